This is an optimization exercise on Yosys and OpenROAD, whose aim is a short achievable clock period and few clock cycles per item, not a production implementation.
Only simulation tests tie the RTL to the original design; equivalence was not proved.
Runs are listed by start time; runs that overlapped did not see each other's results, and the first one shown may already differ from the original design.
Not every run is shown, and edits may drop behaviour that the tests do not exercise.
Power and IR drop assume default switching activity.

File: flow/run.sh
#!/bin/bash
# synth_recipe.tcl (not shown) runs the flow's synth.tcl, then flattens the netlist and writes it again
# the make line also repeats each setting of config.mk as NAME=value (left out here)
make -C /OpenROAD-flow-scripts/flow DESIGN_CONFIG=/design/flow/config.mk WORK_HOME=/design/flow/orfs CLKGATE_MAP_FILE= SYNTH_SCRIPT=/design/flow/synth_recipe.tcl finish
File: flow/config.mk
export PLATFORM = sky130hd
export DESIGN_NAME = sw_top
export DESIGN_NICKNAME = sw_top
export VERILOG_FILES = /design/flow/design.v
export SDC_FILE = /design/flow/constraint.sdc
export NUM_CORES = 4
export LEC_CHECK = 0
export CAP_MARGIN = 20
export CORE_MARGIN = 2
export CORE_UTILIZATION = 40
export SLEW_MARGIN = 20
File: flow/constraint.sdc
create_clock -name core_clock -period 11.0 [get_ports {clk}]
set_input_delay 2.2000 -clock core_clock [delete_from_list [all_inputs] [get_ports {clk}]]
set_output_delay 2.2000 -clock core_clock [all_outputs]
set_load 0.01 [all_outputs]
File: flow/design.v
package sw_pkg;
    localparam int REF_LEN   = 64;
    localparam int QUERY_LEN = 16;
    typedef logic [1:0]                   base_t;
    typedef logic signed [7:0]            score_t;
    typedef logic [6:0]                   ref_pos_t;
    typedef logic [5:0]                   query_pos_t;
    typedef logic [$clog2(REF_LEN)-1:0]   ref_addr_t;
    typedef logic [$clog2(QUERY_LEN)-1:0] pe_idx_t;
    localparam score_t MATCH_SCORE    = 8'sd2;
    localparam score_t MISMATCH_SCORE = -8'sd1;
    localparam score_t GAP_OPEN       = 8'sd2;
    localparam score_t GAP_EXTEND     = 8'sd1;
    localparam score_t NEG_INF        = -8'sd8;
    typedef struct packed {
        score_t     score;
        ref_pos_t   ref_pos;
        query_pos_t query_pos;
    } best_t;
    localparam int BEST_W = 21;
    localparam int LINK_W = 27;
    typedef struct packed {
        logic     valid;
        logic     first;
        base_t    base;
        ref_pos_t ref_pos;
        score_t   high;
        score_t   del;
    } pe_link_t;
    typedef enum logic [2:0] {IDLE, LOAD, STREAM, DRAIN, REDUCE} ctrl_state_t;
    function automatic score_t max_score(input score_t a, input score_t b);
        max_score = (a > b) ? a : b;
    endfunction
endpackage
`timescale 1ns/1ps
module seq_buffer (
    input  logic                                clk,
    input  logic                                reset,
    input  logic                                load_en_i,
    input  logic                                valid_i,
    input  sw_pkg::ref_addr_t                   wr_addr_i,
    input  sw_pkg::base_t                       data_ref_i,
    input  sw_pkg::base_t                       data_query_i,
    input  sw_pkg::ref_addr_t                   rd_addr_i,
    output sw_pkg::base_t                       ref_base_o,
    output logic [2*sw_pkg::QUERY_LEN-1:0]      query_o
);
    sw_pkg::base_t                 ref_mem [0:sw_pkg::REF_LEN-1];
    logic [2*sw_pkg::QUERY_LEN-1:0] query_q;
    sw_pkg::pe_idx_t       query_idx;
    logic                  wr_en;
    assign wr_en = load_en_i && valid_i;
    assign query_idx = sw_pkg::pe_idx_t'(wr_addr_i);
    always_ff @(posedge clk) begin
        if (wr_en) begin
            ref_mem[wr_addr_i] <= data_ref_i;
        end
    end
    assign ref_base_o = ref_mem[rd_addr_i];
    always_ff @(posedge clk or posedge reset) begin
        if (reset) begin
            query_q <= '0;
        end else if (wr_en && (wr_addr_i < sw_pkg::QUERY_LEN)) begin
            query_q[2*query_idx +: 2] <= data_query_i;
        end
    end
    assign query_o = query_q;
endmodule
`timescale 1ns/1ps
module fill_ctrl (
    input  logic              clk,
    input  logic              reset,
    input  logic              valid_i,
    input  sw_pkg::base_t     ref_base_i,
    output logic              load_en_o,
    output sw_pkg::ref_addr_t wr_addr_o,
    output sw_pkg::ref_addr_t rd_addr_o,
    output logic              job_start_o,
    output sw_pkg::pe_link_t  link_o,
    output logic              reduce_en_o,
    output sw_pkg::pe_idx_t   reduce_idx_o,
    output logic              finish_o
);
    sw_pkg::ctrl_state_t state_q;
    sw_pkg::ctrl_state_t next_state;
    sw_pkg::ref_addr_t   cnt_q;
    sw_pkg::ref_addr_t   next_cnt;
    logic        finish_q;
    logic        next_finish;
    always_comb begin
        next_state  = state_q;
        next_cnt    = cnt_q;
        next_finish = 1'b0;
        case (state_q)
            sw_pkg::IDLE: begin
                if (valid_i) begin
                    next_cnt   = cnt_q + 1'b1;
                    next_state = sw_pkg::LOAD;
                end
            end
            sw_pkg::LOAD: begin
                if (valid_i) begin
                    next_cnt = (cnt_q == sw_pkg::REF_LEN - 1) ? '0 : cnt_q + 1'b1;
                    if (cnt_q == sw_pkg::REF_LEN - 1) begin
                        next_state = sw_pkg::STREAM;
                    end
                end
            end
            sw_pkg::STREAM: begin
                next_cnt = (cnt_q == sw_pkg::REF_LEN - 1) ? '0 : cnt_q + 1'b1;
                if (cnt_q == sw_pkg::REF_LEN - 1) begin
                    next_state = sw_pkg::DRAIN;
                end
            end
            sw_pkg::DRAIN, sw_pkg::REDUCE: begin
                next_cnt = (cnt_q == sw_pkg::QUERY_LEN - 1) ? '0 : cnt_q + 1'b1;
                if (cnt_q == sw_pkg::QUERY_LEN - 1) begin
                    next_state  = (state_q == sw_pkg::DRAIN) ? sw_pkg::REDUCE : sw_pkg::IDLE;
                    next_finish = (state_q == sw_pkg::REDUCE);
                end
            end
            default: next_state = sw_pkg::IDLE;
        endcase
    end
    always_ff @(posedge clk or posedge reset) begin
        if (reset) begin
            state_q  <= sw_pkg::IDLE;
            cnt_q    <= '0;
            finish_q <= 1'b0;
        end else begin
            state_q  <= next_state;
            cnt_q    <= next_cnt;
            finish_q <= next_finish;
        end
    end
    assign load_en_o    = (state_q == sw_pkg::IDLE) || (state_q == sw_pkg::LOAD);
    assign wr_addr_o    = cnt_q;
    assign rd_addr_o    = cnt_q;
    assign job_start_o  = (state_q == sw_pkg::IDLE) && valid_i;
    assign reduce_en_o  = (state_q == sw_pkg::REDUCE);
    assign reduce_idx_o = sw_pkg::pe_idx_t'(cnt_q);
    assign finish_o     = finish_q;
    always_comb begin
        link_o = '0;
        if (state_q == sw_pkg::STREAM) begin
            link_o.valid   = 1'b1;
            link_o.first   = (cnt_q == '0);
            link_o.base    = ref_base_i;
            link_o.ref_pos = sw_pkg::ref_pos_t'(cnt_q) + 7'd1;
            link_o.high    = '0;
            link_o.del     = sw_pkg::NEG_INF;
        end
    end
endmodule
`timescale 1ns/1ps
module sw_pe (
    input  logic               clk,
    input  logic               reset,
    input  logic               clear_i,
    input  sw_pkg::base_t      query_base_i,
    input  sw_pkg::query_pos_t query_pos_i,
    input  sw_pkg::pe_link_t   link_i,
    output sw_pkg::pe_link_t   link_o,
    output sw_pkg::best_t      best_o
);
    sw_pkg::score_t   high_up_q;
    sw_pkg::score_t   ins_up_q;
    sw_pkg::score_t   high_diag_q;
    sw_pkg::pe_link_t link_q;
    sw_pkg::best_t    best_q;
    sw_pkg::score_t   upper_high;
    sw_pkg::score_t   upper_ins;
    sw_pkg::score_t   diag_high;
    sw_pkg::score_t   sub_score;
    sw_pkg::score_t   ins_new;
    sw_pkg::score_t   del_new;
    sw_pkg::score_t   high_new;
    always_comb begin
        if (link_i.first) begin
            upper_high = '0;
            upper_ins  = sw_pkg::NEG_INF;
            diag_high  = '0;
        end else begin
            upper_high = high_up_q;
            upper_ins  = ins_up_q;
            diag_high  = high_diag_q;
        end
        sub_score = (link_i.base == query_base_i) ? sw_pkg::MATCH_SCORE : sw_pkg::MISMATCH_SCORE;
        ins_new   = sw_pkg::max_score(upper_high - sw_pkg::GAP_OPEN, upper_ins - sw_pkg::GAP_EXTEND);
        del_new   = sw_pkg::max_score(link_i.high - sw_pkg::GAP_OPEN, link_i.del - sw_pkg::GAP_EXTEND);
        high_new  = sw_pkg::max_score(sw_pkg::max_score(diag_high + sub_score, ins_new),
                              sw_pkg::max_score(del_new, sw_pkg::score_t'(0)));
    end
    always_ff @(posedge clk or posedge reset) begin
        if (reset) begin
            high_up_q   <= '0;
            ins_up_q    <= sw_pkg::NEG_INF;
            high_diag_q <= '0;
            link_q      <= '0;
            best_q      <= '0;
        end else if (clear_i) begin
            high_up_q   <= '0;
            ins_up_q    <= sw_pkg::NEG_INF;
            high_diag_q <= '0;
            link_q      <= '0;
            best_q      <= '0;
        end else if (link_i.valid) begin
            high_up_q      <= high_new;
            ins_up_q       <= ins_new;
            high_diag_q    <= link_i.high;
            link_q.valid   <= 1'b1;
            link_q.first   <= link_i.first;
            link_q.base    <= link_i.base;
            link_q.ref_pos <= link_i.ref_pos;
            link_q.high    <= high_new;
            link_q.del     <= del_new;
            if (high_new > best_q.score) begin
                best_q.score     <= high_new;
                best_q.ref_pos   <= link_i.ref_pos;
                best_q.query_pos <= query_pos_i;
            end
        end else begin
            link_q.valid <= 1'b0;
        end
    end
    assign link_o = link_q;
    assign best_o = best_q;
endmodule
`timescale 1ns/1ps
module pe_array (
    input  logic                                  clk,
    input  logic                                  reset,
    input  logic                                  clear_i,
    input  logic [2*sw_pkg::QUERY_LEN-1:0]        query_i,
    input  sw_pkg::pe_link_t                      link_i,
    output logic [sw_pkg::BEST_W*sw_pkg::QUERY_LEN-1:0] best_o
);
    logic [sw_pkg::LINK_W*(sw_pkg::QUERY_LEN+1)-1:0] links;
    assign links[sw_pkg::LINK_W-1:0] = link_i;
    for (genvar k = 0; k < sw_pkg::QUERY_LEN; k++) begin : g_pe
        sw_pe u_pe (
            .clk          (clk),
            .reset        (reset),
            .clear_i      (clear_i),
            .query_base_i (query_i[2*k +: 2]),
            .query_pos_i  (sw_pkg::query_pos_t'(k + 1)),
            .link_i       (links[sw_pkg::LINK_W*k +: sw_pkg::LINK_W]),
            .link_o       (links[sw_pkg::LINK_W*(k+1) +: sw_pkg::LINK_W]),
            .best_o       (best_o[sw_pkg::BEST_W*k +: sw_pkg::BEST_W])
        );
    end
endmodule
`timescale 1ns/1ps
module max_reduce (
    input  logic                                  clk,
    input  logic                                  reset,
    input  logic                                  clear_i,
    input  logic                                  reduce_en_i,
    input  sw_pkg::pe_idx_t                       reduce_idx_i,
    input  logic [sw_pkg::BEST_W*sw_pkg::QUERY_LEN-1:0] pe_best_i,
    output sw_pkg::best_t                         best_o
);
    sw_pkg::best_t work_q;
    sw_pkg::best_t best_q;
    sw_pkg::best_t sel_best;
    sw_pkg::best_t pick;
    assign sel_best = pe_best_i[sw_pkg::BEST_W*reduce_idx_i +: sw_pkg::BEST_W];
    assign pick = (sel_best.score > work_q.score) ? sel_best : work_q;
    always_ff @(posedge clk or posedge reset) begin
        if (reset) begin
            work_q <= '0;
            best_q <= '0;
        end else if (clear_i) begin
            work_q <= '0;
        end else if (reduce_en_i) begin
            work_q <= pick;
            if (reduce_idx_i == sw_pkg::QUERY_LEN - 1) begin
                best_q <= pick;
            end
        end
    end
    assign best_o = best_q;
endmodule
`timescale 1ns/1ps
module sw_top (
    input  logic          clk,
    input  logic          reset,
    input  logic          valid_i,
    input  logic [1:0]    data_ref_i,
    input  logic [1:0]    data_query_i,
    output logic          finish_o,
    output logic [20:0]   best_o
);
    logic                  load_en;
    sw_pkg::ref_addr_t             wr_addr;
    sw_pkg::ref_addr_t             rd_addr;
    sw_pkg::base_t                 ref_base;
    logic [2*sw_pkg::QUERY_LEN-1:0] query;
    logic                  job_start;
    sw_pkg::pe_link_t              link;
    logic [sw_pkg::BEST_W*sw_pkg::QUERY_LEN-1:0] pe_best;
    logic                  reduce_en;
    sw_pkg::pe_idx_t               reduce_idx;
    seq_buffer u_seq_buffer (
        .clk(clk), .reset(reset), .load_en_i(load_en), .valid_i(valid_i),
        .wr_addr_i(wr_addr), .data_ref_i(data_ref_i), .data_query_i(data_query_i),
        .rd_addr_i(rd_addr), .ref_base_o(ref_base), .query_o(query)
    );
    fill_ctrl u_fill_ctrl (
        .clk(clk), .reset(reset), .valid_i(valid_i), .ref_base_i(ref_base),
        .load_en_o(load_en), .wr_addr_o(wr_addr), .rd_addr_o(rd_addr),
        .job_start_o(job_start), .link_o(link), .reduce_en_o(reduce_en),
        .reduce_idx_o(reduce_idx), .finish_o(finish_o)
    );
    pe_array u_pe_array (
        .clk(clk), .reset(reset), .clear_i(job_start), .query_i(query),
        .link_i(link), .best_o(pe_best)
    );
    max_reduce u_max_reduce (
        .clk(clk), .reset(reset), .clear_i(job_start), .reduce_en_i(reduce_en),
        .reduce_idx_i(reduce_idx), .pe_best_i(pe_best), .best_o(best_o)
    );
endmodule
==> results of run 1 <==
==> flip-flops by register name, indices dropped and copies added (netlist names) <==
name                              count
u_pe_array.g_pe.u_pe.high_up_q        8
u_pe_array.g_pe.u_pe.high_diag_q    120
u_pe_array.g_pe.u_pe.link_q         399
u_seq_buffer.query_q                 32
u_fill_ctrl.state_q                   3
u_fill_ctrl.cnt_q                     6
u_max_reduce.best_q                  21
u_pe_array.g_pe.u_pe.best_q         256
u_pe_array.g_pe.u_pe.ins_up_q       128
u_seq_buffer.ref_mem                128
u_fill_ctrl.finish_q                  1
u_max_reduce.work_q                  21
==> synthesized netlist by cell type, types with 20 or more instances <==
cell type / n
nor2_1: 1088
dfrtp_1: 915
nand2_1: 837
ha_1: 728
inv_1: 673
mux2i_1: 665
o21ai_0: 499
a21oi_1: 442
clkbuf_1: 339
nand3_1: 257
o21a_1: 247
xnor2_1: 247
nor2b_1: 227
nor3_1: 191
edfxtp_1: 128
mux2_2: 117
a22o_1: 113
xor2_1: 110
nand4_1: 104
a21o_1: 101
nand2b_1: 95
o211ai_1: 86
a211oi_1: 83
dfstp_2: 80
and2_1: 69
or3_1: 68
a22oi_1: 67
o31ai_1: 57
a31oi_1: 55
and3_1: 49
buf_1: 49
nor4_1: 44
a21boi_0: 30
a221oi_1: 30
buf_2: 25
and4_1: 22
or4_1: 22
o22ai_1: 21
o31a_1: 20
==> worst max-delay path: cells and delay by family, from the launching register on <==
family / cells / cell delay [ns]
AOI/OAI and AO/OA: 19 / 3.75
muxes: 6 / 2.18
adders and majority gates: 4 / 1.21
buffers and inverters: 5 / 1.20
and+or+nand+nor: 6 / 0.96
DFF: 1 / 0.53
xor gates and xnor gates: 1 / 0.35
==> worst max-delay path by stage <==
stage / startpoint / end / depth (start not counted) / slack, ns
after CTS: u_pe_array.g_pe[12].u_pe.ins_up_q[0]$_DFFE_PP0P_ / u_pe_array.g_pe[12].u_pe.best_q[18]$_DFFE_PP0P_ / 45 / 0.44
after floorplan: reset / u_fill_ctrl.cnt_q[0]$_DFFE_PP0P_ / 1 / -4.84
after detailed placement: u_pe_array.g_pe[12].u_pe.ins_up_q[0]$_DFFE_PP0P_ / u_pe_array.g_pe[12].u_pe.best_q[18]$_DFFE_PP0P_ / 45 / 0.51
after global placement: u_pe_array.g_pe[12].u_pe.ins_up_q[0]$_DFFE_PP0P_ / u_pe_array.g_pe[12].u_pe.best_q[18]$_DFFE_PP0P_ / 43 / 0.73
final: u_pe_array.g_pe[10].u_pe.link_q[25]$_DFFE_PP0P_ / u_pe_array.g_pe[11].u_pe.best_q[10]$_DFFE_PP0P_ / 41 / 0.65
after global routing: u_pe_array.g_pe[10].u_pe.link_q[25]$_DFFE_PP0P_ / u_pe_array.g_pe[11].u_pe.best_q[10]$_DFFE_PP0P_ / 41 / 0.01
==> routing by layer <==
layer / global-route usage [%] / wire length, microns / share of wire, % / vias up
met1: 30.5 / 108000 / 44 / 34041
met3: 3.32 / 13000 / 5.3 / 451
met2: 38.0 / 115000 / 47 / 1804
met5: 0 / 39 / 0.016 / -
li1: - / - / - / 33267
met4: 7.57 / 8060 / 3.3 / 6
==> cell type report <==
cell class              instances  area (sq um)  share of cell area, %
diodes                          1          2.50                0.00276
clock buffers                 188          3840                   4.24
clock inverters                59           658                  0.725
inverters                     689          2590                   2.86
multi-input cells            7189         49700                   54.8
flip-flops and latches       1123         28900                   31.8
well taps                    2688          3360                   3.71
repair buffers                194          1680                   1.85
==> cell families after synthesis <==
logic type / count (synthesis) / share of synthesized area (%)
muxes: 802 / 10.2
buffers and inverters: 1107 / 5.10
AOI/OAI and AO/OA: 2125 / 17.2
DFF: 1123 / 34.9
xor gates and xnor gates: 357 / 3.79
other: 1 / 0.00454
adders and majority gates: 733 / 11.1
and+or+nand+nor: 3156 / 17.7
==> what timing repair did <==
action,4_1_cts,5_1_grt
gates resized for setup,0,11
setup endpoints to repair,0,73
setup buffers,0,2
==> through the flow <==
stage	hold WS, ns	std cells	util (%)	area (sq um)	TNS [ns]
after floorplan	0.441	9419	-	82600	-4505.88
after global placement	0.459	11878	42.0	86100	0
after detailed placement	0.466	11878	42.0	86100	0
after CTS	0.479	12125	44.2	90600	0
after global routing	0.496	12130	44.3	90700	0
final	0.475	12131	44.3	90700	0
==> implementation parameters, run 1 <==
Parameter                              Value

Run status
  Run status  timing/DRC/antenna clean

Detailed routing
  Via count normalized by instance count    5.73
  Number of DRC violations after detailed-routing iteration 0    5437
  Number of detailed-route iterations in the first pass    9
  Average routed wire per standard cell    20.2 microns
  Via count    69569
  Remaining antenna violation count    0
  Total detailed-routing wirelength    245 mm
  DRC violations left    0

Finish
  Final layout net count    10069
  Share of cells above drive strength 1    7.57%
  Commonest non-fill, non-tap cells in the layout    nor2_1, dfrtp_1, nand2_1
  Fillers    19906
  Most common cell after layout, fill and taps aside    nor2_1
  Area growth from synthesis to layout    9.89%

GRT
  Global-route usage over all layers    22.9%
  Antenna violations before repair    3
  Pin count of the biggest net entering global routing    198
  GRT overflow    0
  Number of global-route vias before repair    68314
  Global-route wire length before repair    388 mm

STA
  Max-slew violations    0
  RSZ-0062 raised after global routing    false
  Setup WS post-layout    0.652 ns
  Final worst path period need    10.35 ns
  Achievable frequency    0.0966 GHz
  Number of hold-slack violations in the final timing report    0
  Worst-Margin Slew    1.15 ns
  Number of endpoints failing setup at the final stage    0
  Crit share post-route    94.1%
  Max transition margin    23.0%
  Final Skew    0.0302 ns

Worst setup path
  Most frequent CP cell    o21a_1
  Crit path DAT    10.96 ns
  CP peak stage delay    0.54 ns
  Critical path's slowest cell    mux2i_1
  Origin of the critical flop-to-flop path    u_pe_array.g_pe[10].u_pe.link_q[25]$_DFFE_PP0P_
  Worst setup slack for register-to-register paths    0.65 ns
  Maximum fanout encountered on the critical timing path    17
  Critical path start-end classification    register to register
  Crit start category    register
  End of the worst register-to-register path    u_pe_array.g_pe[11].u_pe.best_q[10]$_DFFE_PP0P_
  Worst Setup End Kind    register
  Cells on worst reg2reg path    41
  Required time of the critical path    11.61 ns

Die
  Width of the die    458 microns
  Initial Util    40.3%
  Die extent in y    458 microns
  Core outline area    0.205 sq mm
  Count of pins on the block boundary    29
  Site Rows    166
  Full die area    0.210 sq mm

Logic synthesis
  Post-synthesis cell type with the largest combined area    dfrtp_1
  Flip-flop and latch count after synthesis    1123
  Share of the synthesized area in the top cell type    27.7%
  Post-synthesis cell area    0.0826 sq mm
  Yosys Warn Count    4
  Most used DFF post-synth    dfrtp_1
  Number of synthesized flops with an enable pin    128
  Count of distinct cell types in the synthesized netlist    108
  Portion of the post-synthesis area used by sequential elements    34.9%
  Cells taking the most area after synthesis    dfrtp_1, ha_1, mux2i_1, nor2_1, edfxtp_1
  Gate Count Post-Synth    9404
  Avg Inst Size Synth    8.78 sq um
  Async set-or-reset flop fraction in the synthesized netlist    88.6%

Placement
  Port Buffer Count    28
  DPL Wire Length    178 mm
  Final weighted congestion in routability-driven placement    0.910
  Place WS    0.511 ns

Clock tree
  Insertion delay of the later-clocked pin in the worst-skew pair    0.77 ns
  Clk buf depth    3
  Number of buffers added by the clock tree synthesis step    137
  Cell chosen for the clock root    clkbuf_16
  Maximum level of the CTS H-tree    4
  Clock sink count    1123
  Clk pin slew, worst setup/hold paths    0.06 ns
  Clock tree from TritonCTS    built
  Count of hold buffers inserted by post-cts repair    0

Worst hold path
  Worst hold start    u_max_reduce.work_q[7]$_DFFE_PP0P_
  Path category of the worst min-delay check    register to register
  Capture endpoint of the worst hold path    u_max_reduce.work_q[7]$_DFFE_PP0P_
  WHS Path Cells    1

Run
  Number of max-capacitance violations reported    0
Testbench counts, summed over its fixed seeds: cycles 30,720, jobs 192.
Power of run 1 is not shown: default switching activity piles up to over one toggle a cycle in this logic, so the estimate is an artifact.
==> run 2, diff against run 1 <==
==> flow/design.v (replaced) <==
package sw_pkg;
    localparam int REF_LEN   = 64;
    localparam int QUERY_LEN = 16;
    localparam int TW = 2 * QUERY_LEN;
    function automatic logic [TW-1:0] col_mask(input int c);
        col_mask = '0;
        for (int x = 0; x < TW; x++) begin
            if (x < 2 * (c + 1)) col_mask[x] = 1'b1;
        end
    endfunction
endpackage
`timescale 1ns/1ps
module sw_row (
    input  logic [sw_pkg::QUERY_LEN*sw_pkg::TW-1:0] h_up_i,
    input  logic [sw_pkg::QUERY_LEN*sw_pkg::TW-1:0] ins_up_i,
    input  logic [sw_pkg::QUERY_LEN-1:0]            match_i,
    output logic [sw_pkg::QUERY_LEN*sw_pkg::TW-1:0] h_o,
    output logic [sw_pkg::QUERY_LEN*sw_pkg::TW-1:0] ins_o
);
    localparam int N  = sw_pkg::QUERY_LEN;
    localparam int TW = sw_pkg::TW;
    logic [N*TW-1:0] a;
    always_comb begin
        logic [TW-1:0] diag;
        logic [TW-1:0] ins;
        logic [TW-1:0] h;
        for (int c = 0; c < N; c++) begin
            diag = (c == 0) ? '0 : h_up_i[TW*(c-1) +: TW];
            ins  = (h_up_i[TW*c +: TW] >> 2) | (ins_up_i[TW*c +: TW] >> 1);
            ins_o[TW*c +: TW] = ins & sw_pkg::col_mask(c);
            a[TW*c +: TW] = (match_i[c] ? ((diag << 2) | TW'(3)) : (diag >> 1)) | ins;
        end
        for (int c = 0; c < N; c++) begin
            h = a[TW*c +: TW];
            for (int k = 0; k < c; k++) begin
                h = h | (a[TW*k +: TW] >> (c - k + 1));
            end
            h_o[TW*c +: TW] = h & sw_pkg::col_mask(c);
        end
    end
endmodule
`timescale 1ns/1ps
module sw_top (
    input  logic          clk,
    input  logic          reset,
    input  logic          valid_i,
    input  logic [1:0]    data_ref_i,
    input  logic [1:0]    data_query_i,
    output logic          finish_o,
    output logic [20:0]   best_o
);
    localparam int N  = sw_pkg::QUERY_LEN;
    localparam int TW = sw_pkg::TW;
    localparam int RW = N * TW;
    logic        active_q;      
    logic [6:0]  cnt_q;         
    logic        full_q;        
    logic [6:0]  rd_q;          
    logic [4:0]  occ_q;         
    logic        occ1_q, occ2_q;    
    logic        qready_q;      
    logic        last_q;        
    logic        fin_q;
    logic        start;
    logic        take;          
    logic        row1, row2;    
    logic        sel_af, sel_bf;
    logic [1:0]  nfifo;         
    logic [4:0]  occ_n;
    assign start  = !active_q && valid_i;
    assign take   = active_q && valid_i && !full_q;
    assign sel_af = qready_q && occ1_q;             
    assign sel_bf = qready_q && occ2_q;             
    assign row1   = sel_af;
    assign row2   = sel_bf;
    assign nfifo  = sel_bf ? 2'd2 : sel_af ? 2'd1 : 2'd0;
    assign occ_n  = start ? 5'd1 : occ_q - 5'(nfifo) + 5'(take);
    always_ff @(posedge clk or posedge reset) begin
        if (reset) begin
            active_q <= 1'b0;
            qready_q <= 1'b0;
            last_q   <= 1'b0;
            fin_q    <= 1'b0;
        end else begin
            fin_q  <= last_q;
            last_q <= (rd_q == 7'd63 && row1) || (rd_q == 7'd62 && row2);
            if (start)       active_q <= 1'b1;
            else if (last_q) active_q <= 1'b0;
            if (start || last_q) qready_q <= 1'b0;
            else if (take && cnt_q == 7'(N - 1)) qready_q <= 1'b1;
        end
    end
    always_ff @(posedge clk) begin
        if (start) begin
            cnt_q  <= 7'd1;
            full_q <= 1'b0;
            rd_q   <= 7'd0;
        end else begin
            cnt_q  <= cnt_q + 7'(take);
            full_q <= full_q || (take && cnt_q == 7'd63);
            rd_q   <= rd_q + (row2 ? 7'd2 : row1 ? 7'd1 : 7'd0);
        end
        occ_q  <= occ_n;
        occ1_q <= (occ_n == 5'd1);
        occ2_q <= (occ_n >= 5'd2);
    end
    logic [1:0]     fifo_q [0:N-1];
    logic [1:0]     fifo_n [0:N-1];
    logic [2*N-1:0] query_q, query_n;
    logic [N-1:0]   ma_q, mb_q;         
    always_comb begin
        for (int k = 0; k < N; k++) begin
            fifo_n[k] = fifo_q[k];
            if (start) begin
                if (k == 0) fifo_n[k] = data_ref_i;
            end else if (take && (5'(k) == occ_q - 5'(nfifo))) begin
                fifo_n[k] = data_ref_i;
            end else if (nfifo == 2'd2) begin
                if (k + 2 < N) fifo_n[k] = fifo_q[k+2];
            end else if (nfifo == 2'd1) begin
                if (k + 1 < N) fifo_n[k] = fifo_q[k+1];
            end
        end
        for (int c = 0; c < N; c++) begin
            query_n[2*c +: 2] = query_q[2*c +: 2];
            if ((start && c == 0) || (take && cnt_q == 7'(c))) query_n[2*c +: 2] = data_query_i;
        end
    end
    always_ff @(posedge clk) begin
        for (int k = 0; k < N; k++) fifo_q[k] <= fifo_n[k];
        query_q <= query_n;
        for (int c = 0; c < N; c++) begin
            ma_q[c] <= (fifo_n[0] == query_n[2*c +: 2]);
            mb_q[c] <= (fifo_n[1] == query_n[2*c +: 2]);
        end
    end
    logic [RW-1:0] h_q, ins_q;
    logic [RW-1:0] h_af, h_bf, ins_a, ins_b;
    sw_row u_row_af (.h_up_i(h_q),  .ins_up_i(ins_q), .match_i(ma_q), .h_o(h_af), .ins_o(ins_a));
    sw_row u_row_bf (.h_up_i(h_af), .ins_up_i(ins_a), .match_i(mb_q), .h_o(h_bf), .ins_o(ins_b));
    always_ff @(posedge clk) begin
        if (!active_q) begin
            h_q   <= '0;
            ins_q <= '0;
        end else if (row1 || row2) begin
            h_q   <= row2 ? h_bf : h_af;
            ins_q <= row2 ? ins_b : ins_a;
        end
    end
    logic [RW-1:0] pa_q;
    always_ff @(posedge clk) begin
        if (!active_q) begin
            pa_q <= '0;
        end else if (row2) begin
            pa_q <= h_af;
        end
    end
    logic [RW-1:0]  bv_q, bv_n;
    logic [7*N-1:0] bi_q, bi_n;
    always_comb begin
        logic [TW-1:0] v;
        logic [TW-1:0] va;
        logic [TW-1:0] vb;
        logic [6:0]    p;
        for (int c = 0; c < N; c++) begin
            v  = bv_q[TW*c +: TW];
            va = pa_q[TW*c +: TW];
            vb = h_q[TW*c +: TW];
            p  = bi_q[7*c +: 7];
            if (|(vb & ~v & ~va))    p = rd_q;
            else if (|(va & ~v))     p = rd_q - 7'd1;
            bv_n[TW*c +: TW] = v | va | vb;
            bi_n[7*c +: 7]   = p;
        end
    end
    always_ff @(posedge clk) begin
        if (!active_q) begin
            bv_q <= '0;
            bi_q <= '0;
        end else begin
            bv_q <= bv_n;
            bi_q <= bi_n;
        end
    end
    logic [N-1:0]  win;
    logic [TW-1:0] vmax;
    logic [20:0]   result;
    always_comb begin
        logic [N*N-1:0] gt;
        logic [5:0]     score;
        logic [6:0]     rpos;
        logic [5:0]     qpos;
        for (int c = 0; c < N; c++) begin
            for (int k = 0; k < N; k++) begin
                gt[N*c + k] = |(bv_n[TW*c +: TW] & ~bv_n[TW*k +: TW]);
            end
        end
        vmax = '0;
        for (int c = 0; c < N; c++) begin
            vmax = vmax | bv_n[TW*c +: TW];
            win[c] = 1'b1;
            for (int k = 0; k < N; k++) begin
                if (k < c) win[c] = win[c] & gt[N*c + k];
                if (k > c) win[c] = win[c] & !gt[N*k + c];
            end
        end
        score = '0;
        for (int x = 1; x <= TW; x++) begin
            if (vmax[x-1] && (x == TW || !vmax[x])) score = score | 6'(x);
        end
        rpos = '0;
        qpos = '0;
        for (int c = 0; c < N; c++) begin
            if (win[c]) begin
                rpos = rpos | bi_n[7*c +: 7];
                qpos = qpos | 6'(c + 1);
            end
        end
        if (!vmax[0]) qpos = '0;
        result = {2'b00, score, rpos, qpos};
    end
    always_ff @(posedge clk or posedge reset) begin
        if (reset) begin
            best_o <= '0;
        end else if (last_q) begin
            best_o <= result;
        end
    end
    assign finish_o = fin_q;
endmodule
==> flow/flow/run.sh (new file) <==
#!/bin/bash
set -euo pipefail
bash standard.sh SETUP_SLACK_MARGIN=7.5 TNS_END_PERCENT=10 finish > standard_flow.log 2>&1
==> flow/standard.sh (new file) <==
#!/bin/bash
# synth_recipe.tcl (not shown) runs the flow's synth.tcl, then flattens the netlist and writes it again
# the make line also repeats each setting of config.mk as NAME=value (left out here)
make -C /OpenROAD-flow-scripts/flow DESIGN_CONFIG=/design/flow/config.mk WORK_HOME=/design/flow/orfs CLKGATE_MAP_FILE= SYNTH_SCRIPT=/design/flow/synth_recipe.tcl "${@:-finish}"
--- a/flow/config.mk
+++ b/flow/config.mk
@@ -9,3 +9,3 @@
 export CORE_MARGIN = 2
-export CORE_UTILIZATION = 40
+export CORE_UTILIZATION = 35
 export SLEW_MARGIN = 20
removed: flow/run.sh
==> run 2 against run 1 <==
Net effect: die area up 3.0%; register-to-register slack better by 6.5 ns; final cell count up 9.1%; highest routed layer unchanged; still clean on timing, DRC and antenna; worst hold slack worse by 0.024 ns; critical path depth down 32; wire length up 110%; first-iteration DRC count rose to 3.2 times the previous value; utilization down 1.2 points.
==> implementation parameters, run 2 <==
Parameter                              Value

Placement
  Final weighted congestion in routability-driven placement    1.11 (was 0.910)
  Port Buffer Count    25 (was 28)
  Placed instance area    0.0799 sq mm (was 0.0861 sq mm)
  Instance count after placement with tap cells included    12685 (was 11878)
  Place WS    5.66 ns (was 0.511 ns)
  DPL Wire Length    372 mm (was 178 mm)

Logic synthesis
  Avg Inst Size Synth    7.37 sq um (was 8.78 sq um)
  Leading post-synthesis cells by instance count    nor2_1, dfxtp_1, nand2_1 (was nor2_1, dfrtp_1, nand2_1)
  Most used DFF post-synth    dfxtp_1 (was dfrtp_1)
  Async set-or-reset flop fraction in the synthesized netlist    1.74% (was 88.6%)
  Portion of the post-synthesis area used by sequential elements    34.4% (was 34.9%)
  Yosys Warn Count    5 (was 4)
  Cells taking the most area after synthesis    dfxtp_1, nor2_1, o22ai_1, nand2_1, a21oi_1 (was dfrtp_1, ha_1, mux2i_1, nor2_1, edfxtp_1)
  Number of synthesized flops with an enable pin    28 (was 128)
  Count of distinct cell types in the synthesized netlist    94 (was 108)
  Post-synthesis cell area    0.0744 sq mm (was 0.0826 sq mm)
  Share of the synthesized area in the top cell type    32.6% (was 27.7%)
  Post-synthesis cell type with the largest combined area    dfxtp_1 (was dfrtp_1)
  Gate Count Post-Synth    10107 (was 9404)
  Flip-flop and latch count after synthesis    1261 (was 1123)
  Cell with the most instances after synthesis    nor2_1 (unchanged)

Finish
  Largest reg by FF count    bv_q (was u_pe_array.g_pe.u_pe.link_q)
  Area growth from synthesis to layout    22.4% (was 9.89%)
  Number of flip-flops in the largest register    272 (was 399)
  Finished layout cell area    0.0911 sq mm (was 0.0907 sq mm)
  Share of cells above drive strength 1    18.0% (was 7.57%)
  Commonest non-fill, non-tap cells in the layout    nor2_1, dfxtp_1, nand2_1 (was nor2_1, dfrtp_1, nand2_1)
  Most common cell after layout, fill and taps aside    nor2_1 (unchanged)
  Final layout net count    10272 (was 10069)
  Post-route insts no fill    13235 (was 12131)
  Leading registers by flop count    bv_q: 272 flops, h_q: 256 flops, pa_q: 256 flops (was u_pe_array.g_pe.u_pe.link_q: 399 flops, u_pe_array.g_pe.u_pe.best_q: 256 flops)
  Final design utilization    43.1% (was 44.3%)

Worst setup path
  Crit start category    register (unchanged)
  Required time of the critical path    11.68 ns (was 11.61 ns)
  Worst Setup End Kind    register (unchanged)
  Maximum fanout encountered on the critical timing path    31 (was 17)
  Critical path start-end classification    register to register (unchanged)
  Crit path DAT    4.51 ns (was 10.96 ns)

Detailed routing
  Via count normalized by instance count    7.13 (was 5.73)
  Number of DRC violations after detailed-routing iteration 0    17602 (was 5437)
  Total detailed-routing wirelength    509 mm (was 245 mm)
  Remaining antenna violation count    0 (unchanged)
  Via count    94355 (was 69569)
  DRC violations left    0 (unchanged)
  Average routed wire per standard cell    38.5 microns (was 20.2 microns)
  Number of detailed-route iterations in the first pass    13 (was 9)

GRT
  Pin count of the biggest net entering global routing    178 (was 198)
  Global-route wire length before repair    685 mm (was 388 mm)
  Antenna violations before repair    48 (was 3)
  Global-route usage over all layers    44.3% (was 22.9%)
  Number of global-route vias before repair    84096 (was 68314)
  GRT overflow    0 (unchanged)

STA
  Setup WS post-layout    7.17 ns (was 0.652 ns)
  Max transition margin    5.50% (was 23.0%)
  Total negative slack    0 ns (unchanged)
  WHS    0.451 ns (was 0.475 ns)
  Number of endpoints failing setup at the final stage    0 (unchanged)
  Achievable frequency    0.261 GHz (was 0.0966 GHz)
  Number of hold-slack violations in the final timing report    0 (unchanged)
  Final Skew    0.0532 ns (was 0.0302 ns)
  Final worst path period need    3.83 ns (was 10.35 ns)
  Crit share post-route    34.8% (was 94.1%)
  Worst-Margin Slew    1.41 ns (was 1.15 ns)
  RSZ-0062 raised after global routing    true (was false)
  Max-slew violations    0 (unchanged)

Clock tree
  Number of buffers added by the clock tree synthesis step    152 (was 137)
  Clk buf depth    3 (unchanged)
  Cell chosen for the clock root    clkbuf_16 (unchanged)
  Insertion delay of the later-clocked pin in the worst-skew pair    0.89 ns (was 0.77 ns)
  Count of hold buffers inserted by post-cts repair    0 (unchanged)
  Clock tree from TritonCTS    built (unchanged)
  Clk pin slew, worst setup/hold paths    0.06 ns (about the same)
  Maximum level of the CTS H-tree    4 (unchanged)
  Clock sink count    1261 (was 1123)

Pwr
  VDD IR-drop max    0.275 mV
  Power density over cell area    360 mW/mm^2
  Total leakage power    34.1 nW
  Overall power consumption    32.8 mW

Worst hold path
  Path category of the worst min-delay check    register to register (unchanged)

Die
  Site Rows    169 (was 166)
  Core outline area    0.212 sq mm (was 0.205 sq mm)
  Die extent in y    465 microns (was 458 microns)
  Initial Util    35.2% (was 40.3%)
  Full die area    0.216 sq mm (was 0.210 sq mm)
  Count of pins on the block boundary    29 (unchanged)
  Width of the die    465 microns (was 458 microns)

Run status
  Run status  timing/DRC/antenna clean (unchanged)

Run
  Number of max-capacitance violations reported    0 (unchanged)
==> run 2: cell types whose count changed in the layout (fill, tap and decap cells not counted), moves of 247 or more <==
cell | previous run | this run
inv_1 | 672 | 270
ha_1 | 727 | 10
nor2_1 | 1085 | 1607
dfxtp_1 | 0 | 1153
a211oi_1 | 82 | 329
buf_4 | 153 | 671
dfrtp_1 | 898 | 14
mux2i_1 | 664 | 230
o22ai_1 | 21 | 588
==> run 2: where the power goes <==
part / switching, mW / internal, mW
logic: 11.4 / 5.96
clock network: 2.32 / 3.09
registers: 3.15 / 6.89
==> run 2: path summary, 6_finish.rpt <==
check	cells past startpoint	endpoint	slack [ns]	startpoint
worst max register to register	9	h_q[465]$_SDFFE_PN0P_	7.17	ma_q[11]$_DFF_P_
max in group asynchronous	3	active_q$_DFFE_PP0N_	8.75	reset
worst min register to register	2	ins_q[491]$_SDFFE_PN0P_	0.45	ins_q[491]$_SDFFE_PN0P_
min in group asynchronous	3	best_o[13]$_DFFE_PP0P_	1.78	reset
worst max-delay path	9	h_q[465]$_SDFFE_PN0P_	7.17	ma_q[11]$_DFF_P_
worst min-delay path	2	ins_q[491]$_SDFFE_PN0P_	0.45	ins_q[491]$_SDFFE_PN0P_
==> run 2: what timing repair did <==
item | in CTS | in global routing
setup buffers | 42 | 177
gates resized for setup | 389 | 536
endpoints found under the setup margin | 564 | 469
endpoints found under the hold margin | 0 | 0
gates cloned | 6 | 7
pin swaps | 29 | 117
==> run 2: worst max-delay path: stages (launching register included) <==
cell      delay, ns
dfxtp_1        0.35
buf_8          0.32
mux2i_1        0.36
nand2_1        0.24
nor2_1         1.10
a21oi_1        0.26
nor3_1         0.38
nand2_1        0.20
o221ai_1       0.26
a21oi_1        0.13
==> run 2: cell type report <==
cell class                 instances  area (sq um)
timing repair inverter             3          26.3
sequential                      1261         25700
fill                           21377        121000
clock buffer                     225          4520
tap                             2821          3530
clock inverter                    54           753
multi-input combinational       7765         48700
antenna                           37          92.6
timing repair buffer             785          6660
inverter                         284          1130
==> run 2: logic make-up after synthesis <==
group,share of synthesized area (%)
flops,34.4
xor+xnor,0.965
buf+inv,5.55
simple gates,29.8
mux,5.07
fa+ha+maj,0.239
compound gates,23.9
other cells,0.00504
==> run 2: per-layer routing <==
layer	routed length, microns	vias to the layer above	global-route usage [%]
li1	-	37865	-
met1	194000	45678	57.9
met2	193000	8635	59.6
met3	85200	2133	20.6
met4	36100	44	23.7
met5	580	-	0.307
Testbench counts for the RTL of run 2, summed over its fixed seeds: cycles 12,672, jobs 192.
==> run 3, diff against run 2 <==
==> flow/flow/run.sh (replaced) <==
#!/bin/bash
set -euo pipefail
bash standard.sh SETUP_SLACK_MARGIN=8 TNS_END_PERCENT=10 finish > standard_flow.log 2>&1
--- a/flow/config.mk
+++ b/flow/config.mk
@@ -9,3 +9,3 @@
 export CORE_MARGIN = 2
-export CORE_UTILIZATION = 35
+export CORE_UTILIZATION = 25
 export SLEW_MARGIN = 20
==> run 3 against run 2 <==
Net effect: still clean; cell area up 6.8%; total power up 2.1%; clock skew up 0.041 ns; register-to-register slack better by 0.13 ns; utilization down 10 points; area after synthesis unchanged; critical endpoint is now best_o[15]$_DFFE_PP0P_; largest cell class unchanged.
==> implementation parameters, run 3 <==
Parameter                              Value

Logic synthesis
  Most used DFF post-synth    dfxtp_1 (unchanged)
  Cell with the most instances after synthesis    nor2_1 (unchanged)
  Count of distinct cell types in the synthesized netlist    94 (unchanged)
  Async set-or-reset flop fraction in the synthesized netlist    1.74% (unchanged)
  Post-synthesis cell area    0.0744 sq mm (unchanged)
  Portion of the post-synthesis area used by sequential elements    34.4% (unchanged)
  Gate Count Post-Synth    10107 (unchanged)
  Number of synthesized flops with an enable pin    28 (unchanged)
  Leading post-synthesis cells by instance count    nor2_1, dfxtp_1, nand2_1 (unchanged)
  Yosys Warn Count    5 (unchanged)
  Cells taking the most area after synthesis    dfxtp_1, nor2_1, o22ai_1, nand2_1, a21oi_1 (unchanged)
  Flip-flop and latch count after synthesis    1261 (unchanged)
  Share of the synthesized area in the top cell type    32.6% (unchanged)
  Avg Inst Size Synth    7.37 sq um (unchanged)
  Post-synthesis cell type with the largest combined area    dfxtp_1 (unchanged)

Worst setup path
  Crit start category    register (unchanged)
  Worst Setup End Kind    register (unchanged)
  Critical path's slowest cell    nor3_1 (was nor2_1)
  Worst setup slack for register-to-register paths    7.30 ns (was 7.17 ns)
  CP peak stage delay    1.12 ns (was 1.10 ns)
  End of the worst register-to-register path    best_o[15]$_DFFE_PP0P_ (was h_q[465]$_SDFFE_PN0P_)
  Cells on worst reg2reg path    9 (unchanged)
  End point of the critical path    best_o[15]$_DFFE_PP0P_ (was h_q[465]$_SDFFE_PN0P_)
  Maximum fanout encountered on the critical timing path    8 (was 31)
  Crit path DAT    4.50 ns (was 4.51 ns)
  Required time of the critical path    11.80 ns (was 11.68 ns)
  Critical path, cell by cell    or3_4 > nor4_1 > nand3_1 > nor3_1 > nand2b_1 > nand3b_1 > nor3_1 > nand3_1 > o32a_1 (was buf_8 > mux2i_1 > nand2_1 > nor2_1 > a21oi_1 > nor3_1 > nand2_1 > o221ai_1 > a21oi_1)
  Origin of the critical flop-to-flop path    h_q[420]$_SDFFE_PN0P_ (was ma_q[11]$_DFF_P_)
  Critical path start-end classification    register to register (unchanged)
  Critical path startpoint    h_q[420]$_SDFFE_PN0P_ (was ma_q[11]$_DFF_P_)

Clock tree
  Clock tree from TritonCTS    built (unchanged)
  Insertion delay of the later-clocked pin in the worst-skew pair    0.91 ns (was 0.89 ns)
  Clk buf depth    3 (unchanged)
  Clk pin slew, worst setup/hold paths    0.06 ns (about the same)
  Clock sink count    1261 (unchanged)
  Maximum level of the CTS H-tree    4 (unchanged)
  Cell chosen for the clock root    clkbuf_16 (unchanged)
  Number of buffers added by the clock tree synthesis step    151 (was 152)

Pwr
  Total leakage power    36.1 nW (was 34.1 nW)
  Power density over cell area    344 mW/mm^2 (was 360 mW/mm^2)
  VDD IR-drop max    0.225 mV (was 0.275 mV)

Finish
  Final layout net count    10495 (was 10272)
  Area growth from synthesis to layout    30.7% (was 22.4%)
  Finished layout cell area    0.0973 sq mm (was 0.0911 sq mm)
  Most common cell after layout, fill and taps aside    nor2_1 (unchanged)
  Commonest non-fill, non-tap cells in the layout    nor2_1, dfxtp_1, nand2_1 (unchanged)
  Fillers    31327 (was 21377)
  Leading registers by flop count    bv_q: 272 flops, h_q: 256 flops, pa_q: 256 flops (unchanged)
  Share of cells above drive strength 1    23.6% (was 18.0%)
  Number of flip-flops in the largest register    272 (unchanged)
  Largest reg by FF count    bv_q (unchanged)

STA
  Number of endpoints failing setup at the final stage    0 (unchanged)
  Crit share post-route    33.6% (was 34.8%)
  Number of hold-slack violations in the final timing report    0 (unchanged)
  Max-slew violations    0 (unchanged)
  Worst-Margin Slew    1.38 ns (was 1.41 ns)
  Max transition margin    7.50% (was 5.50%)
  Total negative slack    0 ns (unchanged)
  Final Skew    0.0940 ns (was 0.0532 ns)
  RSZ-0062 raised after global routing    true (unchanged)
  Final worst path period need    3.70 ns (was 3.83 ns)
  Achievable frequency    0.270 GHz (was 0.261 GHz)

Worst hold path
  Path category of the worst min-delay check    register to register (unchanged)
  WHS Path Cells    2 (unchanged)

Run status
  Run status  timing/DRC/antenna clean (unchanged)

Detailed routing
  Length of routed met2 wiring    195 mm (was 193 mm)
  DRC violations left    0 (unchanged)
  Via count    93651 (was 94355)
  Highest routed layer    met5 (unchanged)
  Number of DRC violations after detailed-routing iteration 0    16463 (was 17602)
  Number of detailed-route iterations in the first pass    13 (unchanged)
  Via count normalized by instance count    6.43 (was 7.13)
  Remaining antenna violation count    0 (unchanged)
  Average routed wire per standard cell    34.7 microns (was 38.5 microns)
  Met3 routed WL    79.9 mm (was 85.2 mm)
  Total detailed-routing wirelength    505 mm (was 509 mm)
  Total routed wire length on the met1 layer    189 mm (was 194 mm)

Placement
  Port Buffer Count    25 (unchanged)
  Final weighted congestion in routability-driven placement    1.09 (was 1.11)
  Placed instance area    0.0809 sq mm (was 0.0799 sq mm)
  DPL Wire Length    363 mm (was 372 mm)

Die
  Count of pins on the block boundary    29 (unchanged)
  Core outline area    0.297 sq mm (was 0.212 sq mm)
  Site Rows    200 (was 169)
  Initial Util    25.1% (was 35.2%)
  Die extent in y    550 microns (was 465 microns)
  Width of the die    550 microns (was 465 microns)
  Full die area    0.302 sq mm (was 0.216 sq mm)

GRT
  GRT overflow    0 (unchanged)
  Number of global-route vias before repair    83215 (was 84096)
  Antenna violations before repair    24 (was 48)
  Pin count of the biggest net entering global routing    199 (was 178)
  Global-route wire length before repair    682 mm (was 685 mm)
  Global-route usage over all layers    31.6% (was 44.3%)

Run
  Number of max-capacitance violations reported    0 (unchanged)
-- run 3: area by class of cell --
type	instances	area, sq um	share of cell area [%]
flip-flops and latches	1261	25900	26.6
clock buffers	213	4330	4.45
repair buffers	1008	9210	9.46
repair inverters	4	31.3	0.0321
inverters	284	1150	1.18
multi-input cells	7765	51000	52.4
well taps	3939	4930	5.06
clock inverters	62	785	0.806
diodes	24	60.1	0.0617
-- run 3: how the worst min path moves through the flow --
stage                                  startpoint                      end  slack (ns)
after floorplan                  last_q$_DFF_PP0_          fin_q$_DFF_PP0_        0.35
after global placement     ins_q[65]$_SDFFE_PN0P_   ins_q[65]$_SDFFE_PN0P_        0.44
after detailed placement   ins_q[65]$_SDFFE_PN0P_   ins_q[65]$_SDFFE_PN0P_        0.44
after CTS                  ins_q[65]$_SDFFE_PN0P_   ins_q[65]$_SDFFE_PN0P_        0.45
after global routing      ins_q[295]$_SDFFE_PN0P_  ins_q[295]$_SDFFE_PN0P_        0.47
final                      ins_q[65]$_SDFFE_PN0P_   ins_q[65]$_SDFFE_PN0P_        0.45
-- run 3: through the flow --
| stage | hold WS, ns | total power [mW] | util (%) | worst slack, ns | std cells |
|---|---|---|---|---|---|
| after floorplan | 0.352 | 18.3 | - | 7.22 | 10109 |
| after global placement | 0.436 | 24.5 | 27.3 | 5.97 | 13758 |
| after detailed placement | 0.442 | 24.6 | 27.3 | 6.02 | 13758 |
| after CTS | 0.449 | 31.4 | 31.2 | 7.31 | 14314 |
| after global routing | 0.471 | 34.6 | 32.8 | 7.32 | 14538 |
| final | 0.446 | 33.5 | 32.8 | 7.30 | 14560 |
-- run 3: critical path, delay by kind of cell (launching register included) --
family | cells | cell delay, ns
flip-flops | 1 | 0.49
AO/OA/AOI/OAI | 1 | 0.15
AND/OR/NAND/NOR | 8 | 3.00
-- run 3: kinds of logic after synthesis --
logic type / after synthesis / share of synthesized area (%)
xor gates and xnor gates: 82 / 0.965
DFF: 1261 / 34.4
AOI/OAI and AO/OA: 2666 / 23.9
buffers and inverters: 1087 / 5.55
other: 1 / 0.00504
adders and majority gates: 13 / 0.239
muxes: 362 / 5.07
and+or+nand+nor: 4635 / 29.8
-- run 3: what timing repair did --
action | CTS | global route
resized for setup | 973 | 656
cloned | 16 | 6
pin swaps | 237 | 173
setup buffers | 265 | 216
setup endpoints to repair | 879 | 611
hold buffers | 0 | 0
-- run 3: power by group --
part	switching (mW)	leakage (nW)	internal, mW
clock network	2.33	2.52	2.99
logic	11.2	22.9	6.65
registers	3.35	10.7	6.93
total	16.9	36.1	16.6
-- run 3: layer usage --
layer / track usage, % / vias to the layer above
li1: - / 38333
met1: 40.1 / 45026
met2: 43.8 / 8095
met3: 13.4 / 2177
met4: 19.2 / 20
met5: 0 / -
==> run 4, diff against run 3 <==
==> flow/design.v (replaced) <==
package sw_pkg;
    localparam int REF_LEN   = 64;
    localparam int QUERY_LEN = 16;
    localparam int TW = 2 * QUERY_LEN;
    function automatic logic [TW-1:0] col_mask(input int c);
        col_mask = '0;
        for (int x = 0; x < TW; x++) begin
            if (x < 2 * (c + 1)) col_mask[x] = 1'b1;
        end
    endfunction
endpackage
`timescale 1ns/1ps
module sw_row (
    input  logic [sw_pkg::QUERY_LEN*sw_pkg::TW-1:0] h_up_i,
    input  logic [sw_pkg::QUERY_LEN*sw_pkg::TW-1:0] gap_up_i,
    input  logic [sw_pkg::QUERY_LEN-1:0]            match_i,
    output logic [sw_pkg::QUERY_LEN*sw_pkg::TW-1:0] h_o,
    output logic [sw_pkg::QUERY_LEN*sw_pkg::TW-1:0] gap_o,
    output logic [sw_pkg::QUERY_LEN*sw_pkg::TW-1:0] run_o
);
    localparam int N  = sw_pkg::QUERY_LEN;
    localparam int TW = sw_pkg::TW;
    logic [N*TW-1:0] a;
    always_comb begin
        logic [TW-1:0] diag;
        logic [TW-1:0] gap;
        logic [TW-1:0] run;
        for (int c = 0; c < N; c++) begin
            diag = (c == 0) ? '0 : h_up_i[TW*(c-1) +: TW];
            gap  = (h_up_i[TW*c +: TW] >> 2) | (gap_up_i[TW*c +: TW] >> 1);
            gap_o[TW*c +: TW] = gap & sw_pkg::col_mask(c);
            a[TW*c +: TW] = (match_i[c] ? ((diag << 2) | TW'(3)) : (diag >> 1)) | gap;
        end
        for (int c = 0; c < N; c++) begin
            run = '0;
            for (int k = 0; k < c; k++) begin
                run = run | (a[TW*k +: TW] >> (c - k + 1));
            end
            run_o[TW*c +: TW] = run & sw_pkg::col_mask(c);
            h_o[TW*c +: TW]   = (a[TW*c +: TW] | run) & sw_pkg::col_mask(c);
        end
    end
endmodule
`timescale 1ns/1ps
module sw_top (
    input  logic          clk,
    input  logic          reset,
    input  logic          valid_i,
    input  logic [1:0]    data_ref_i,
    input  logic [1:0]    data_query_i,
    output logic          finish_o,
    output logic [20:0]   best_o
);
    localparam int N  = sw_pkg::QUERY_LEN;
    localparam int TW = sw_pkg::TW;
    localparam int RW = N * TW;
    logic        active_q;      
    logic [6:0]  cnt_q;         
    logic        full_q;        
    logic        last_q;        
    logic        fin_q;
    logic [N-1:0] at_q, lt_q;
    logic        start;
    logic        take;
    logic        step;          
    assign start = !active_q && valid_i;
    assign take  = active_q && valid_i && !full_q;
    assign step  = start || take;
    always_ff @(posedge clk or posedge reset) begin
        if (reset) begin
            active_q <= 1'b0;
            last_q   <= 1'b0;
            fin_q    <= 1'b0;
            at_q     <= N'(1);
            lt_q     <= '0;
        end else begin
            fin_q  <= last_q;
            last_q <= take && (cnt_q == 7'd63);
            if (start)       active_q <= 1'b1;
            else if (last_q) active_q <= 1'b0;
            if (last_q) begin
                at_q <= N'(1);
                lt_q <= '0;
            end else if (step) begin
                at_q <= at_q << 1;
                lt_q <= lt_q | at_q;
            end
        end
    end
    always_ff @(posedge clk) begin
        if (start) begin
            cnt_q  <= 7'd1;
            full_q <= 1'b0;
        end else begin
            cnt_q  <= cnt_q + 7'(take);
            full_q <= full_q || (take && cnt_q == 7'd63);
        end
    end
    logic [4*N-1:0] qm_q;           
    logic [4*N-1:0] rm_q;           
    always_ff @(posedge clk) begin
        for (int c = 0; c < N; c++) begin
            if (step && at_q[c]) begin
                for (int b = 0; b < 4; b++) begin
                    qm_q[N*b + c] <= (data_query_i == 2'(b));
                    rm_q[N*b + c] <= (data_ref_i == 2'(b));
                end
            end
        end
    end
    logic [RW-1:0] h_q, ins_q;      
    logic [RW-1:0] colh_q, cold_q;  
    logic [RW-1:0] h_r4 [0:3];
    logic [RW-1:0] run_r4 [0:3];
    logic [RW-1:0] gap_r4 [0:3];
    logic [RW-1:0] h_c4 [0:3];
    logic [RW-1:0] run_c4 [0:3];
    logic [RW-1:0] gap_c4 [0:3];
    for (genvar b = 0; b < 4; b++) begin : g_base
        sw_row u_row (.h_up_i(h_q), .gap_up_i(ins_q), .match_i(qm_q[N*b +: N]),
                      .h_o(h_r4[b]), .gap_o(gap_r4[b]), .run_o(run_r4[b]));
        sw_row u_col (.h_up_i(colh_q), .gap_up_i(cold_q), .match_i(rm_q[N*b +: N]),
                      .h_o(h_c4[b]), .gap_o(gap_c4[b]), .run_o(run_c4[b]));
    end
    logic [RW-1:0] h_r, gap_r;            
    logic [RW-1:0] h_c, gap_c;            
    assign h_r   = h_r4[data_ref_i];
    assign gap_r = gap_r4[0];
    assign h_c   = h_c4[data_query_i];
    assign gap_c = gap_c4[0];
    logic [TW-1:0] runr_at4 [0:3];
    logic [TW-1:0] runc_at4 [0:3];
    logic [TW-1:0] diag_at;
    logic [TW-1:0] runr_at, runc_at, corner;
    always_comb begin
        diag_at = '0;
        for (int b = 0; b < 4; b++) begin
            runr_at4[b] = '0;
            runc_at4[b] = '0;
        end
        for (int c = 0; c < N; c++) begin
            if (at_q[c]) begin
                if (c > 0) diag_at = diag_at | h_q[TW*(c-1) +: TW];
                for (int b = 0; b < 4; b++) begin
                    runr_at4[b] = runr_at4[b] | run_r4[b][TW*c +: TW];
                    runc_at4[b] = runc_at4[b] | run_c4[b][TW*c +: TW];
                end
            end
        end
        runr_at = runr_at4[data_ref_i];
        runc_at = runc_at4[data_query_i];
        corner  = ((data_ref_i == data_query_i) ? ((diag_at << 2) | TW'(3)) : (diag_at >> 1))
                | runc_at | runr_at;
    end
    always_ff @(posedge clk) begin
        if (step) begin
            for (int c = 0; c < N; c++) begin
                if (lt_q[c]) begin
                    h_q[TW*c +: TW]   <= h_r[TW*c +: TW];
                    ins_q[TW*c +: TW] <= gap_r[TW*c +: TW];
                end else if (at_q[c]) begin
                    h_q[TW*c +: TW]   <= corner & sw_pkg::col_mask(c);
                    ins_q[TW*c +: TW] <= runc_at & sw_pkg::col_mask(c);
                end else begin
                    h_q[TW*c +: TW]   <= '0;
                    ins_q[TW*c +: TW] <= '0;
                end
            end
        end
    end
    always_ff @(posedge clk) begin
        if (step && (at_q != '0)) begin
            for (int r = 0; r < N; r++) begin
                if (lt_q[r]) begin
                    colh_q[TW*r +: TW] <= h_c[TW*r +: TW];
                    cold_q[TW*r +: TW] <= gap_c[TW*r +: TW];
                end else if (at_q[r]) begin
                    colh_q[TW*r +: TW] <= corner & sw_pkg::col_mask(r);
                    cold_q[TW*r +: TW] <= runr_at & sw_pkg::col_mask(r);
                end else begin
                    colh_q[TW*r +: TW] <= '0;
                    cold_q[TW*r +: TW] <= '0;
                end
            end
        end
    end
    logic [RW-1:0]  cb_q;           
    logic [N-1:0]   cbpos_q;        
    logic [TW-1:0]  cbv_q;          
    logic [4:0]     cbi_q;          
    logic [N-1:0]   cbvpos_q;
    always_ff @(posedge clk) begin
        for (int r = 0; r < N; r++) begin
            cb_q[TW*r +: TW] <= (step && lt_q[r]) ? h_c[TW*r +: TW] : '0;
        end
        cbpos_q <= step ? at_q : '0;
    end
    always_ff @(posedge clk) begin
        logic [N*N-1:0] gt;
        logic [N-1:0]   win;
        logic [TW-1:0]  v;
        logic [4:0]     i;
        for (int r = 0; r < N; r++) begin
            for (int k = 0; k < N; k++) begin
                gt[N*r + k] = |(cb_q[TW*r +: TW] & ~cb_q[TW*k +: TW]);
            end
        end
        v = '0;
        i = '0;
        for (int r = 0; r < N; r++) begin
            v = v | cb_q[TW*r +: TW];
            win[r] = 1'b1;
            for (int k = 0; k < N; k++) begin
                if (k < r) win[r] = win[r] & gt[N*r + k];
                if (k > r) win[r] = win[r] & !gt[N*k + r];
            end
            if (win[r]) i = i | 5'(r + 1);
        end
        cbv_q    <= v;
        cbi_q    <= i;
        cbvpos_q <= v[0] ? cbpos_q : '0;
    end
    logic [RW-1:0]  bv_q, bv_n;
    logic [7*N-1:0] bi_q, bi_n;
    always_comb begin
        logic [TW-1:0] v;
        logic [TW-1:0] hv;
        logic [6:0]    p;
        for (int c = 0; c < N; c++) begin
            v  = bv_q[TW*c +: TW];
            p  = bi_q[7*c +: 7];
            hv = h_q[TW*c +: TW];
            if (|(hv & ~v)) p = cnt_q;
            v = v | hv;
            if (cbvpos_q[c]) begin
                if (|(cbv_q & ~v) || (!(|(v & ~cbv_q)) && 7'(cbi_q) < p)) p = 7'(cbi_q);
                v = v | cbv_q;
            end
            bv_n[TW*c +: TW] = v & sw_pkg::col_mask(c);
            bi_n[7*c +: 7]   = p;
        end
    end
    always_ff @(posedge clk) begin
        if (!active_q) begin
            bv_q <= '0;
            bi_q <= '0;
        end else begin
            bv_q <= bv_n;
            bi_q <= bi_n;
        end
    end
    logic [RW-1:0]  bv_f;
    logic [7*N-1:0] bi_f;
    always_comb begin
        for (int c = 0; c < N; c++) begin
            bv_f[TW*c +: TW] = bv_q[TW*c +: TW] | h_q[TW*c +: TW];
            bi_f[7*c +: 7]   = |(h_q[TW*c +: TW] & ~bv_q[TW*c +: TW]) ? cnt_q : bi_q[7*c +: 7];
        end
    end
    logic [N-1:0]  win;
    logic [TW-1:0] vmax;
    logic [20:0]   result;
    always_comb begin
        logic [N*N-1:0] gt;
        logic [5:0]     score;
        logic [6:0]     rpos;
        logic [5:0]     qpos;
        for (int c = 0; c < N; c++) begin
            for (int k = 0; k < N; k++) begin
                gt[N*c + k] = |(bv_f[TW*c +: TW] & ~bv_f[TW*k +: TW]);
            end
        end
        vmax = '0;
        for (int c = 0; c < N; c++) begin
            vmax = vmax | bv_f[TW*c +: TW];
            win[c] = 1'b1;
            for (int k = 0; k < N; k++) begin
                if (k < c) win[c] = win[c] & gt[N*c + k];
                if (k > c) win[c] = win[c] & !gt[N*k + c];
            end
        end
        score = '0;
        for (int x = 1; x <= TW; x++) begin
            if (vmax[x-1] && (x == TW || !vmax[x])) score = score | 6'(x);
        end
        rpos = '0;
        qpos = '0;
        for (int c = 0; c < N; c++) begin
            if (win[c]) begin
                rpos = rpos | bi_f[7*c +: 7];
                qpos = qpos | 6'(c + 1);
            end
        end
        if (!vmax[0]) qpos = '0;
        result = {2'b00, score, rpos, qpos};
    end
    always_ff @(posedge clk or posedge reset) begin
        if (reset) begin
            best_o <= '0;
        end else if (last_q) begin
            best_o <= result;
        end
    end
    assign finish_o = fin_q;
endmodule
==> flow/flow/run.sh (replaced) <==
#!/bin/bash
# The standard layout, unchanged except that:
#  - the port buffers start as buf_8 instead of the smallest buffer.
set -euo pipefail
bash standard.sh SETUP_SLACK_MARGIN=8 TNS_END_PERCENT=10 \
    "BUFFER_PORTS_ARGS=-buffer_cell sky130_fd_sc_hd__buf_8" finish > standard_flow.log 2>&1
--- a/flow/config.mk
+++ b/flow/config.mk
@@ -9,3 +9,3 @@
 export CORE_MARGIN = 2
-export CORE_UTILIZATION = 25
+export CORE_UTILIZATION = 40
 export SLEW_MARGIN = 20
==> run 4 against run 3 <==
Net effect: area after synthesis is 110% higher; the flow now stops in global routing (5_1_grt); synthesized cell count increased by 110%.
==> implementation parameters, run 4 <==
Parameter                              Value

Logic synthesis
  Cells taking the most area after synthesis    edfxtp_1, dfxtp_1, mux2i_1, o22ai_1, nand2_1 (was dfxtp_1, nor2_1, o22ai_1, nand2_1, a21oi_1)
  Most used DFF post-synth    edfxtp_1 (was dfxtp_1)
  Post-synthesis cell area    0.160 sq mm (was 0.0744 sq mm)
  Async set-or-reset flop fraction in the synthesized netlist    2.70% (was 1.74%)
  Avg Inst Size Synth    7.71 sq um (was 7.37 sq um)
  Share of the synthesized area in the top cell type    22.1% (was 32.6%)
  Yosys Warn Count    14 (was 5)
  Gate Count Post-Synth    20725 (was 10107)
  Flip-flop and latch count after synthesis    1960 (was 1261)
  Portion of the post-synthesis area used by sequential elements    32.1% (was 34.4%)
  Cell with the most instances after synthesis    nand2_1 (was nor2_1)
  Leading post-synthesis cells by instance count    nand2_1, clkbuf_1, nor2_1 (was nor2_1, dfxtp_1, nand2_1)
  Post-synthesis cell type with the largest combined area    edfxtp_1 (was dfxtp_1)
  Count of distinct cell types in the synthesized netlist    108 (was 94)
  Number of synthesized flops with an enable pin    1174 (was 28)

Placement
  Port Buffer Count    25 (unchanged)
  Final weighted congestion in routability-driven placement    1.23 (was 1.09)
  DPL Wire Length    1070 mm (was 363 mm)

Clock tree
  Clk buf depth    4 (was 3)
  Maximum level of the CTS H-tree    4 (unchanged)
  Clock sink count    1960 (was 1261)
  Cell chosen for the clock root    clkbuf_16 (unchanged)
  Number of buffers added by the clock tree synthesis step    234 (was 151)
  Count of hold buffers inserted by post-cts repair    0 (unchanged)

GRT
  Global-route wire length before repair    2100 mm
  Pin count of the biggest net entering global routing    126
  Number of global-route vias before repair    220820
  GRT overflow    27
  Global-route usage over all layers    75.5%

Die
  Die extent in y    636 microns (was 550 microns)
  Count of pins on the block boundary    29 (unchanged)
  Width of the die    636 microns (was 550 microns)
  Site Rows    232 (was 200)
  Initial Util    40.1% (was 25.1%)

Run status
  Run-stopping error    [ERROR GRT-0116] Global routing finished with congestion. Check the congestion regions in the DRC Viewer.
  Stopped at    global routing (5_1_grt)
  Run status    did not finish (was timing/DRC/antenna clean)
[run 4: worst max path at each step]
| stage | start | to | slack (ns) | cells past startpoint |
|---|---|---|---|---|
| after CTS | cb_q[374]$_SDFF_PN0_ | cbi_q[2]$_SDFF_PP1_ | 6.23 | 12 |
| after detailed placement | data_query_i[1] | h_q[328]$_DFFE_PN_ | 3.26 | 14 |
| after global placement | data_query_i[1] | h_q[424]$_DFFE_PN_ | 3.38 | 15 |
| after floorplan | valid_i | cold_q[100]$_DFFE_PP_ | 0.20 | 5 |
[run 4: cells by family after synthesis]
group | Yosys count | share of synthesized area, %
adders and majority gates | 66 | 0.517
DFF | 1960 | 32.1
AOI/OAI and AO/OA | 6834 | 29.3
and+or+nand+nor | 8005 | 24.5
other | 1 | 0.00235
xor gates and xnor gates | 6 | 0.0329
muxes | 1108 | 7.12
buffers and inverters | 2745 | 6.53
[run 4: repair_timing]
item / CTS
pin swaps: 273
endpoints found under the setup margin: 2716
setup buffers: 545
resized for setup: 1209
cloned: 66
[run 4: per-stage QoR]
stage	util, %	setup WS (ns)	hold slack [ns]	cell area [sq um]	cells
after floorplan	-	0.197	0.344	160000	20727
after detailed placement	42.5	3.26	0.411	169000	25132
after CTS	47.5	6.23	0.420	189000	26181
after global placement	42.4	3.38	0.408	169000	25130
[run 4: routing by layer]
metal | GRT usage (%) | overflow
met3 | 61.3 | 5
met2 | 90.2 | 2
met5 | 31.1 | 1
met4 | 72.8 | 19
met1 | 77.1 | 0
Testbench counts for the RTL of run 4, summed over its fixed seeds: cycles 12,480, jobs 192.
==> run 5, diff against run 4 <==
==> flow/design.v (replaced) <==
package sw_pkg;
    localparam int REF_LEN   = 64;
    localparam int QUERY_LEN = 16;
    localparam int TW = 2 * QUERY_LEN;
    function automatic logic [TW-1:0] col_mask(input int c);
        col_mask = '0;
        for (int x = 0; x < TW; x++) begin
            if (x < 2 * (c + 1)) col_mask[x] = 1'b1;
        end
    endfunction
endpackage
`timescale 1ns/1ps
module sw_row (
    input  logic [sw_pkg::QUERY_LEN*sw_pkg::TW-1:0] h_up_i,
    input  logic [sw_pkg::QUERY_LEN*sw_pkg::TW-1:0] ins_up_i,
    input  logic [sw_pkg::QUERY_LEN-1:0]            match_i,
    output logic [sw_pkg::QUERY_LEN*sw_pkg::TW-1:0] h_o,
    output logic [sw_pkg::QUERY_LEN*sw_pkg::TW-1:0] ins_o
);
    localparam int N  = sw_pkg::QUERY_LEN;
    localparam int TW = sw_pkg::TW;
    logic [N*TW-1:0] a;
    logic [N*TW-1:0] g0, g1, g2, g3, g4;
    always_comb begin
        logic [TW-1:0] diag;
        logic [TW-1:0] ins;
        logic [TW-1:0] h;
        for (int c = 0; c < N; c++) begin
            diag = (c == 0) ? '0 : h_up_i[TW*(c-1) +: TW];
            ins  = (h_up_i[TW*c +: TW] >> 2) | (ins_up_i[TW*c +: TW] >> 1);
            ins_o[TW*c +: TW] = ins & sw_pkg::col_mask(c);
            a[TW*c +: TW] = (match_i[c] ? ((diag << 2) | TW'(3)) : (diag >> 1)) | ins;
        end
        for (int c = 0; c < N; c++) g0[TW*c +: TW] = (c >= 1) ? (a[TW*(c-1) +: TW] >> 2) : '0;
        for (int c = 0; c < N; c++) g1[TW*c +: TW] = g0[TW*c +: TW] | ((c >= 1) ? (g0[TW*(c-1) +: TW] >> 1) : '0);
        for (int c = 0; c < N; c++) g2[TW*c +: TW] = g1[TW*c +: TW] | ((c >= 2) ? (g1[TW*(c-2) +: TW] >> 2) : '0);
        for (int c = 0; c < N; c++) g3[TW*c +: TW] = g2[TW*c +: TW] | ((c >= 4) ? (g2[TW*(c-4) +: TW] >> 4) : '0);
        for (int c = 0; c < N; c++) g4[TW*c +: TW] = g3[TW*c +: TW] | ((c >= 8) ? (g3[TW*(c-8) +: TW] >> 8) : '0);
        for (int c = 0; c < N; c++) begin
            h = a[TW*c +: TW] | g4[TW*c +: TW];
            h_o[TW*c +: TW] = h & sw_pkg::col_mask(c);
        end
    end
endmodule
`timescale 1ns/1ps
module sw_top (
    input  logic          clk,
    input  logic          reset,
    input  logic          valid_i,
    input  logic [1:0]    data_ref_i,
    input  logic [1:0]    data_query_i,
    output logic          finish_o,
    output logic [20:0]   best_o
);
    localparam int N  = sw_pkg::QUERY_LEN;
    localparam int TW = sw_pkg::TW;
    localparam int RW = N * TW;
    logic        active_q;      
    logic [6:0]  cnt_q;         
    logic        full_q;        
    logic [6:0]  rd_q;          
    logic [4:0]  occ_q;         
    logic        occ1_q, occ2_q;    
    logic        qready_q;      
    logic        last_q;        
    logic        fin_q;
    logic        start;
    logic        take;          
    logic        row1, row2;    
    logic        sel_af, sel_bf;
    logic [1:0]  nfifo;         
    logic [4:0]  occ_n;
    assign start  = !active_q && valid_i;
    assign take   = active_q && valid_i && !full_q;
    assign sel_af = qready_q && occ1_q;             
    assign sel_bf = qready_q && occ2_q;             
    assign row1   = sel_af;
    assign row2   = sel_bf;
    assign nfifo  = sel_bf ? 2'd2 : sel_af ? 2'd1 : 2'd0;
    assign occ_n  = start ? 5'd1 : occ_q - 5'(nfifo) + 5'(take);
    always_ff @(posedge clk or posedge reset) begin
        if (reset) begin
            active_q <= 1'b0;
            qready_q <= 1'b0;
            last_q   <= 1'b0;
            fin_q    <= 1'b0;
        end else begin
            fin_q  <= last_q;
            last_q <= (rd_q == 7'd63 && row1) || (rd_q == 7'd62 && row2);
            if (start)       active_q <= 1'b1;
            else if (last_q) active_q <= 1'b0;
            if (start || last_q) qready_q <= 1'b0;
            else if (take && cnt_q == 7'(N - 1)) qready_q <= 1'b1;
        end
    end
    always_ff @(posedge clk) begin
        if (start) begin
            cnt_q  <= 7'd1;
            full_q <= 1'b0;
            rd_q   <= 7'd0;
        end else begin
            cnt_q  <= cnt_q + 7'(take);
            full_q <= full_q || (take && cnt_q == 7'd63);
            rd_q   <= rd_q + (row2 ? 7'd2 : row1 ? 7'd1 : 7'd0);
        end
        occ_q  <= occ_n;
        occ1_q <= (occ_n == 5'd1);
        occ2_q <= (occ_n >= 5'd2);
    end
    logic [1:0]     fifo_q [0:N-1];
    logic [1:0]     fifo_n [0:N-1];
    logic [2*N-1:0] query_q, query_n;
    logic [N-1:0]   ma_q, mb_q;         
    always_comb begin
        for (int k = 0; k < N; k++) begin
            fifo_n[k] = fifo_q[k];
            if (start) begin
                if (k == 0) fifo_n[k] = data_ref_i;
            end else if (take && (5'(k) == occ_q - 5'(nfifo))) begin
                fifo_n[k] = data_ref_i;
            end else if (nfifo == 2'd2) begin
                if (k + 2 < N) fifo_n[k] = fifo_q[k+2];
            end else if (nfifo == 2'd1) begin
                if (k + 1 < N) fifo_n[k] = fifo_q[k+1];
            end
        end
        for (int c = 0; c < N; c++) begin
            query_n[2*c +: 2] = query_q[2*c +: 2];
            if ((start && c == 0) || (take && cnt_q == 7'(c))) query_n[2*c +: 2] = data_query_i;
        end
    end
    always_ff @(posedge clk) begin
        for (int k = 0; k < N; k++) fifo_q[k] <= fifo_n[k];
        query_q <= query_n;
        for (int c = 0; c < N; c++) begin
            ma_q[c] <= (fifo_n[0] == query_n[2*c +: 2]);
            mb_q[c] <= (fifo_n[1] == query_n[2*c +: 2]);
        end
    end
    logic [RW-1:0] h_q, ins_q;
    logic [RW-1:0] h_af, h_bf, ins_a, ins_b;
    sw_row u_row_af (.h_up_i(h_q),  .ins_up_i(ins_q), .match_i(ma_q), .h_o(h_af), .ins_o(ins_a));
    sw_row u_row_bf (.h_up_i(h_af), .ins_up_i(ins_a), .match_i(mb_q), .h_o(h_bf), .ins_o(ins_b));
    always_ff @(posedge clk) begin
        if (!active_q) begin
            h_q   <= '0;
            ins_q <= '0;
        end else if (row1 || row2) begin
            h_q   <= row2 ? h_bf : h_af;
            ins_q <= row2 ? ins_b : ins_a;
        end
    end
    logic [RW-1:0] pa_q;
    always_ff @(posedge clk) begin
        if (!active_q) begin
            pa_q <= '0;
        end else if (row2) begin
            pa_q <= h_af;
        end
    end
    logic [RW-1:0]  bv_q, bv_n;
    logic [7*N-1:0] bi_q, bi_n;
    always_comb begin
        logic [TW-1:0] v;
        logic [TW-1:0] va;
        logic [TW-1:0] vb;
        logic [6:0]    p;
        for (int c = 0; c < N; c++) begin
            v  = bv_q[TW*c +: TW];
            va = pa_q[TW*c +: TW];
            vb = h_q[TW*c +: TW];
            p  = bi_q[7*c +: 7];
            if (|(vb & ~v & ~va))    p = rd_q;
            else if (|(va & ~v))     p = rd_q - 7'd1;
            bv_n[TW*c +: TW] = v | va | vb;
            bi_n[7*c +: 7]   = p;
        end
    end
    always_ff @(posedge clk) begin
        if (!active_q) begin
            bv_q <= '0;
            bi_q <= '0;
        end else begin
            bv_q <= bv_n;
            bi_q <= bi_n;
        end
    end
    logic [N-1:0]  win;
    logic [TW-1:0] vmax;
    logic [20:0]   result;
    always_comb begin
        logic [N*N-1:0] gt;
        logic [5:0]     score;
        logic [6:0]     rpos;
        logic [5:0]     qpos;
        for (int c = 0; c < N; c++) begin
            for (int k = 0; k < N; k++) begin
                gt[N*c + k] = |(bv_n[TW*c +: TW] & ~bv_n[TW*k +: TW]);
            end
        end
        vmax = '0;
        for (int c = 0; c < N; c++) begin
            vmax = vmax | bv_n[TW*c +: TW];
            win[c] = 1'b1;
            for (int k = 0; k < N; k++) begin
                if (k < c) win[c] = win[c] & gt[N*c + k];
                if (k > c) win[c] = win[c] & !gt[N*k + c];
            end
        end
        score = '0;
        for (int x = 1; x <= TW; x++) begin
            score = score | ({6{vmax[x-1] && (x == TW || !vmax[x])}} & 6'(x));
        end
        rpos = '0;
        qpos = '0;
        for (int c = 0; c < N; c++) begin
            rpos = rpos | ({7{win[c]}} & bi_n[7*c +: 7]);
            qpos = qpos | ({6{win[c]}} & 6'(c + 1));
        end
        if (!vmax[0]) qpos = '0;
        result = {2'b00, score, rpos, qpos};
    end
    always_ff @(posedge clk or posedge reset) begin
        if (reset) begin
            best_o <= '0;
        end else if (last_q) begin
            best_o <= result;
        end
    end
    assign finish_o = fin_q;
endmodule
--- a/flow/config.mk
+++ b/flow/config.mk
@@ -9,3 +9,3 @@
 export CORE_MARGIN = 2
-export CORE_UTILIZATION = 40
+export CORE_UTILIZATION = 25
 export SLEW_MARGIN = 20
==> run 5 against run 4 <==
Net effect: now clean on timing, DRC and antenna; area after synthesis shrank 53%; synthesized cell count shrank 51%.
==> implementation parameters, run 5 <==
Parameter                              Value

Logic synthesis
  Portion of the post-synthesis area used by sequential elements    34.4% (was 32.1%)
  Leading post-synthesis cells by instance count    nor2_1, dfxtp_1, nand2_1 (was nand2_1, clkbuf_1, nor2_1)
  Cell with the most instances after synthesis    nor2_1 (was nand2_1)
  Gate Count Post-Synth    10222 (was 20725)
  Cells taking the most area after synthesis    dfxtp_1, nor2_1, o22ai_1, nand2_1, a21oi_1 (was edfxtp_1, dfxtp_1, mux2i_1, o22ai_1, nand2_1)
  Post-synthesis cell type with the largest combined area    dfxtp_1 (was edfxtp_1)
  Post-synthesis cell area    0.0745 sq mm (was 0.160 sq mm)
  Share of the synthesized area in the top cell type    32.6% (was 22.1%)
  Count of distinct cell types in the synthesized netlist    90 (was 108)
  Flip-flop and latch count after synthesis    1261 (was 1960)
  Most used DFF post-synth    dfxtp_1 (was edfxtp_1)
  Yosys Warn Count    5 (was 14)
  Async set-or-reset flop fraction in the synthesized netlist    1.74% (was 2.70%)
  Avg Inst Size Synth    7.29 sq um (was 7.71 sq um)
  Number of synthesized flops with an enable pin    28 (was 1174)

Die
  Width of the die    550 microns (was 636 microns)
  Site Rows    200 (was 232)
  Count of pins on the block boundary    29 (unchanged)
  Core outline area    0.297 sq mm
  Full die area    0.302 sq mm
  Initial Util    25.1% (was 40.1%)
  Die extent in y    550 microns (was 636 microns)

Pwr
  Total leakage power    35.1 nW
  VDD IR-drop max    0.202 mV
  Power density over cell area    344 mW/mm^2
  Overall power consumption    32.6 mW

STA
  Number of endpoints failing setup at the final stage    0
  WHS    0.451 ns
  RSZ-0062 raised after global routing    true
  Max-slew violations    0
  Max transition margin    19.0%
  Final worst path period need    3.83 ns
  Worst-Margin Slew    1.20 ns
  Achievable frequency    0.261 GHz
  Final Skew    0.0692 ns
  Number of hold-slack violations in the final timing report    0
  Crit share post-route    34.8%
  Total negative slack    0 ns

GRT
  Pin count of the biggest net entering global routing    180
  Antenna violations before repair    31
  Global-route wire length before repair    673 mm
  Number of global-route vias before repair    83117
  GRT overflow    0
  Global-route usage over all layers    31.1%

Placement
  Port Buffer Count    25 (unchanged)
  DPL Wire Length    350 mm (was 1070 mm)
  Instance count after placement with tap cells included    13828 (was 25132)
  Final weighted congestion in routability-driven placement    1.10 (was 1.23)

Worst setup path
  Maximum fanout encountered on the critical timing path    11
  Worst Setup End Kind    register
  Crit start category    register
  Required time of the critical path    11.76 ns
  Critical path start-end classification    register to register
  Crit path DAT    4.59 ns

Finish
  Fillers    31546
  Commonest non-fill, non-tap cells in the layout    nor2_1, dfxtp_1, nand2_1
  Post-route insts no fill    14445
  Final layout net count    10394
  Final design utilization    32.0%
  Area growth from synthesis to layout    27.3%
  Number of flip-flops in the largest register    272
  Share of cells above drive strength 1    20.1%
  Largest reg by FF count    bv_q
  Most common cell after layout, fill and taps aside    nor2_1
  Leading registers by flop count    bv_q: 272 flops, h_q: 256 flops, pa_q: 256 flops

Clock tree
  Number of buffers added by the clock tree synthesis step    148 (was 234)
  Clock sink count    1261 (was 1960)
  Clk buf depth    3 (was 4)
  Clk pin slew, worst setup/hold paths    0.06 ns
  Clock tree from TritonCTS    built
  Cell chosen for the clock root    clkbuf_16 (unchanged)
  Maximum level of the CTS H-tree    4 (unchanged)
  Insertion delay of the later-clocked pin in the worst-skew pair    0.90 ns

Run status
  Run status  timing/DRC/antenna clean (was did not finish)

Detailed routing
  Via count normalized by instance count    6.43
  DRC violations left    0
  Via count    92941
  Average routed wire per standard cell    34.1 microns
  Remaining antenna violation count    0
  Number of detailed-route iterations in the first pass    10
  Number of DRC violations after detailed-routing iteration 0    17302
  Total detailed-routing wirelength    493 mm

Worst hold path
  Path category of the worst min-delay check    register to register

Run
  Number of max-capacitance violations reported    0
-- run 5: cell count changes after synthesis, moves of 327 or more --
cell | before | now
nand2_1 | 2368 | 898
edfxtp_1 | 1174 | 28
clkbuf_1 | 1788 | 733
o22ai_1 | 1449 | 576
mux2i_1 | 991 | 232
o21ai_0 | 902 | 254
dfxtp_1 | 733 | 1211
o21ai_1 | 465 | 3
nand3_1 | 694 | 254
a221oi_1 | 466 | 131
nand4_1 | 500 | 173
-- run 5: final timing paths --
path	slack, ns	endpoint	startpoint	depth (start not counted)
max	7.17	best_o[12]$_DFFE_PP0P_	pa_q[363]$_SDFFE_PN0P_	9
min in group asynchronous	1.44	best_o[18]$_DFFE_PP0P_	reset	3
max in group asynchronous	9.07	active_q$_DFFE_PP0N_	reset	3
max reg2reg	7.17	best_o[12]$_DFFE_PP0P_	pa_q[363]$_SDFFE_PN0P_	9
min	0.45	ins_q[65]$_SDFFE_PN0P_	ins_q[65]$_SDFFE_PN0P_	2
min reg2reg	0.45	ins_q[65]$_SDFFE_PN0P_	ins_q[65]$_SDFFE_PN0P_	2
-- run 5: power breakdown --
part           switching (mW)  internal, mW  total (mW)
clock network            2.33          3.06        5.39
logic                    11.1          6.20        17.3
registers                3.11          6.83        9.94
-- run 5: kinds of logic after synthesis --
group           after synthesis  share of synthesized area (%)
simple gates               4722                           29.9
compound gates             2700                           24.1
flops                      1261                           34.4
buf+inv                    1096                           5.55
mux                         345                           4.83
xor+xnor                     84                          0.988
fa+ha+maj                    13                          0.239
other cells                   1                        0.00503
-- run 5: critical path, cell delays in order, from the launching register on --
cell and delay, ns:
dfxtp_1 0.43, nor2b_1 0.19, a2111oi_0 0.82, nand4_1 0.24, nor4_2 0.33, buf_4 0.33, mux2_2 0.36, mux2_2 0.27
a221o_1 0.40, o32a_1 0.34
-- run 5: what timing repair did --
action,CTS,global route
endpoints found under the setup margin,975,431
pin swaps,153,87
resized for setup,844,461
setup buffers,181,134
cloned,16,3
hold buffers,0,0
-- run 5: layout make-up --
type / count / area (sq um) / area share (%)
tap: 3939 / 4930 / 5.20
clock buffer: 207 / 4300 / 4.53
multi-input combinational: 7873 / 50300 / 53.0
clock inverter: 62 / 948 / 1.00
timing repair inverter: 1 / 8.76 / 0.00923
timing repair buffer: 813 / 7500 / 7.91
sequential: 1261 / 25800 / 27.2
antenna: 13 / 32.5 / 0.0343
inverter: 276 / 1080 / 1.14
-- run 5: layer usage --
| metal | wire length (microns) | track usage, % | part of all wire, % |
|---|---|---|---|
| met5 | 323 | 0.174 | 0.065 |
| met4 | 39300 | 19.3 | 8.0 |
| met2 | 193000 | 43.2 | 39 |
| met1 | 183000 | 39.0 | 37 |
| met3 | 77800 | 13.4 | 16 |
-- run 5: metrics by stage --
step                cell area [sq um]  setup WS [ns]
floorplan                       74600           7.16
global placement                80800           6.20
detailed placement              80900           6.24
CTS                             91700           7.27
global route                    94800           7.20
finish                          94800           7.17
Testbench counts for the RTL of run 5, summed over its fixed seeds: cycles 12,672, jobs 192.
==> run 6, diff against run 5 <==
--- a/flow/design.v
+++ b/flow/design.v
@@ -60,4 +60,6 @@
     logic        full_q;        
+    logic        lastb_q;       
     logic [6:0]  rd_q;          
     logic [4:0]  occ_q;         
+    logic [N:0]  wp_q;          
     logic        occ1_q, occ2_q;    
@@ -69,4 +71,4 @@
     logic        row1, row2;    
-    logic        sel_af, sel_bf;
-    logic [1:0]  nfifo;         
+    logic        sel_af, sel_bf, sel_bp;
+    logic        push;          
     logic [4:0]  occ_n;
@@ -74,8 +76,10 @@
     assign take   = active_q && valid_i && !full_q;
-    assign sel_af = qready_q && occ1_q;             
-    assign sel_bf = qready_q && occ2_q;             
+    assign sel_bf = qready_q && occ2_q;                        
+    assign sel_bp = qready_q && occ1_q && take && lastb_q;     
+    assign sel_af = qready_q && occ1_q && !(take && lastb_q);  
     assign row1   = sel_af;
-    assign row2   = sel_bf;
-    assign nfifo  = sel_bf ? 2'd2 : sel_af ? 2'd1 : 2'd0;
-    assign occ_n  = start ? 5'd1 : occ_q - 5'(nfifo) + 5'(take);
+    assign row2   = sel_bf || sel_bp;
+    assign push   = take && !sel_bp;
+    assign occ_n  = start ? 5'd1
+                  : occ_q - (sel_bf ? 5'd2 : (sel_af || sel_bp) ? 5'd1 : 5'd0) + 5'(push);
     always_ff @(posedge clk or posedge reset) begin
@@ -97,9 +101,11 @@
         if (start) begin
-            cnt_q  <= 7'd1;
-            full_q <= 1'b0;
-            rd_q   <= 7'd0;
+            cnt_q   <= 7'd1;
+            full_q  <= 1'b0;
+            lastb_q <= 1'b0;
+            rd_q    <= 7'd0;
         end else begin
-            cnt_q  <= cnt_q + 7'(take);
-            full_q <= full_q || (take && cnt_q == 7'd63);
-            rd_q   <= rd_q + (row2 ? 7'd2 : row1 ? 7'd1 : 7'd0);
+            cnt_q   <= cnt_q + 7'(take);
+            full_q  <= full_q || (take && lastb_q);
+            lastb_q <= lastb_q || (take && cnt_q == 7'd62);
+            rd_q    <= rd_q + (row2 ? 7'd2 : row1 ? 7'd1 : 7'd0);
         end
@@ -108,2 +114,3 @@
         occ2_q <= (occ_n >= 5'd2);
+        for (int k = 0; k <= N; k++) wp_q[k] <= (occ_n == 5'(k));
     end
@@ -113,3 +120,10 @@
     logic [N-1:0]   ma_q, mb_q;         
-    always_comb begin
+    logic [4*N-1:0] qm_q;               
+    logic [N-1:0]   wpos;               
+    always_comb begin
+        for (int k = 0; k < N; k++) begin
+            if (!qready_q)   wpos[k] = wp_q[k];
+            else if (occ2_q) wpos[k] = (k + 2 <= N) ? wp_q[k+2] : 1'b0;
+            else             wpos[k] = (k == 0);
+        end
         for (int k = 0; k < N; k++) begin
@@ -118,7 +132,7 @@
                 if (k == 0) fifo_n[k] = data_ref_i;
-            end else if (take && (5'(k) == occ_q - 5'(nfifo))) begin
+            end else if (push && wpos[k]) begin
                 fifo_n[k] = data_ref_i;
-            end else if (nfifo == 2'd2) begin
+            end else if (sel_bf) begin
                 if (k + 2 < N) fifo_n[k] = fifo_q[k+2];
-            end else if (nfifo == 2'd1) begin
+            end else if (qready_q && occ1_q) begin
                 if (k + 1 < N) fifo_n[k] = fifo_q[k+1];
@@ -137,2 +151,3 @@
             mb_q[c] <= (fifo_n[1] == query_n[2*c +: 2]);
+            for (int b = 0; b < 4; b++) qm_q[N*b + c] <= (query_n[2*c +: 2] == 2'(b));
         end
@@ -141,4 +156,10 @@
     logic [RW-1:0] h_af, h_bf, ins_a, ins_b;
+    logic [RW-1:0] h_bp [0:3];
+    logic [RW-1:0] unused_ins [0:3];
     sw_row u_row_af (.h_up_i(h_q),  .ins_up_i(ins_q), .match_i(ma_q), .h_o(h_af), .ins_o(ins_a));
     sw_row u_row_bf (.h_up_i(h_af), .ins_up_i(ins_a), .match_i(mb_q), .h_o(h_bf), .ins_o(ins_b));
+    for (genvar b = 0; b < 4; b++) begin : g_base
+        sw_row u_row_bp (.h_up_i(h_af), .ins_up_i(ins_a), .match_i(qm_q[N*b +: N]),
+                         .h_o(h_bp[b]), .ins_o(unused_ins[b]));
+    end
     always_ff @(posedge clk) begin
@@ -148,3 +169,3 @@
         end else if (row1 || row2) begin
-            h_q   <= row2 ? h_bf : h_af;
+            h_q   <= sel_bf ? h_bf : sel_bp ? h_bp[data_ref_i] : h_af;
             ins_q <= row2 ? ins_b : ins_a;
@@ -187,2 +208,6 @@
     end
+    logic [RW-1:0]  bv_f;
+    logic [7*N-1:0] bi_f;
+    assign bv_f = bv_n;
+    assign bi_f = bi_n;
     logic [N-1:0]  win;
@@ -197,3 +222,3 @@
             for (int k = 0; k < N; k++) begin
-                gt[N*c + k] = |(bv_n[TW*c +: TW] & ~bv_n[TW*k +: TW]);
+                gt[N*c + k] = |(bv_f[TW*c +: TW] & ~bv_f[TW*k +: TW]);
             end
@@ -202,3 +227,3 @@
         for (int c = 0; c < N; c++) begin
-            vmax = vmax | bv_n[TW*c +: TW];
+            vmax = vmax | bv_f[TW*c +: TW];
             win[c] = 1'b1;
@@ -216,3 +241,3 @@
         for (int c = 0; c < N; c++) begin
-            rpos = rpos | ({7{win[c]}} & bi_n[7*c +: 7]);
+            rpos = rpos | ({7{win[c]}} & bi_f[7*c +: 7]);
             qpos = qpos | ({6{win[c]}} & 6'(c + 1));
==> run 6 against run 5 <==
Net effect: wire length is 97% higher; global-route usage is 12 points higher; worst setup slack worse by 0.33 ns; non-clock buffer count increased by 1334; fmax is 8.0% lower; first-iteration DRC count up 74%; sequential share of layout area shrank 8.2 points; register-to-register slack got worse by 0.33 ns; sequential power rose by 4%; count of clock-buffer cells in the layout rose by 33; largest cell class unchanged; largest power group unchanged.
==> implementation parameters, run 6 <==
Parameter                              Value

Run status
  Run status  timing/DRC/antenna clean (unchanged)

Logic synthesis
  Post-synthesis cell area    0.103 sq mm (was 0.0745 sq mm)
  Most used DFF post-synth    dfxtp_1 (unchanged)
  Yosys Warn Count    10 (was 5)
  Leading post-synthesis cells by instance count    nor2_1, nand2_1, dfxtp_1 (was nor2_1, dfxtp_1, nand2_1)
  Post-synthesis cell type with the largest combined area    dfxtp_1 (unchanged)
  Cells taking the most area after synthesis    dfxtp_1, nor2_1, a21oi_1, nand2_1, clkbuf_1 (was dfxtp_1, nor2_1, o22ai_1, nand2_1, a21oi_1)
  Number of synthesized flops with an enable pin    28 (unchanged)
  Gate Count Post-Synth    15110 (was 10222)
  Avg Inst Size Synth    6.78 sq um (was 7.29 sq um)
  Portion of the post-synthesis area used by sequential elements    26.6% (was 34.4%)
  Count of distinct cell types in the synthesized netlist    112 (was 90)
  Cell with the most instances after synthesis    nor2_1 (unchanged)
  Flip-flop and latch count after synthesis    1342 (was 1261)
  Async set-or-reset flop fraction in the synthesized netlist    1.64% (was 1.74%)
  Share of the synthesized area in the top cell type    25.2% (was 32.6%)

STA
  Max transition margin    6.78% (was 19.0%)
  Setup WS post-layout    6.84 ns (was 7.17 ns)
  Final worst path period need    4.16 ns (was 3.83 ns)
  RSZ-0062 raised after global routing    true (unchanged)
  Number of endpoints failing setup at the final stage    0 (unchanged)
  Achievable frequency    0.240 GHz (was 0.261 GHz)
  Max-slew violations    0 (unchanged)
  Final Skew    0.0800 ns (was 0.0692 ns)
  Worst-Margin Slew    1.40 ns (was 1.20 ns)
  Crit share post-route    37.8% (was 34.8%)
  Total negative slack    0 ns (unchanged)
  Number of hold-slack violations in the final timing report    0 (unchanged)

Die
  Core outline area    0.409 sq mm (was 0.297 sq mm)
  Initial Util    25.1% (about the same)
  Full die area    0.415 sq mm (was 0.302 sq mm)
  Count of pins on the block boundary    29 (unchanged)
  Width of the die    644 microns (was 550 microns)
  Die extent in y    644 microns (was 550 microns)
  Site Rows    235 (was 200)

Detailed routing
  Number of detailed-route iterations in the first pass    12 (was 10)
  Number of DRC violations after detailed-routing iteration 0    30059 (was 17302)
  Average routed wire per standard cell    44.4 microns (was 34.1 microns)
  Via count    154675 (was 92941)
  Via count normalized by instance count    7.08 (was 6.43)
  DRC violations left    0 (unchanged)
  Total detailed-routing wirelength    970 mm (was 493 mm)
  Remaining antenna violation count    0 (unchanged)

Worst setup path
  Crit start category    register (unchanged)
  Required time of the critical path    11.83 ns (was 11.76 ns)
  Maximum fanout encountered on the critical timing path    12 (was 11)
  Crit path DAT    4.99 ns (was 4.59 ns)
  Worst Setup End Kind    register (unchanged)
  Critical path start-end classification    register to register (unchanged)

Clock tree
  Clock sink count    1342 (was 1261)
  Maximum level of the CTS H-tree    4 (unchanged)
  Count of hold buffers inserted by post-cts repair    0 (unchanged)
  Clk pin slew, worst setup/hold paths    0.06 ns (about the same)
  Cell chosen for the clock root    clkbuf_16 (unchanged)
  Number of buffers added by the clock tree synthesis step    173 (was 148)
  Insertion delay of the later-clocked pin in the worst-skew pair    0.98 ns (was 0.90 ns)
  Clk buf depth    4 (was 3)
  Clock tree from TritonCTS    built (unchanged)

Finish
  Largest reg by FF count    bv_q (unchanged)
  Final layout net count    16148 (was 10394)
  Commonest non-fill, non-tap cells in the layout    nor2_1, buf_4, nand2_1 (was nor2_1, dfxtp_1, nand2_1)
  Most common cell after layout, fill and taps aside    nor2_1 (unchanged)
  Post-route insts no fill    21839 (was 14445)
  Share of cells above drive strength 1    28.0% (was 20.1%)
  Leading registers by flop count    bv_q: 272 flops, h_q: 256 flops, pa_q: 256 flops (unchanged)
  Number of flip-flops in the largest register    272 (unchanged)
  Area growth from synthesis to layout    41.2% (was 27.3%)

Placement
  Place WS    4.96 ns (was 6.24 ns)
  Final weighted congestion in routability-driven placement    1.06 (was 1.10)
  DPL Wire Length    654 mm (was 350 mm)
  Instance count after placement with tap cells included    20161 (was 13828)
  Port Buffer Count    25 (unchanged)

GRT
  GRT overflow    0 (unchanged)
  Global-route wire length before repair    1240 mm (was 673 mm)
  Number of global-route vias before repair    134582 (was 83117)
  Global-route usage over all layers    43.3% (was 31.1%)
  Antenna violations before repair    122 (was 31)
  Pin count of the biggest net entering global routing    185 (was 180)

Pwr
  Power density over cell area    323 mW/mm^2 (was 344 mW/mm^2)
  Overall power consumption    46.7 mW (was 32.6 mW)
  VDD IR-drop max    0.190 mV (was 0.202 mV)
  Total leakage power    52.9 nW (was 35.1 nW)

Run
  Number of max-capacitance violations reported    0 (unchanged)

Worst hold path
  Path category of the worst min-delay check    register to register (unchanged)
[run 6: cell count changes in the layout (fill, tap and decap cells not counted), sizes merged, moves of 144 or more]
cell | previous run | this run
buf | 802 | 2079
nand2 | 901 | 1409
a21oi | 641 | 1157
nand3 | 254 | 552
o21ai | 257 | 740
nor4 | 238 | 382
nor2 | 1760 | 2384
nor3 | 585 | 848
a31oi | 79 | 230
[run 6: critical path, stage by stage (launching register included)]
cell and delay (ns):
dfxtp_4 0.45, buf_4 0.27, nand2_1 0.09, buf_4 0.35, nand2b_2 0.26, nor2_1 0.99, and2_4 0.48, nand2_8 0.09
or4_4 0.55, nor2_2 0.10, a221o_1 0.12, a21oi_1 0.09, o21a_1 0.21
[run 6: per-stage QoR]
stage	util [%]	cell area, sq um	hold WS [ns]
floorplan	-	103000	0.417
global placement	27.6	113000	0.438
detailed placement	27.6	113000	0.443
CTS	33.0	135000	0.451
global route	35.3	144000	0.462
finish	35.4	145000	0.454
[run 6: logic make-up after synthesis]
kind of cell	count (synthesis)	share of synthesized area, %
other cells	1	0.00366
xor+xnor	86	0.735
buf+inv	1636	6.06
simple gates	7113	33.4
fa+ha+maj	15	0.198
flops	1342	26.6
compound gates	4400	27.8
mux	517	5.24
[run 6: area by class of cell]
| class | instances | area (sq um) |
|---|---|---|
| Fill cell | 42939 | 264000 |
| Antenna cell | 126 | 315 |
| Timing Repair inverter | 4 | 37.5 |
| Sequential cell | 1342 | 27500 |
| Clock inverter | 71 | 967 |
| Clock buffer | 240 | 5020 |
| Timing Repair Buffer | 2147 | 21500 |
| Tap cell | 5451 | 6820 |
| Inverter | 315 | 1350 |
| Multi-Input combinational cell | 12143 | 81200 |
[run 6: layer usage]
layer	GRT usage, %	up-vias	share of wire, %
met5	1.83	-	0.30
met4	31.2	102	10
met3	26.2	5422	18
met2	57.0	16124	36
met1	50.5	74312	35
li1	-	58715	-
[run 6: timing repair]
action | in CTS | in global routing
resized for setup | 1964 | 1086
setup buffers | 680 | 466
pin swaps | 355 | 342
cloned | 66 | 28
endpoints found under the setup margin | 1148 | 1128
[run 6: final timing paths]
| path | start | end | slack (ns) | cells after the start |
|---|---|---|---|---|
| setup / recovery | h_q[273]$_SDFFE_PN0P_ | h_q[458]$_SDFFE_PN0P_ | 6.84 | 12 |
| hold / removal | ins_q[433]$_SDFFE_PN0P_ | ins_q[433]$_SDFFE_PN0P_ | 0.45 | 2 |
| setup reg to reg | h_q[273]$_SDFFE_PN0P_ | h_q[458]$_SDFFE_PN0P_ | 6.84 | 12 |
| hold reg to reg | ins_q[433]$_SDFFE_PN0P_ | ins_q[433]$_SDFFE_PN0P_ | 0.45 | 2 |
| max in group asynchronous | reset | active_q$_DFFE_PP0N_ | 8.95 | 3 |
| min in group asynchronous | reset | best_o[3]$_DFFE_PP0P_ | 1.39 | 3 |
[run 6: power by group]
part           internal (mW)  switching (mW)
combinational           9.41            20.6
clock                   3.64            2.74
sequential              7.08            3.24
Testbench counts for the RTL of run 6, summed over its fixed seeds: cycles 12,480, jobs 192.
==> run 7, diff against run 6 <==
==> flow/design.v: back to that of run 5 <==
--- a/flow/flow/run.sh
+++ b/flow/flow/run.sh
@@ -4,3 +4,3 @@
 set -euo pipefail
-bash standard.sh SETUP_SLACK_MARGIN=8 TNS_END_PERCENT=10 \
+bash standard.sh SETUP_SLACK_MARGIN=8 TNS_END_PERCENT=100 \
     "BUFFER_PORTS_ARGS=-buffer_cell sky130_fd_sc_hd__buf_8" finish > standard_flow.log 2>&1
==> run 7 against run 6 <==
Net effect: sequential share of layout area increased by 7.2 points; worst setup slack gained 0.36 ns; count of clock-buffer cells in the layout fell by 29; largest power group unchanged.
==> implementation parameters, run 7 <==
Parameter                              Value

Worst setup path
  Required time of the critical path    11.79 ns (was 11.83 ns)
  Critical path start-end classification    register to register (unchanged)
  Worst Setup End Kind    register (unchanged)
  Cells on worst reg2reg path    11 (was 12)
  Crit start category    register (unchanged)
  Crit path DAT    4.59 ns (was 4.99 ns)
  Maximum fanout encountered on the critical timing path    5 (was 12)
  Worst setup slack for register-to-register paths    7.20 ns (was 6.84 ns)
  Origin of the critical flop-to-flop path    h_q[366]$_SDFFE_PN0P_ (was h_q[273]$_SDFFE_PN0P_)
  End of the worst register-to-register path    best_o[6]$_DFFE_PP0P_ (was h_q[458]$_SDFFE_PN0P_)

Logic synthesis
  Count of distinct cell types in the synthesized netlist    90 (was 112)
  Share of the synthesized area in the top cell type    32.6% (was 25.2%)
  Number of synthesized flops with an enable pin    28 (unchanged)
  Portion of the post-synthesis area used by sequential elements    34.4% (was 26.6%)
  Post-synthesis cell area    0.0745 sq mm (was 0.103 sq mm)
  Yosys Warn Count    5 (was 10)
  Gate Count Post-Synth    10222 (was 15110)
  Leading post-synthesis cells by instance count    nor2_1, dfxtp_1, nand2_1 (was nor2_1, nand2_1, dfxtp_1)
  Flip-flop and latch count after synthesis    1261 (was 1342)
  Post-synthesis cell type with the largest combined area    dfxtp_1 (unchanged)
  Most used DFF post-synth    dfxtp_1 (unchanged)
  Cell with the most instances after synthesis    nor2_1 (unchanged)
  Async set-or-reset flop fraction in the synthesized netlist    1.74% (was 1.64%)
  Avg Inst Size Synth    7.29 sq um (was 6.78 sq um)
  Cells taking the most area after synthesis    dfxtp_1, nor2_1, o22ai_1, nand2_1, a21oi_1 (was dfxtp_1, nor2_1, a21oi_1, nand2_1, clkbuf_1)

STA
  RSZ-0062 raised after global routing    true (unchanged)
  Crit share post-route    34.5% (was 37.8%)
  Final Skew    0.0859 ns (was 0.0800 ns)
  Worst-Margin Slew    1.21 ns (was 1.40 ns)
  Number of endpoints failing setup at the final stage    0 (unchanged)
  Achievable frequency    0.263 GHz (was 0.240 GHz)
  Final worst path period need    3.80 ns (was 4.16 ns)
  Max-slew violations    0 (unchanged)
  Total negative slack    0 ns (unchanged)
  WHS    0.452 ns (was 0.454 ns)
  Max transition margin    19.5% (was 6.78%)
  Number of hold-slack violations in the final timing report    0 (unchanged)

GRT
  Number of global-route vias before repair    83572 (was 134582)
  Antenna violations before repair    31 (was 122)
  Global-route usage over all layers    31.7% (was 43.3%)
  Pin count of the biggest net entering global routing    172 (was 185)
  GRT overflow    0 (unchanged)
  Global-route wire length before repair    683 mm (was 1240 mm)

Clock tree
  Cell chosen for the clock root    clkbuf_16 (unchanged)
  Clk buf depth    3 (was 4)
  Maximum level of the CTS H-tree    4 (unchanged)
  Number of buffers added by the clock tree synthesis step    149 (was 173)
  Insertion delay of the later-clocked pin in the worst-skew pair    0.90 ns (was 0.98 ns)
  Clock sink count    1261 (was 1342)
  Clk pin slew, worst setup/hold paths    0.06 ns (about the same)
  Clock tree from TritonCTS    built (unchanged)
  Count of hold buffers inserted by post-cts repair    0 (unchanged)

Finish
  Leading registers by flop count    bv_q: 272 flops, h_q: 256 flops, pa_q: 256 flops (unchanged)
  Final layout net count    10587 (was 16148)
  Largest reg by FF count    bv_q (unchanged)
  Finished layout cell area    0.0986 sq mm (was 0.145 sq mm)
  Commonest non-fill, non-tap cells in the layout    nor2_1, dfxtp_1, nand2_1 (was nor2_1, buf_4, nand2_1)
  Final design utilization    33.2% (was 35.4%)
  Area growth from synthesis to layout    32.3% (was 41.2%)
  Number of flip-flops in the largest register    272 (unchanged)
  Most common cell after layout, fill and taps aside    nor2_1 (unchanged)
  Share of cells above drive strength 1    23.3% (was 28.0%)

Die
  Core outline area    0.297 sq mm (was 0.409 sq mm)
  Count of pins on the block boundary    29 (unchanged)
  Initial Util    25.1% (about the same)
  Width of the die    550 microns (was 644 microns)
  Site Rows    200 (was 235)
  Die extent in y    550 microns (was 644 microns)
  Full die area    0.302 sq mm (was 0.415 sq mm)

Placement
  Final weighted congestion in routability-driven placement    1.08 (was 1.06)
  Placed instance area    0.0814 sq mm (was 0.113 sq mm)
  Port Buffer Count    25 (unchanged)
  DPL Wire Length    356 mm (was 654 mm)

Pwr
  Overall power consumption    34.0 mW (was 46.7 mW)
  VDD IR-drop max    0.225 mV (was 0.190 mV)
  Power density over cell area    345 mW/mm^2 (was 323 mW/mm^2)
  Total leakage power    36.9 nW (was 52.9 nW)

Run
  Number of max-capacitance violations reported    0 (unchanged)

Detailed routing
  Via count normalized by instance count    6.42 (was 7.08)
  Number of detailed-route iterations in the first pass    22 (was 12)
  DRC violations left    0 (unchanged)
  Total detailed-routing wirelength    508 mm (was 970 mm)
  Average routed wire per standard cell    34.7 microns (was 44.4 microns)
  Remaining antenna violation count    0 (unchanged)
  Number of DRC violations after detailed-routing iteration 0    16952 (was 30059)
  Via count    94023 (was 154675)

Run status
  Run status  timing/DRC/antenna clean (unchanged)

Worst hold path
  WHS Path Cells    2 (unchanged)
  Path category of the worst min-delay check    register to register (unchanged)
  Worst hold start    ins_q[435]$_SDFFE_PN0P_ (was ins_q[433]$_SDFFE_PN0P_)
  Capture endpoint of the worst hold path    ins_q[435]$_SDFFE_PN0P_ (was ins_q[433]$_SDFFE_PN0P_)
-- run 7: cell count changes in the layout (fill, tap and decap cells not counted), moves of 75 or more --
| cell | previous run | this run |
|---|---|---|
| mux2i_1 | 287 | 194 |
| nand3_1 | 407 | 192 |
| o21ai_0 | 613 | 240 |
| diode_2 | 126 | 27 |
| nor3_1 | 549 | 383 |
| a31oi_1 | 223 | 79 |
| a21oi_1 | 1085 | 597 |
| buf_12 | 145 | 62 |
| nor2_1 | 2250 | 1640 |
| buf_4 | 1637 | 795 |
| buf_6 | 184 | 81 |
| o21ai_1 | 84 | 9 |
| nand4_1 | 302 | 173 |
| nand2_1 | 1265 | 810 |
-- run 7: critical path, stage by stage (launching register included) --
cell	delay, ns
dfxtp_1	0.41
buf_4	0.24
or3_1	0.52
nor2_1	0.63
nand4_1	0.17
buf_4	0.20
nor4_2	0.34
nand2_1	0.25
nor4_1	0.38
a222oi_1	0.18
o211ai_1	0.20
o32a_1	0.21
-- run 7: area by class of cell --
type	instances	area (sq um)
sequential	1261	25800
fill	30928	198000
inverter	276	1100
antenna	27	67.6
clock buffer	211	4300
clock inverter	50	841
tap	3939	4930
timing repair inverter	2	17.5
timing repair buffer	1004	9420
multi-input combinational	7873	52100
-- run 7: power breakdown --
group	internal [mW]	leakage, nW	switching (mW)	total [mW]
clock network	3.00	2.50	2.31	5.31
logic	6.98	23.7	11.6	18.6
registers	6.84	10.7	3.24	10.1
-- run 7: logic make-up after synthesis --
family / count (synthesis) / share of synthesized area [%]
other: 1 / 0.00503
muxes: 345 / 4.83
DFF: 1261 / 34.4
and+or+nand+nor: 4722 / 29.9
AOI/OAI and AO/OA: 2700 / 24.1
xor gates and xnor gates: 84 / 0.988
buffers and inverters: 1096 / 5.55
adders and majority gates: 13 / 0.239
-- run 7: what timing repair did --
| action | 4_1_cts | 5_1_grt |
|---|---|---|
| pin swaps | 216 | 217 |
| gates cloned | 18 | 6 |
| endpoints found under the setup margin | 917 | 458 |
| setup buffers | 307 | 194 |
| resized for setup | 1025 | 576 |
-- run 7: how the worst max path moves through the flow --
stage	cells after the start	end	from
global route	11	best_o[1]$_DFFE_PP0P_	h_q[267]$_SDFFE_PN0P_
floorplan	10	ma_q[15]$_DFF_P_	valid_i
CTS	11	best_o[1]$_DFFE_PP0P_	pa_q[271]$_SDFFE_PN0P_
detailed placement	15	ma_q[15]$_DFF_P_	qready_q$_DFFE_PP0P_
global placement	15	ma_q[11]$_DFF_P_	qready_q$_DFFE_PP0P_
finish	11	best_o[6]$_DFFE_PP0P_	h_q[366]$_SDFFE_PN0P_
-- run 7: stage by stage --
stage / std cells / worst slack (ns)
2_1_floorplan: 10224 / 7.16
3_3_place_gp: 13827 / 6.04
3_5_place_dp: 13830 / 6.00
4_1_cts: 14416 / 7.30
5_1_grt: 14624 / 7.16
6_report: 14643 / 7.20
-- run 7: per-layer routing --
metal | vias up | wire [microns] | global-route usage, % | share of wire, %
li1 | 38511 | - | - | -
met1 | 45238 | 190000 | 40.2 | 37
met2 | 8092 | 200000 | 44.4 | 39
met3 | 2166 | 76100 | 12.2 | 15
met4 | 16 | 42200 | 19.9 | 8.3
met5 | - | 144 | 0.0633 | 0.028
Testbench counts for the RTL of run 7, summed over its fixed seeds: cycles 12,672, jobs 192.

## afterwards: timing with drivers on the ports
No port has a modelled driver above. Below, the same layouts with a new extraction and two added sets of constraints. Step 1, drivers: a clkbuf_16 drives clk and a buf_2 each remaining input, both assumed. Step 2 moves the port delays by t, midway between the first and last clock arrival at a register: inputs arrive t later, outputs are due t later. That takes back most of the time a late clock gives input paths. Slacks: no drivers / after step 1 / after step 2; pairs: no drivers / after step 1.
run | t, ns | slack for setup (ns) | latest minus earliest clock arrival (ns) | worst register clock-pin slew, ns | cell pins on the clock port's net
run 1 | 0.845 | 0.652 / 0.652 / 0.652 | 0.040 / 0.039 | 0.07 / 0.07 | 1
run 2 | 0.955 | 7.169 / 7.169 / 6.616 | 0.056 / 0.056 | 0.09 / 0.09 | 1
run 3 | 0.965 | 7.300 / 7.272 / 6.696 | 0.100 / 0.100 | 0.10 / 0.10 | 1
run 5 | 0.959 | 7.171 / 7.171 / 6.835 | 0.069 / 0.069 | 0.08 / 0.08 | 1
run 6 | 1.059 | 6.838 / 6.838 / 5.823 | 0.083 / 0.082 | 0.07 / 0.07 | 1
run 7 | 0.964 | 7.203 / 7.203 / 6.552 | 0.088 / 0.088 | 0.07 / 0.07 | 1
After both steps every run listed still meets setup and hold. The setup slack of run 6, which loses most, moves by 0.000 ns with the drivers and by -1.015 ns with both steps.
